This design comes from an exercise in tuning for small area on the open sky130 flow, not from production work. RTL that was checked went through simulation tests only; none was proved equivalent to the original. The runs stand in the order in which they began. Some may have run side by side, so a run need not build on the results above it, and the first need not be the original design. Not every run is shown, and edits may drop behaviour that the tests do not exercise. Function not checked in run 1: the RTL went through the layout flow alone.

## flow/constraint.sdc

```tcl
create_clock -name core_clock -period 10.0 [get_ports {clk}]
set_input_delay 2.0000 -clock core_clock [delete_from_list [all_inputs] [get_ports {clk}]]
set_output_delay 2.0000 -clock core_clock [all_outputs]
set_load 0.01 [all_outputs]
```

## flow/design.v

```verilog
package rvIsaPkg;
    typedef struct packed {
        logic [6:0] funct7;
        logic [4:0] rs2;
        logic [4:0] rs1;
        logic [2:0] funct3;
        logic [4:0] rd;
        logic [6:0] opcode;
    } rvRType;
    typedef struct packed {
        logic [11:0] imm;
        logic [4:0]  rs1;
        logic [2:0]  funct3;
        logic [4:0]  rd;
        logic [6:0]  opcode;
    } rvIType;
    typedef struct packed {
        logic [6:0] immHi;
        logic [4:0] rs2;
        logic [4:0] rs1;
        logic [2:0] funct3;
        logic [4:0] immLo;
        logic [6:0] opcode;
    } rvSType;
    typedef struct packed {
        logic       imm12;
        logic [5:0] imm10_5;
        logic [4:0] rs2;
        logic [4:0] rs1;
        logic [2:0] funct3;
        logic [3:0] imm4_1;
        logic       imm11;
        logic [6:0] opcode;
    } rvBType;
    typedef struct packed {
        logic [19:0] imm;
        logic [4:0]  rd;
        logic [6:0]  opcode;
    } rvUType;
    typedef struct packed {
        logic       imm20;
        logic [9:0] imm10_1;
        logic       imm11;
        logic [7:0] imm19_12;
        logic [4:0] rd;
        logic [6:0] opcode;
    } rvJType;
    typedef logic [31:0] rvInstWord;
    typedef enum logic [4:0] {
        LOAD   = 5'b00000,
        OPIMM  = 5'b00100,
        STORE  = 5'b01000,
        OP     = 5'b01100,
        LUI    = 5'b01101,
        BRANCH = 5'b11000,
        JALR   = 5'b11001,
        JAL    = 5'b11011,
        SYSTEM = 5'b11100
    } rvOpcode;
    typedef logic [7:0]                asciiChar;
    typedef logic [3*8-1:0]            regText;    
    typedef logic [19*8-1:0]  instText;   
    function automatic asciiChar hexChar(input logic [3:0] nib);
        if (nib < 4'd10) begin
            hexChar = 8'h30 + {4'h0, nib};
        end else begin
            hexChar = 8'h37 + {4'h0, nib};   
        end
    endfunction
endpackage
package traceLinePkg;
    typedef struct packed {
        logic [31:0]         pc;
        logic [31:0]         code;
    } retireRec;
    typedef logic [30*8-1:0] traceLine;
endpackage
`timescale 1ns/1ps
module traceDisasm (
    input  logic                   clk,
    input  logic                   reset,
    input  logic                   retire,
    input  traceLinePkg::retireRec retireData,
    output logic                   charValid,
    output logic [7:0]             charData,
    output logic                   lineDone,
    output logic [16-1:0]  dropCount
);
    localparam logic [3:0] C_R     = 4'd0;    
    localparam logic [3:0] C_IALU  = 4'd1;    
    localparam logic [3:0] C_LW    = 4'd2;
    localparam logic [3:0] C_JALR  = 4'd3;
    localparam logic [3:0] C_SW    = 4'd4;
    localparam logic [3:0] C_BR    = 4'd5;
    localparam logic [3:0] C_JAL   = 4'd6;
    localparam logic [3:0] C_LUI   = 4'd7;
    localparam logic [3:0] C_CSR   = 4'd8;
    localparam logic [3:0] C_MRET  = 4'd9;
    localparam logic [3:0] C_ECALL = 4'd10;
    localparam logic [3:0] C_NOP   = 4'd11;
    localparam logic [3:0] C_STALL = 4'd12;
    localparam logic [3:0] C_ILL   = 4'd13;
    logic        busy;
    logic [4:0]  cnt;
    logic [31:0] pcr;     
    logic [31:7] code;    
    logic [3:0]  cls;
    function automatic logic [3:0] classify(input logic [31:0] w);
        logic [2:0] f3;
        logic [6:0] f7;
        f3 = w[14:12];
        f7 = w[31:25];
        classify = C_ILL;
        if (w == 32'h30200073) begin
            classify = C_MRET;
        end else if (w == 32'h00000073) begin
            classify = C_ECALL;
        end else if (w == 32'h00000013) begin
            classify = C_NOP;
        end else if (w == 32'h00000000) begin
            classify = C_STALL;
        end else begin
            case (w[6:2])
                5'b01100: if (f7 == 7'h00 || (f7 == 7'h20 && (f3 == 3'b000 || f3 == 3'b101)))
                              classify = C_R;
                5'b00100: if ((f3 != 3'b001 && f3 != 3'b101) ||
                              (f3 == 3'b001 && f7 == 7'h00) ||
                              (f3 == 3'b101 && (f7 & 7'h5f) == 7'h00))
                              classify = C_IALU;
                5'b00000: if (f3 == 3'b010) classify = C_LW;
                5'b01000: if (f3 == 3'b010) classify = C_SW;
                5'b11000: if (f3 != 3'b010 && f3 != 3'b011) classify = C_BR;
                5'b11011: classify = C_JAL;
                5'b11001: if (f3 == 3'b000) classify = C_JALR;
                5'b01101: classify = C_LUI;
                5'b11100: if (f3 != 3'b000 && f3 != 3'b100) classify = C_CSR;
                default:  classify = C_ILL;
            endcase
        end
    endfunction
    always_ff @(posedge clk) begin
        if (reset) begin
            busy <= 1'b0;
        end else if (busy) begin
            busy <= cnt != 5'd31;
        end else begin
            busy <= retire;
        end
    end
    always_ff @(posedge clk) begin
        cnt <= busy ? cnt + 5'd1 : 5'd0;
    end
    always_ff @(posedge clk) begin
        if (!busy) begin
            pcr  <= retireData.pc;
            code <= retireData.code[31:7];
            cls  <= classify(retireData.code);
        end else begin
            pcr  <= {pcr[27:0], pcr[31:28]};
        end
    end
    logic [3:0] sub;
    logic       ops;
    logic [7:0] mnChar;
    logic       fieldPos;    
    assign fieldPos = cnt >= 5'd12 && cnt != 5'd31;
    always_ff @(posedge clk) begin
        if (cnt == 5'd11 || (!ops && mnChar == " ")) begin
            sub <= 4'd0;
        end else begin
            sub <= sub + 4'd1;
        end
        if (cnt == 5'd11) begin
            ops <= 1'b0;
        end else if (mnChar == " ") begin
            ops <= 1'b1;
        end
    end
    always_ff @(posedge clk) begin
        if (reset) begin
            dropCount <= '0;
        end else if (retire && busy && dropCount != '1) begin
            dropCount <= dropCount + 1'b1;
        end
    end
    logic [55:0] mn;
    logic [3:0]  fmt;    
    logic [2:0]  f3;
    assign f3 = code[14:12];
    localparam logic [3:0] T_NONE = 4'd0;
    localparam logic [3:0] T_R    = 4'd1;
    localparam logic [3:0] T_I    = 4'd2;
    localparam logic [3:0] T_S    = 4'd3;
    localparam logic [3:0] T_B    = 4'd4;
    localparam logic [3:0] T_J    = 4'd5;
    localparam logic [3:0] T_U    = 4'd6;
    localparam logic [3:0] T_CR   = 4'd7;
    localparam logic [3:0] T_CI   = 4'd8;
    localparam logic [3:0] T_ILL  = 4'd9;
    always_comb begin
        mn   = "       ";
        fmt  = T_NONE;
        case (cls)
            C_R: begin
                fmt = T_R;
                case (f3)
                    3'b000: mn = code[30] ? "sub    " : "add    ";
                    3'b001: mn = "sll    ";
                    3'b010: mn = "slt    ";
                    3'b011: mn = "sltu   ";
                    3'b100: mn = "xor    ";
                    3'b101: mn = code[30] ? "sra    " : "srl    ";
                    3'b110: mn = "or     ";
                    default: mn = "and    ";
                endcase
            end
            C_IALU: begin
                fmt = T_I;
                case (f3)
                    3'b000: mn = "addi   ";
                    3'b001: mn = "slli   ";
                    3'b010: mn = "slti   ";
                    3'b011: mn = "sltiu  ";
                    3'b100: mn = "xori   ";
                    3'b101: mn = code[30] ? "srai   " : "srli   ";
                    3'b110: mn = "ori    ";
                    default: mn = "andi   ";
                endcase
            end
            C_LW:   begin mn = "lw     "; fmt = T_I; end
            C_JALR: begin mn = "jalr   "; fmt = T_I; end
            C_SW:   begin mn = "sw     "; fmt = T_S; end
            C_BR: begin
                fmt = T_B;
                case (f3)
                    3'b000: begin mn = "beq    "; end
                    3'b001: begin mn = "bne    "; end
                    3'b100: begin mn = "blt    "; end
                    3'b101: begin mn = "bge    "; end
                    3'b110: begin mn = "bltu   "; end
                    default: begin mn = "bgeu   "; end
                endcase
            end
            C_JAL:  begin mn = "jal    "; fmt = T_J; end
            C_LUI:  begin mn = "lui    "; fmt = T_U; end
            C_CSR: begin
                fmt = f3[2] ? T_CI : T_CR;
                case (f3[1:0])
                    2'b01:   mn = f3[2] ? "csrrwi " : "csrrw  ";
                    2'b10:   mn = f3[2] ? "csrrsi " : "csrrs  ";
                    default: mn = f3[2] ? "csrrci " : "csrrc  ";
                endcase
            end
            C_MRET:  begin mn = "mret   "; end
            C_ECALL: begin mn = "ecall  "; end
            C_NOP:   begin mn = "nop    "; end
            C_STALL: begin mn = "stall  "; end
            default: begin mn = "illegal"; fmt = T_ILL; end
        endcase
    end
    logic       hex;
    logic [3:0] nib;
    logic [7:0] chr;
    function automatic logic [3:0] rHi(input logic b);
        rHi = {3'b000, b};
    endfunction
    logic [3:0] q;
    assign q = sub;
    logic [3:0] rdH, rdL, rs1H, rs1L, rs2H, rs2L;
    assign rdH  = rHi(code[11]);
    assign rdL  = code[10:7];
    assign rs1H = rHi(code[19]);
    assign rs1L = code[18:15];
    assign rs2H = rHi(code[24]);
    assign rs2L = code[23:20];
    always_comb begin
        hex = 1'b0;
        nib = 4'h0;
        chr = " ";
        if (fmt == T_ILL) begin
            case (q)
                4'd0:  chr = "i";
                4'd1:  chr = "n";
                4'd2:  chr = "s";
                4'd3:  chr = "t";
                4'd4:  chr = "r";
                4'd5:  chr = "u";
                4'd6:  chr = "c";
                4'd7:  chr = "t";
                4'd8:  chr = "i";
                4'd9:  chr = "o";
                4'd10: chr = "n";
                default: chr = " ";
            endcase
        end else if (fmt != T_NONE) begin
            case (q)
                4'd0: chr = "x";
                4'd1: begin hex = 1'b1; nib = (fmt == T_S || fmt == T_B) ? rs1H : rdH; end
                4'd2: begin hex = 1'b1; nib = (fmt == T_S || fmt == T_B) ? rs1L : rdL; end
                4'd3: chr = ",";
                4'd4: case (fmt)
                          T_J: begin hex = 1'b1; nib = rHi(code[31]); end
                          T_U, T_CR, T_CI: begin hex = 1'b1; nib = code[31:28]; end
                          default: chr = "x";
                      endcase
                4'd5: case (fmt)
                          T_R, T_I: begin hex = 1'b1; nib = rs1H; end
                          T_S, T_B: begin hex = 1'b1; nib = rs2H; end
                          T_J: begin hex = 1'b1; nib = code[19:16]; end
                          default: begin hex = 1'b1; nib = code[27:24]; end
                      endcase
                4'd6: case (fmt)
                          T_R, T_I: begin hex = 1'b1; nib = rs1L; end
                          T_J: begin hex = 1'b1; nib = code[15:12]; end
                          default: begin hex = 1'b1; nib = code[23:20]; end
                      endcase
                4'd7: case (fmt)
                          T_J: begin hex = 1'b1; nib = {code[20], code[30:28]}; end
                          T_U: begin hex = 1'b1; nib = code[19:16]; end
                          default: chr = ",";
                      endcase
                4'd8: case (fmt)
                          T_R, T_CR: chr = "x";
                          T_I, T_S: begin hex = 1'b1; nib = code[31:28]; end
                          T_B: begin hex = 1'b1; nib = rHi(code[31]); end
                          T_J: begin hex = 1'b1; nib = code[27:24]; end
                          T_U: begin hex = 1'b1; nib = code[15:12]; end
                          default: begin hex = 1'b1; nib = rs1H; end
                      endcase
                4'd9: case (fmt)
                          T_R: begin hex = 1'b1; nib = rs2H; end
                          T_I: begin hex = 1'b1; nib = code[27:24]; end
                          T_S: begin hex = 1'b1; nib = {code[27:25], code[11]}; end
                          T_B: begin hex = 1'b1; nib = {code[7], code[30:28]}; end
                          T_J: begin hex = 1'b1; nib = {code[23:21], 1'b0}; end
                          T_U: chr = "H";
                          T_CR: begin hex = 1'b1; nib = rs1H; end
                          default: begin hex = 1'b1; nib = rs1L; end
                      endcase
                4'd10: case (fmt)
                          T_R, T_I: begin hex = 1'b1; nib = code[23:20]; end
                          T_S: begin hex = 1'b1; nib = code[10:7]; end
                          T_B: begin hex = 1'b1; nib = {code[27:25], code[11]}; end
                          T_J: chr = "H";
                          T_CR: begin hex = 1'b1; nib = rs1L; end
                          default: chr = " ";
                      endcase
                4'd11: case (fmt)
                          T_I, T_S: chr = "H";
                          T_B: begin hex = 1'b1; nib = {code[10:8], 1'b0}; end
                          default: chr = " ";
                      endcase
                4'd12: chr = fmt == T_B ? "H" : " ";
                default: chr = " ";
            endcase
        end
    end
    assign mnChar = !fieldPos ? 8'h00 : ops ? 8'h00 : sub[2:0] == 3'd7 ? " " : mn[55 - sub[2:0]*8 -: 8];
    logic       oHex;
    logic [3:0] oNib;
    logic [7:0] oChr;
    always_comb begin
        oHex = 1'b0;
        oNib = pcr[7:4];
        oChr = " ";
        if (cnt <= 5'd9) begin
            oHex = 1'b1;
        end else if (cnt == 5'd10) begin
            oChr = ":";
        end else if (cnt == 5'd11) begin
            oChr = " ";
        end else if (cnt == 5'd31) begin
            oChr = 8'h0A;
        end else if (!ops) begin
            oChr = mnChar;
        end else begin
            oHex = hex;
            oNib = nib;
            oChr = chr;
        end
    end
    assign charData  = oHex ? rvIsaPkg::hexChar(oNib) : oChr;
    assign charValid = busy && cnt[4:1] != 4'd0;
    assign lineDone  = busy && cnt == 5'd31;
endmodule
```

## flow/config.mk

```make
export PLATFORM = sky130hd
export DESIGN_NAME = traceDisasm
export DESIGN_NICKNAME = traceDisasm
export VERILOG_FILES = /design/flow/design.v
export SDC_FILE = /design/flow/constraint.sdc
export NUM_CORES = 4
export LEC_CHECK = 0
export ABC_AREA = 1
export CAP_MARGIN = 20
export CORE_MARGIN = 2
export CORE_UTILIZATION = 40
export SLEW_MARGIN = 20
```

## flow/run.sh

```bash
#!/bin/bash
# synth_recipe.tcl (not shown) runs the flow's synth.tcl, then flattens the netlist and writes it again
# the make line also repeats each setting of config.mk as NAME=value (left out here)
make -C /OpenROAD-flow-scripts/flow DESIGN_CONFIG=/design/flow/config.mk WORK_HOME=/design/flow/orfs CLKGATE_MAP_FILE= SYNTH_SCRIPT=/design/flow/synth_recipe.tcl finish
```

==> results.cfg, run 1 <==
[logic_synthesis]
synth-xor-area-share = 0.00130
ys_warn_count = 1
synth_comb_area_leader = simple AND/OR/NAND/NOR gates
synth_top_area_cell = nand2_1
synth_edf_count = 29
muxShareOfSynthArea = 0
synth_simple_gate_area_frac = 0.414
synth-seq-cells = 94
syn_inst = 1082
synthFlopType = dfxtp_1
synth_nets = 1168
synth-adder-area-share = 0.0352
ys_async_sr_fraction = 0
syn_area_um2 = 6760
synthTopCellsByArea = nand2_1, dfxtp_1, edfxtp_1
synth_compound_area_frac = 0.138
synth.top_cell.area_share = 0.200
seq_area_frac_synth = 0.322
avgSynthCellArea_um2 = 6.24
synth_cell_types = 47

[global_routing]
grt_pass1_vias = 7092
grt_first_pass_wirelength_um = 36000
grt_util_all_layers = 0.252
gr-total-overflow = 0
grt_max_degree = 64
antenna_found_initial = 0

[clock_network]
post_cts_buffers = 0
cts_buffers = 9
cts.hold.buffers_added = 0
cts_root_buffer = clkbuf_16
cts_tree = built
clkSinkCount = 94
cts.path.max_buffers = 2
clk_pin_slew_ns = 0.07
insertion_delay_ns = 0.35
cts_resized = 0
cts_max_level = 3

[worst_setup_path]
crit-reg2reg-launch = sub[0]
critPathLaunchType = flip-flop
end_kind = output pin
reg2reg_depth = 18
cpPeakStageDelay_ns = 0.78
worst-endpoint-required_ns = 8.00
crit_start = cls[3]
cp_max_fo = 14
rrSetupSlack_ns = 6.27
slowest_stage = nor2_1
path_cells = inv_2, nand2_2, nor2_1, nor2_1, a21oi_1, nor2_1, a21oi_1, nand3_1, nand2_1, nand2_1, inv_1, ha_1, nand3_1, nand3_1, nand2_1, nand2_1, clkdlybuf4s50_1
worst-setup-path-type = reg2out
path_common_cell = nand2_1
cp.arrival_ns = 3.95
endpoint = charData[4]

[layout]
layout_commonest_cell = nand2_1
design_area_um2 = 8140
area_delta_synth_final_pct = 20.4
fillers = 1771
seq_area_um2 = 2170
diodes = 0
layout_common_cells = nand2_1, inv_1, nor2_1, clkdlybuf4s50_1, nand3_1
utilization = 0.492
nets = 1251
multiInputGateArea_um2 = 3980
drive_gt1_frac = 0.0479

[placement]
dp.final_hpwl_um = 17000
gp_congestion = 0.992
io_buffers = 91
dpl_cell_area_um2 = 7850
dp_slack_ns = 4.50

[outcome]
status = no timing/DRC/antenna violations

[drt]
wl_per_cell_um = 15.7
drt-initial-drc-count = 555
drc = 0
vias_per_cell = 5.30
wl_um = 21900
drt_pass1_iterations = 5
drtAntennaViolNets = 0
vias = 7367

[timing]
fmax_mhz = 168
final-hold-violation-count = 0
fin_ws_ns = 4.05
finalCritPeriodShare = 0.595
final-max-slew-violation-count = 0
rsz0062_at_grt = false
finalSetupViolCount = 0
finalClockSkew_ns = 0.0120
finalSetupTns_ns = 0
max_slew.worst_pin.slew_ns = 1.01
period_needed_ns = 5.95
slew_headroom = 0.327

[floorplanning]
die_h_um = 134
row_count = 47
die-area_um2 = 17900
initial_core_util = 0.409
core_um2 = 16500
ios = 93
die_w_um = 134

[min_path]
hold_class = reg2reg

[job]
max-cap-violations = 0
-- cells by family after synthesis --
group	Yosys count
buf+inv	154
xor+xnor	1
compound gates	163
simple gates	650
flops	94
fa+ha+maj	19
other cells	1
-- worst max-delay path, delay by kind of cell, from the launching register on --
kind | cells | cell delay [ns]
AND/OR/NAND/NOR | 11 | 1.75
adder cells (fa/ha/maj) | 1 | 0.16
buffers and inverters | 3 | 0.77
flip-flops | 1 | 0.54
AO/OA/AOI/OAI | 2 | 0.36
-- metrics by stage --
step,hold WS [ns],instances
after global routing,0.438,1390
after global placement,0.405,1374
after CTS,0.424,1390
final,0.416,1390
after detailed placement,0.409,1374
after floorplan,0.399,1082
-- synthesized netlist by cell type, types with 7 or more instances --
library cell and number:
a21oi_1 53, dfxtp_1 65, edfxtp_1 29, ha_1 19, inv_1 122, inv_2 8
nand2_1 360, nand2_2 11, nand3_1 76, nand4_1 18, nor2_1 122, nor2_4 7
nor3_1 31, o211ai_1 10, o21ai_0 61, o22ai_1 10
-- area by class of cell --
cell class,count,area share
timing repair buffer,93,0.114
clock buffer,12,0.0315
clock inverter,4,0.00369
multi-input combinational,834,0.489
tap,220,0.0338
inverter,133,0.0615
sequential,94,0.267
-- sequential cells by signal, summed over array words and instances, names as in the netlist, named ones only --
register	flops
busy	1
cls	4
cnt	5
code	25
dropCount	16
ops	1
pcr	32
sub	4
-- worst min-delay path by stage --
stage / start / to / slack, ns / cells after the start
3_5_place_dp: pcr[25] / pcr[29] / 0.41 / 2
3_3_place_gp: pcr[14] / pcr[18] / 0.41 / 2
6_report: pcr[31] / pcr[3] / 0.42 / 2
4_1_cts: pcr[31] / pcr[3] / 0.42 / 2
5_1_grt: pcr[18] / pcr[22] / 0.44 / 2
2_1_floorplan: pcr[17] / pcr[21] / 0.40 / 2
-- metal layers --
layer | wire length (um) | global-route usage
met5 | 0 | 0
met2 | 9810 | 0.394
met4 | 714 | 0.106
met1 | 9870 | 0.340
met3 | 1480 | 0.0499
Power of run 1 is not shown: the default activity estimate is doubtful for this run.
==> inputs of run 2 (changes only) <==
==> flow/design.v (replaced) <==
package rvIsaPkg;
    typedef struct packed {
        logic [6:0] funct7;
        logic [4:0] rs2;
        logic [4:0] rs1;
        logic [2:0] funct3;
        logic [4:0] rd;
        logic [6:0] opcode;
    } rvRType;
    typedef struct packed {
        logic [11:0] imm;
        logic [4:0]  rs1;
        logic [2:0]  funct3;
        logic [4:0]  rd;
        logic [6:0]  opcode;
    } rvIType;
    typedef struct packed {
        logic [6:0] immHi;
        logic [4:0] rs2;
        logic [4:0] rs1;
        logic [2:0] funct3;
        logic [4:0] immLo;
        logic [6:0] opcode;
    } rvSType;
    typedef struct packed {
        logic       imm12;
        logic [5:0] imm10_5;
        logic [4:0] rs2;
        logic [4:0] rs1;
        logic [2:0] funct3;
        logic [3:0] imm4_1;
        logic       imm11;
        logic [6:0] opcode;
    } rvBType;
    typedef struct packed {
        logic [19:0] imm;
        logic [4:0]  rd;
        logic [6:0]  opcode;
    } rvUType;
    typedef struct packed {
        logic       imm20;
        logic [9:0] imm10_1;
        logic       imm11;
        logic [7:0] imm19_12;
        logic [4:0] rd;
        logic [6:0] opcode;
    } rvJType;
    typedef logic [31:0] rvInstWord;
    typedef enum logic [4:0] {
        LOAD   = 5'b00000,
        OPIMM  = 5'b00100,
        STORE  = 5'b01000,
        OP     = 5'b01100,
        LUI    = 5'b01101,
        BRANCH = 5'b11000,
        JALR   = 5'b11001,
        JAL    = 5'b11011,
        SYSTEM = 5'b11100
    } rvOpcode;
    typedef logic [7:0]                asciiChar;
    typedef logic [3*8-1:0]            regText;    
    typedef logic [19*8-1:0]  instText;   
    function automatic asciiChar hexChar(input logic [3:0] nib);
        if (nib < 4'd10) begin
            hexChar = 8'h30 + {4'h0, nib};
        end else begin
            hexChar = 8'h37 + {4'h0, nib};   
        end
    endfunction
endpackage
package traceLinePkg;
    typedef struct packed {
        logic [31:0]         pc;
        logic [31:0]         code;
    } retireRec;
    typedef logic [30*8-1:0] traceLine;
endpackage
`timescale 1ns/1ps
module traceDisasm (
    input  logic                   clk,
    input  logic                   reset,
    input  logic                   retire,
    input  traceLinePkg::retireRec retireData,
    output logic                   charValid,
    output logic [7:0]             charData,
    output logic                   lineDone,
    output logic [16-1:0]  dropCount
);
    localparam logic [3:0] C_R     = 4'd0;    
    localparam logic [3:0] C_IALU  = 4'd1;    
    localparam logic [3:0] C_LW    = 4'd2;
    localparam logic [3:0] C_JALR  = 4'd3;
    localparam logic [3:0] C_SW    = 4'd4;
    localparam logic [3:0] C_BR    = 4'd5;
    localparam logic [3:0] C_JAL   = 4'd6;
    localparam logic [3:0] C_LUI   = 4'd7;
    localparam logic [3:0] C_CSR   = 4'd8;
    localparam logic [3:0] C_MRET  = 4'd9;
    localparam logic [3:0] C_ECALL = 4'd10;
    localparam logic [3:0] C_NOP   = 4'd11;
    localparam logic [3:0] C_STALL = 4'd12;
    localparam logic [3:0] C_ILL   = 4'd13;
    localparam logic [3:0] T_NONE = 4'd0;
    localparam logic [3:0] T_R    = 4'd1;
    localparam logic [3:0] T_I    = 4'd2;
    localparam logic [3:0] T_S    = 4'd3;
    localparam logic [3:0] T_B    = 4'd4;
    localparam logic [3:0] T_J    = 4'd5;
    localparam logic [3:0] T_U    = 4'd6;
    localparam logic [3:0] T_CR   = 4'd7;
    localparam logic [3:0] T_CI   = 4'd8;
    localparam logic [3:0] T_ILL  = 4'd9;
    logic        busy;
    logic [4:0]  cnt;
    logic [31:0] pcr;     
    logic [31:7] code;    
    logic [3:0]  cls;
    logic [3:0]  clsIn;
    logic z25, mhi, lo73, lo13, lo00;
    logic [2:0] inF3; logic [6:0] inF7;
    assign inF3 = retireData.code[14:12]; assign inF7 = retireData.code[31:25];
    assign z25 = retireData.code[31:7] == 25'h0;
    assign mhi = retireData.code[31:7] == 25'h0604000;
    assign lo73 = retireData.code[6:0] == 7'h73;
    assign lo13 = retireData.code[6:0] == 7'h13;
    assign lo00 = retireData.code[6:0] == 7'h00;
    logic f7z; assign f7z = inF7 == 7'h00;
    logic [3:0] oc; logic leg;
    always_comb begin
        oc = C_ILL; leg = 1'b0;
        case (retireData.code[6:2])
            5'b01100: begin oc = C_R; leg = f7z || (inF7 == 7'h20 && (inF3 == 3'b000 || inF3 == 3'b101)); end
            5'b00100: begin oc = C_IALU; leg = (inF3[1:0] != 2'b01) || (inF7[6] == 1'b0 && inF7[4:0] == 5'h0 && (inF3[2] || !inF7[5])); end
            5'b00000: begin oc = C_LW; leg = inF3 == 3'b010; end
            5'b01000: begin oc = C_SW; leg = inF3 == 3'b010; end
            5'b11000: begin oc = C_BR; leg = inF3[2:1] != 2'b01; end
            5'b11011: begin oc = C_JAL; leg = 1'b1; end
            5'b11001: begin oc = C_JALR; leg = inF3 == 3'b000; end
            5'b01101: begin oc = C_LUI; leg = 1'b1; end
            5'b11100: begin oc = C_CSR; leg = inF3[1:0] != 2'b00; end
            default: begin oc = C_ILL; leg = 1'b0; end
        endcase
        if (z25 & lo73) clsIn = C_ECALL;
        else if (z25 & lo13) clsIn = C_NOP;
        else if (z25 & lo00) clsIn = C_STALL;
        else if (mhi & lo73) clsIn = C_MRET;
        else clsIn = leg ? oc : C_ILL;
    end
    always_ff @(posedge clk) begin
        if (reset) begin
            busy <= 1'b0;
        end else if (busy) begin
            busy <= cnt != 5'd31;
        end else begin
            busy <= retire;
        end
    end
    always_ff @(posedge clk) begin
        cnt <= busy ? cnt + 5'd1 : 5'd0;
    end
    always_ff @(posedge clk) begin
        if (!busy) begin
            pcr  <= retireData.pc;
            code <= retireData.code[31:7];
            cls  <= clsIn;
        end else begin
            pcr  <= {pcr[27:0], pcr[31:28]};
        end
    end
    logic [16:0] dcCarry;
    logic [15:0] dcSum;
    assign dcCarry[0] = retire & busy;
    always_comb begin
        for (int i = 0; i < 16; i++) begin
            dcSum[i]       = dropCount[i] ^ dcCarry[i];
            dcCarry[i + 1] = dropCount[i] & dcCarry[i];
        end
    end
    always_ff @(posedge clk) begin
        dropCount <= reset ? 16'h0000 : (dcSum | {16{dcCarry[16]}});
    end
    logic [3:0] sub;
    logic       ops;
    logic [7:0] mnChar;
    logic       mnEnd;
    always_ff @(posedge clk) begin
        if (cnt == 5'd11 || mnEnd) begin
            sub <= 4'd0;
        end else begin
            sub <= sub + 4'd1;
        end
        if (cnt == 5'd11) begin
            ops <= 1'b0;
        end else if (mnEnd) begin
            ops <= 1'b1;
        end
    end
    logic [55:0] mn;
    logic [3:0]  fmt;
    logic [2:0]  f3;
    assign f3 = code[14:12];
    always_comb begin
        mn   = "       ";
        fmt  = T_NONE;
        case (cls)
            C_R: begin
                fmt = T_R;
                case (f3)
                    3'b000: mn = code[30] ? "sub    " : "add    ";
                    3'b001: mn = "sll    ";
                    3'b010: mn = "slt    ";
                    3'b011: mn = "sltu   ";
                    3'b100: mn = "xor    ";
                    3'b101: mn = code[30] ? "sra    " : "srl    ";
                    3'b110: mn = "or     ";
                    default: mn = "and    ";
                endcase
            end
            C_IALU: begin
                fmt = T_I;
                case (f3)
                    3'b000: mn = "addi   ";
                    3'b001: mn = "slli   ";
                    3'b010: mn = "slti   ";
                    3'b011: mn = "sltiu  ";
                    3'b100: mn = "xori   ";
                    3'b101: mn = code[30] ? "srai   " : "srli   ";
                    3'b110: mn = "ori    ";
                    default: mn = "andi   ";
                endcase
            end
            C_LW:   begin mn = "lw     "; fmt = T_I; end
            C_JALR: begin mn = "jalr   "; fmt = T_I; end
            C_SW:   begin mn = "sw     "; fmt = T_S; end
            C_BR: begin
                fmt = T_B;
                case (f3)
                    3'b000: begin mn = "beq    "; end
                    3'b001: begin mn = "bne    "; end
                    3'b100: begin mn = "blt    "; end
                    3'b101: begin mn = "bge    "; end
                    3'b110: begin mn = "bltu   "; end
                    default: begin mn = "bgeu   "; end
                endcase
            end
            C_JAL:  begin mn = "jal    "; fmt = T_J; end
            C_LUI:  begin mn = "lui    "; fmt = T_U; end
            C_CSR: begin
                fmt = f3[2] ? T_CI : T_CR;
                case (f3[1:0])
                    2'b01:   mn = f3[2] ? "csrrwi " : "csrrw  ";
                    2'b10:   mn = f3[2] ? "csrrsi " : "csrrs  ";
                    default: mn = f3[2] ? "csrrci " : "csrrc  ";
                endcase
            end
            C_MRET:  begin mn = "mret   "; end
            C_ECALL: begin mn = "ecall  "; end
            C_NOP:   begin mn = "nop    "; end
            C_STALL: begin mn = "stall  "; end
            default: begin mn = "illegal"; fmt = T_ILL; end
        endcase
    end
    assign mnChar = sub[2:0] == 3'd7 ? " " : mn[55 - sub[2:0]*8 -: 8];
    assign mnEnd  = !ops && cnt >= 5'd12 && mnChar == " ";
    logic       hex;
    logic [3:0] nib;
    logic [7:0] chr;
    logic fR, fI, fS, fB, fJ, fU, fCR, fCI, fIll, fC, fSB;
    assign fR = fmt == T_R; assign fI = fmt == T_I; assign fS = fmt == T_S; assign fB = fmt == T_B;
    assign fJ = fmt == T_J; assign fU = fmt == T_U; assign fCR = fmt == T_CR; assign fCI = fmt == T_CI;
    assign fIll = fmt == T_ILL; assign fC = fCR | fCI; assign fSB = fS | fB;
    logic [15:0] qd;
    always_comb for (int i = 0; i < 16; i++) qd[i] = sub == i;
    logic sA, sB, sC, sD, sE, sF, sG, sH, sI, sJ, sK, sL, sM, sN, sO, sP;
    assign sA = qd[1] & (fR|fI|fJ|fU|fC);                         
    assign sB = qd[2] & (fR|fI|fJ|fU|fC) | qd[10] & fS;           
    assign sC = qd[1] & fSB | qd[5] & (fR|fI) | qd[9] & fCR | qd[8] & fCI;    
    assign sD = qd[2] & fSB | qd[6] & (fR|fI) | qd[10] & fCR | qd[9] & fCI;   
    assign sE = qd[5] & fSB | qd[9] & fR;              
    assign sF = qd[6] & (fSB|fU|fC) | qd[10] & (fR|fI);  
    assign sG = qd[4] & (fU|fC) | qd[8] & (fI|fS);     
    assign sH = qd[5] & (fU|fC) | qd[9] & fI | qd[8] & fJ;  
    assign sI = qd[5] & fJ | qd[7] & fU;               
    assign sJ = qd[6] & fJ | qd[8] & fU;               
    assign sK = qd[4] & fJ | qd[8] & fB;               
    assign sL = qd[9] & fB;                            
    assign sM = qd[9] & fS | qd[10] & fB;              
    assign sN = qd[11] & fB;                           
    assign sO = qd[7] & fJ;                            
    assign sP = qd[9] & fJ;                            
    assign hex = sA|sB|sC|sD|sE|sF|sG|sH|sI|sJ|sK|sL|sM|sN|sO|sP;
    assign nib = ({4{sA}} & {3'b0, code[11]}) | ({4{sB}} & code[10:7]) | ({4{sC}} & {3'b0, code[19]}) |
                 ({4{sD}} & code[18:15]) | ({4{sE}} & {3'b0, code[24]}) | ({4{sF}} & code[23:20]) |
                 ({4{sG}} & code[31:28]) | ({4{sH}} & code[27:24]) | ({4{sI}} & code[19:16]) |
                 ({4{sJ}} & code[15:12]) | ({4{sK}} & {3'b0, code[31]}) | ({4{sL}} & {code[7], code[30:28]}) |
                 ({4{sM}} & {code[27:25], code[11]}) | ({4{sN}} & {code[10:8], 1'b0}) |
                 ({4{sO}} & {code[20], code[30:28]}) | ({4{sP}} & {code[23:21], 1'b0});
    logic cx, cc, cH;
    assign cx = ~fIll & (fmt != T_NONE) & (qd[0] | qd[4] & (fR|fI|fSB) | qd[8] & (fR|fCR));
    assign cc = ~fIll & (fmt != T_NONE) & (qd[3] | qd[7] & ~fJ & ~fU);
    assign cH = qd[9] & fU | qd[10] & fJ | qd[11] & (fI|fS) | qd[12] & fB;
    logic [7:0] ill;
    always_comb begin
        case (sub)
            4'd0:  ill = "i";
            4'd1:  ill = "n";
            4'd2:  ill = "s";
            4'd3:  ill = "t";
            4'd4:  ill = "r";
            4'd5:  ill = "u";
            4'd6:  ill = "c";
            4'd7:  ill = "t";
            4'd8:  ill = "i";
            4'd9:  ill = "o";
            4'd10: ill = "n";
            default: ill = " ";
        endcase
    end
    assign chr = fIll ? ill : cx ? "x" : cc ? "," : cH ? "H" : " ";
    logic       oHex;
    logic [3:0] oNib;
    logic [7:0] oChr;
    always_comb begin
        oHex = 1'b0;
        oNib = pcr[7:4];
        oChr = " ";
        if (cnt <= 5'd9) begin
            oHex = 1'b1;
        end else if (cnt == 5'd10) begin
            oChr = ":";
        end else if (cnt == 5'd11) begin
            oChr = " ";
        end else if (cnt == 5'd31) begin
            oChr = 8'h0A;
        end else if (!ops) begin
            oChr = mnChar;
        end else begin
            oHex = hex;
            oNib = nib;
            oChr = chr;
        end
    end
    assign charData  = oHex ? rvIsaPkg::hexChar(oNib) : oChr;
    assign charValid = busy && cnt[4:1] != 4'd0;
    assign lineDone  = busy && cnt == 5'd31;
endmodule
==> results.cfg, run 2 <==
[floorplanning]
initial_core_util = 0.412
core_um2 = 15300
row_count = 45
ios = 93
die-area_um2 = 16800
die_w_um = 130
die_h_um = 130

[drt]
drc = 0
drt-initial-drc-count = 472
wl_um = 18400
wl_per_cell_um = 14.4
drt_pass1_iterations = 5
drtAntennaViolNets = 0
vias_per_cell = 5.09
vias = 6488

[global_routing]
grt_max_degree = 67
grt_util_all_layers = 0.226
grt_first_pass_wirelength_um = 30000
grt_pass1_vias = 6031
antenna_found_initial = 0
gr-total-overflow = 0

[logic_synthesis]
ys_warn_count = 1
synth_most_common_cell = nand2_1
synthFlopType = dfxtp_1
synth_common_cells = nand2_1, inv_1, nor2_1, dfxtp_1, nand3_1
syn_area_um2 = 6310
synth_cell_types = 47
ys_async_sr_fraction = 0
seq_area_frac_synth = 0.344
synth_nets = 1076
synth_edf_count = 29
synthTopCellsByArea = nand2_1, dfxtp_1, edfxtp_1
avgSynthCellArea_um2 = 6.47
syn_inst = 976
synth-seq-cells = 94
synth.top_cell.area_share = 0.208
synth_top_area_cell = nand2_1

[timing]
final-max-slew-violation-count = 0
finalSetupViolCount = 0
rsz0062_at_grt = false
slew_headroom = 0.433
max_slew.worst_pin.slew_ns = 0.847
fmax_mhz = 163
finalCritPeriodShare = 0.613
finalSetupTns_ns = 0
period_needed_ns = 6.13
finalClockSkew_ns = 0.00795
fin_ws_ns = 3.87
final-hold-violation-count = 0

[clock_network]
post_cts_buffers = 0
cts.hold.buffers_added = 0
clkSinkCount = 94
cts.path.max_buffers = 2
cts_tree = built
insertion_delay_ns = 0.34
cts_buffers = 9
cts_root_buffer = clkbuf_16
cts_resized = 0
cts_max_level = 3
clk_pin_slew_ns = 0.08

[outcome]
status = no timing/DRC/antenna violations

[layout]
fillers = 1626
top_regs = pcr: 32 flops, code: 25 flops, dropCount: 16 flops
design_area_um2 = 7700
layout_commonest_cell = nand2_1
seq_area_um2 = 2170
drive_gt1_frac = 0.0489
top_register = pcr
area_delta_synth_final_pct = 22.1
largest_reg_flops = 32
multiInputGateArea_um2 = 3600
diodes = 0
layout_common_cells = nand2_1, inv_1, nor2_1, clkdlybuf4s50_1, dfxtp_1
nets = 1159

[min_path]
worstHoldStart = pcr[31]
hold_depth = 2
hold_class = reg2reg

[worst_setup_path]
rrSetupSlack_ns = 6.00
endpoint = charData[2]
crit-reg2reg-launch = sub[0]
critPathLaunchType = flip-flop
cpPeakStageDelay_ns = 0.66
crit_family = simple AND/OR/NAND/NOR gates
cp.arrival_ns = 4.13
crit_start = sub[0]
path_buf_inv = 5
reg2reg_depth = 19
path_common_cell = nand2_1
slowest_stage = nor2_1
end_kind = output pin
path_cells = ha_1, inv_1, nor2_1, inv_1, o21ai_0, o21ai_0, nand2_1, inv_1, nand3_1, nand2_1, ha_1, inv_1, nand3_1, nand2_1, nand3_1, nand2_1, nand2_1, nand2_1, clkdlybuf4s50_1
rr_endpoint = ill[2]
worst-path-stages = 19
worst-endpoint-required_ns = 8.00
worst-setup-path-type = reg2out
cp_max_fo = 14

[job]
max-cap-violations = 0

[placement]
gp_congestion = 0.940
dp_slack_ns = 4.07
dpl_cell_area_um2 = 7400
io_buffers = 91
dp.final_hpwl_um = 14600
run 2: worst min-delay path by stage:
stage,end
after global placement,pcr[27]
after detailed placement,pcr[3]
after CTS,pcr[3]
after global routing,pcr[27]
final,pcr[3]
after floorplan,pcr[12]
run 2: area by class of cell:
| class | instances | area share |
|---|---|---|
| Multi-Input combinational cell | 742 | 0.467 |
| Sequential cell | 94 | 0.282 |
| Timing Repair Buffer | 93 | 0.120 |
| Inverter | 119 | 0.0580 |
| Tap cell | 211 | 0.0343 |
| Clock buffer | 9 | 0.0292 |
| Clock inverter | 7 | 0.00958 |
run 2: worst register-to-register path, cell delays in order (launching register included):
cell and delay [ns]:
dfxtp_1 0.61, inv_1 0.35, ha_1 0.48, inv_1 0.15, nand2_1 0.17, inv_1 0.08, nor2_1 0.31, inv_1 0.20
o21ai_0 0.16, nand2_1 0.08, a21oi_1 0.13, nand2_1 0.13, nand3_2 0.16, nand2_2 0.13, inv_1 0.09, nand2_1 0.08
ha_1 0.31, inv_1 0.06, nand2_1 0.06, o21ai_0 0.17
run 2: per-stage QoR:
step                cells  hold WS [ns]   util
floorplan             976         0.399      -
global placement     1259         0.407  0.483
detailed placement   1259         0.408  0.483
CTS                  1275         0.426  0.503
global route         1275         0.442  0.503
finish               1275         0.422  0.503
run 2: metal layers:
metal / routed length [um] / vias up / track usage
met2: 8160 / 211 / 0.358
met3: 1200 / 43 / 0.0487
met4: 569 / 0 / 0.0911
li1: - / 3335 / -
met5: 0 / - / 0
met1: 8490 / 2899 / 0.301
run 2: logic make-up (layout without fill, tap and decap cells):
| group | count (synthesis) | in the layout | synth area share |
|---|---|---|---|
| buffers and inverters | 140 | 228 | 0.0860 |
| adders and majority gates | 33 | 33 | 0.0654 |
| and+or+nand+nor | 579 | 579 | 0.391 |
| DFF | 94 | 94 | 0.344 |
| xor gates and xnor gates | 1 | 1 | 0.00139 |
| AOI/OAI and AO/OA | 128 | 128 | 0.112 |
| other | 1 | 1 | 0.000594 |
Power of run 2 is not shown: the default activity estimate is doubtful for this run.
==> inputs of run 3 (changes only) <==
==> flow/flow/run.sh (new file) <==
#!/bin/bash
# The standard layout (standard.sh) with two changes:
#  - synthesis maps logic with an area-oriented ABC script (flow/synth.tcl);
#  - the port buffers are the smallest buffer, sky130_fd_sc_hd__buf_1.
# Each tool's full output goes to the ORFS logs under orfs/logs and, for the
# whole run, to standard.log in this folder.
set -euo pipefail
W=$(pwd)
bash standard.sh SYNTH_SCRIPT="$W/flow/synth.tcl" \
  "BUFFER_PORTS_ARGS=-buffer_cell sky130_fd_sc_hd__buf_1" finish > "$W/standard.log" 2>&1
==> flow/flow/area.abc (new file) <==
strash
ifraig
scorr
dc2
drw
drf
dc2
strash
dch -f
amap
topo
==> flow/flow/synth.tcl (new file) <==
# Standard synthesis (synth_recipe.tcl, unchanged) with one difference: the
# technology-mapping ABC call uses an area-oriented script (area.abc) in place
# of ORFS's delay-oriented one. Registers are mapped by dfflibmap before ABC,
# so they are the standard synthesis's registers.
set area_abc [file join [file dirname [file normalize [info script]]] area.abc]
proc abc {args} {
  global area_abc
  set i [lsearch -exact $args -script]
  if {$i >= 0} {
    lset args [expr {$i + 1}] $area_abc
  }
  yosys abc {*}$args
}
source [file join [file dirname [file dirname [file normalize [info script]]]] synth_recipe.tcl]
==> flow/standard.sh (new file) <==
#!/bin/bash
# synth_recipe.tcl (not shown) runs the flow's synth.tcl, then flattens the netlist and writes it again
# the make line also repeats each setting of config.mk as NAME=value (left out here)
make -C /OpenROAD-flow-scripts/flow DESIGN_CONFIG=/design/flow/config.mk WORK_HOME=/design/flow/orfs CLKGATE_MAP_FILE= SYNTH_SCRIPT=/design/flow/synth_recipe.tcl "${@:-finish}"
--- a/flow/config.mk
+++ b/flow/config.mk
@@ -11,2 +11,3 @@
 export CORE_UTILIZATION = 40
+export CTS_BUF_LIST = sky130_fd_sc_hd__clkbuf_8
 export SLEW_MARGIN = 20
removed: flow/run.sh
==> results.cfg, run 3 <==
[layout]
multiInputGateArea_um2 = 2920
drive_gt1_frac = 0.0273
nets = 863
largest_reg_flops = 32
top_regs = pcr: 32 flops, code: 25 flops, dropCount: 16 flops
top_register = pcr
diodes = 0
fillers = 1338
layout_commonest_cell = nor2_1
area_delta_synth_final_pct = 14.3
seq_area_um2 = 2170
layout_common_cells = nor2_1, buf_1, clkinv_1, dfxtp_1, nand2_1

[logic_synthesis]
syn_inst = 660
synth_cell_types = 45
synth_top_area_cell = dfxtp_1
synth-seq-cells = 94
synth.top_cell.area_share = 0.241
seq_area_frac_synth = 0.403
synth_most_common_cell = nor2_1
synth_edf_count = 29
synth_nets = 760
synth_common_cells = nor2_1, clkinv_1, dfxtp_1, nand2_1, o21ai_0
synthTopCellsByArea = dfxtp_1, edfxtp_1, nor2_1
ys_async_sr_fraction = 0
synthFlopType = dfxtp_1
syn_area_um2 = 5390
avgSynthCellArea_um2 = 8.17
ys_warn_count = 1

[clock_network]
cts.hold.buffers_added = 0
post_cts_buffers = 0
cts.path.max_buffers = 2
cts_tree = built
cts_resized = 0
insertion_delay_ns = 0.39
cts_buffers = 9
clkSinkCount = 94
cts_max_level = 3
cts_root_buffer = clkbuf_8
clk_pin_slew_ns = 0.11

[min_path]
hold_depth = 1
hold_class = reg2reg

[timing]
max_slew.worst_pin.slew_ns = 1.19
finalClockSkew_ns = 0.0105
finalCritPeriodShare = 0.666
slew_headroom = 0.203
finalSetupTns_ns = 0
period_needed_ns = 6.66
fin_ws_ns = 3.34
rsz0062_at_grt = false
final-hold-violation-count = 0
fmax_mhz = 150
finalSetupViolCount = 0
final-max-slew-violation-count = 0

[worst_setup_path]
worst-setup-path-type = reg2out
crit_start = sub[0]
crit-reg2reg-launch = cls[2]
cpPeakStageDelay_ns = 0.72
path_buf_inv = 5
worst-path-stages = 15
path_cells = clkinv_1, ha_1, and3_1, a22oi_1, clkinv_1, a222oi_1, clkinv_1, a2111oi_0, o22ai_1, clkinv_1, a21oi_1, nor2b_1, o21ai_0, nor2b_1, buf_1
rrSetupSlack_ns = 4.98
worst-endpoint-required_ns = 8.00
crit_family = compound AO/OA/AOI/OAI gates
reg2reg_depth = 18
cp_max_fo = 16
critPathLaunchType = flip-flop
rr_endpoint = ill[0]
slowest_stage = dfxtp_1
endpoint = charData[4]
end_kind = output pin
path_common_cell = clkinv_1
cp.arrival_ns = 4.66

[job]
max-cap-violations = 0

[floorplanning]
ios = 93
core_um2 = 13200
die_w_um = 120
die_h_um = 120
row_count = 42
die-area_um2 = 14400
initial_core_util = 0.409

[global_routing]
grt_pass1_vias = 5280
grt_max_degree = 67
grt_first_pass_wirelength_um = 26900
gr-total-overflow = 0
antenna_found_initial = 0
grt_util_all_layers = 0.234

[drt]
vias_per_cell = 5.77
drtAntennaViolNets = 0
wl_um = 16300
wl_per_cell_um = 17.3
drt-initial-drc-count = 668
drc = 0
vias = 5443
drt_pass1_iterations = 6

[placement]
dp.final_hpwl_um = 12800
gp_congestion = 0.975
dp_slack_ns = 3.81
io_buffers = 91

[outcome]
status = no timing/DRC/antenna violations
==> run 3: changes by cell type in the layout (fill, tap and decap cells not counted), sizes merged, moves of 33 or more <==
cell           change
nand2            -319
inv              -118
buf               +93
clkdlybuf4s50     -91
clkinv            +72
nand3             -45
o22a              +33
==> run 3: final cells by class <==
type                    count  share of cell area
repair buffers             95              0.0603
flip-flops and latches     94               0.352
clock inverters             7              0.0118
well taps                 176              0.0357
multi-input cells         489               0.475
clock buffers               9              0.0201
inverters                  74              0.0451
==> run 3: kinds of logic (layout without fill, tap and decap cells) <==
| family | Yosys count | in the layout | share of synthesized area |
|---|---|---|---|
| adders and majority gates | 33 | 33 | 0.0766 |
| and+or+nand+nor | 275 | 275 | 0.229 |
| DFF | 94 | 94 | 0.403 |
| buffers and inverters | 77 | 185 | 0.0543 |
| other | 1 | 1 | 0.000696 |
| AOI/OAI and AO/OA | 180 | 180 | 0.237 |
==> run 3: through the flow <==
step	hold slack (ns)	cell area (um2)	std cells	util
final	0.440	6160	944	0.467
after global routing	0.460	6160	944	0.467
after CTS	0.443	6160	944	0.467
after detailed placement	0.419	5970	928	0.452
after global placement	0.414	5970	928	0.452
after floorplan	0.413	5390	660	-
==> run 3: worst min path at each step <==
stage	startpoint	endpoint	slack, ns
floorplan	pcr[28]	pcr[0]	0.41
detailed placement	pcr[27]	pcr[31]	0.42
global placement	pcr[26]	pcr[30]	0.41
global route	pcr[0]	pcr[4]	0.46
CTS	pcr[20]	pcr[24]	0.44
finish	pcr[0]	pcr[4]	0.44
==> run 3: per-layer routing <==
layer	up-vias	global-route usage	routed length, um
li1	2636	-	-
met1	2501	0.298	7130
met2	262	0.373	7410
met3	44	0.0613	1290
met4	0	0.101	512
met5	-	0	0
Power of run 3 is not shown: the default activity estimate is doubtful for this run.
==> inputs of run 4 (changes only) <==
==> flow/run.sh (new file) <==
#!/bin/bash
# synth_recipe.tcl (not shown) runs the flow's synth.tcl, then flattens the netlist and writes it again
# the make line also repeats each setting of config.mk as NAME=value (left out here)
make -C /OpenROAD-flow-scripts/flow DESIGN_CONFIG=/design/flow/config.mk WORK_HOME=/design/flow/orfs CLKGATE_MAP_FILE= SYNTH_SCRIPT=/design/flow/synth_recipe.tcl finish
removed: flow/flow/run.sh
removed: flow/flow/area.abc
removed: flow/flow/synth.tcl
removed: flow/standard.sh
==> results.cfg, run 4 <==
[logic_synthesis]
synth-seq-cells = 94
ys_warn_count = 1
synth_cell_types = 47
synth_common_cells = nand2_1, inv_1, nor2_1, dfxtp_1, nand3_1
synth_top_area_cell = nand2_1
synth_simple_gate_area_frac = 0.391
synth_nets = 1076
synth-xor-area-share = 0.00139
synth_edf_count = 29
synth_comb_area_leader = simple AND/OR/NAND/NOR gates
syn_inst = 976
muxShareOfSynthArea = 0
seq_area_frac_synth = 0.344
syn_area_um2 = 6310
ys_async_sr_fraction = 0
synthTopCellsByArea = nand2_1, dfxtp_1, edfxtp_1
synth-adder-area-share = 0.0654
synth.top_cell.area_share = 0.208
synth_most_common_cell = nand2_1
synthFlopType = dfxtp_1
avgSynthCellArea_um2 = 6.47
synth_compound_area_frac = 0.112

[outcome]
status = no timing/DRC/antenna violations

[timing]
rsz0062_at_grt = false
finalClockSkew_ns = 0.0154
max_slew.worst_pin.slew_ns = 0.823
fmax_mhz = 162
final-hold-violation-count = 0
period_needed_ns = 6.18
finalSetupTns_ns = 0
finalSetupViolCount = 0
slew_headroom = 0.449
finalCritPeriodShare = 0.618
final-max-slew-violation-count = 0

[drt]
drtAntennaViolNets = 0
drt-initial-drc-count = 458
drc = 0
drt_pass1_iterations = 6
vias_per_cell = 5.03
vias = 6419
wl_per_cell_um = 14.4
wl_um = 18400

[clock_network]
cts_root_buffer = clkbuf_8
cts_buffers = 9
cts_tree = built
cts.hold.buffers_added = 0
post_cts_buffers = 0
cts_resized = 0
clkSinkCount = 94
clk_pin_slew_ns = 0.11
cts_max_level = 3
insertion_delay_ns = 0.38
cts.path.max_buffers = 2

[global_routing]
gr-total-overflow = 0
grt_first_pass_wirelength_um = 29900
grt_util_all_layers = 0.226
antenna_found_initial = 0
grt_max_degree = 67
grt_pass1_vias = 6001

[worst_setup_path]
worst-endpoint-required_ns = 8.00
worst-setup-path-type = reg2out
rrSetupSlack_ns = 6.03
cp.arrival_ns = 4.18
critPathLaunchType = flip-flop
end_kind = output pin
cp_max_fo = 14

[floorplanning]
core_um2 = 15300
die-area_um2 = 16800
die_w_um = 130
row_count = 45
die_h_um = 130
initial_core_util = 0.412
ios = 93

[layout]
area_delta_synth_final_pct = 20.5
top_regs = pcr: 32 flops, code: 25 flops, dropCount: 16 flops
layout_common_cells = nand2_1, inv_1, nor2_1, clkdlybuf4s50_1, dfxtp_1
nets = 1159
top_register = pcr
drive_gt1_frac = 0.0489
largest_reg_flops = 32
diodes = 0
layout_commonest_cell = nand2_1
fillers = 1631

[job]
max-cap-violations = 0

[placement]
dp.final_hpwl_um = 14600
gp_congestion = 0.940
io_buffers = 91

[min_path]
hold_class = reg2reg
-- run 4: cell types whose count changed in the layout (fill, tap and decap cells not counted), moves of 44 or more --
cell             change
nand3_1             +44
clkdlybuf4s50_1     +91
buf_1               -91
nand2_1            +309
inv_1              +111
clkinv_1            -73
-- run 4: routing by layer --
metal | vias to the layer above | GRT usage | routed length, um | part of all wire
met4 | 0 | 0.0835 | 501 | 0.027
met2 | 194 | 0.361 | 8200 | 0.45
met3 | 37 | 0.0475 | 1110 | 0.061
met5 | - | 0 | 0 | 0
li1 | 3328 | - | - | -
met1 | 2860 | 0.301 | 8590 | 0.47
-- run 4: through the flow --
stage	hold slack, ns	util	setup slack (ns)	area [um2]	instances
3_3_place_gp	0.407	0.483	4.15	7400	1259
6_report	0.426	0.496	3.82	7600	1275
5_1_grt	0.452	0.496	3.46	7600	1275
2_1_floorplan	0.399	-	4.72	6310	976
4_1_cts	0.432	0.496	3.89	7600	1275
3_5_place_dp	0.408	0.483	4.07	7400	1259
-- run 4: layout make-up --
| class | instances | area, um2 | area share |
|---|---|---|---|
| clock inverters | 7 | 73.8 | 0.00971 |
| clock buffers | 9 | 124 | 0.0163 |
| inverters | 119 | 447 | 0.0588 |
| repair buffers | 93 | 926 | 0.122 |
| multi-input cells | 742 | 3600 | 0.473 |
| flip-flops and latches | 94 | 2170 | 0.286 |
| well taps | 211 | 264 | 0.0347 |
-- run 4: logic make-up after synthesis --
kind of cell	after synthesis
AO/OA/AOI/OAI	128
XOR/XNOR	1
adder cells (fa/ha/maj)	33
buffers and inverters	140
flip-flops	94
other	1
AND/OR/NAND/NOR	579
-- run 4: critical path: stages, from the launching register on --
cell and delay [ns]:
dfxtp_1 0.62, ha_1 0.31, inv_1 0.06, nor2_1 0.64, inv_1 0.16, o21ai_0 0.32, o21ai_0 0.14, nand2_1 0.08
inv_1 0.04, nand3_1 0.10, nand2_1 0.11, ha_1 0.21, inv_1 0.05, nand3_1 0.06, nand2_1 0.07, nand3_1 0.06
nand2_1 0.06, nand2_1 0.05, nand2_1 0.11, clkdlybuf4s50_1 0.55
-- run 4: final timing paths --
| kind | from | depth (start not counted) | endpoint |
|---|---|---|---|
| max | sub[0] | 19 | charData[2] |
| min | pcr[31] | 2 | pcr[3] |
| max reg2reg | sub[0] | 19 | ill[2] |
| min reg2reg | pcr[31] | 2 | pcr[3] |
Power of run 4 is not shown: the default activity estimate is doubtful for this run.
==> inputs of run 5 (changes only) <==
--- a/flow/design.v
+++ b/flow/design.v
@@ -197,3 +197,2 @@
     end
-    logic [55:0] mn;
     logic [3:0]  fmt;
@@ -202,64 +201,130 @@
     always_comb begin
-        mn   = "       ";
-        fmt  = T_NONE;
         case (cls)
-            C_R: begin
-                fmt = T_R;
-                case (f3)
-                    3'b000: mn = code[30] ? "sub    " : "add    ";
-                    3'b001: mn = "sll    ";
-                    3'b010: mn = "slt    ";
-                    3'b011: mn = "sltu   ";
-                    3'b100: mn = "xor    ";
-                    3'b101: mn = code[30] ? "sra    " : "srl    ";
-                    3'b110: mn = "or     ";
-                    default: mn = "and    ";
-                endcase
-            end
-            C_IALU: begin
-                fmt = T_I;
-                case (f3)
-                    3'b000: mn = "addi   ";
-                    3'b001: mn = "slli   ";
-                    3'b010: mn = "slti   ";
-                    3'b011: mn = "sltiu  ";
-                    3'b100: mn = "xori   ";
-                    3'b101: mn = code[30] ? "srai   " : "srli   ";
-                    3'b110: mn = "ori    ";
-                    default: mn = "andi   ";
+            C_R:               fmt = T_R;
+            C_IALU, C_LW, C_JALR: fmt = T_I;
+            C_SW:              fmt = T_S;
+            C_BR:              fmt = T_B;
+            C_JAL:             fmt = T_J;
+            C_LUI:             fmt = T_U;
+            C_CSR:             fmt = f3[2] ? T_CI : T_CR;
+            C_MRET, C_ECALL, C_NOP, C_STALL: fmt = T_NONE;
+            default:           fmt = T_ILL;
+        endcase
+    end
+    logic isI, isSub;
+    assign isI = cls == C_IALU;
+    assign isSub = cls == C_R && code[30];
+    always_comb begin
+        mnChar = " ";
+        case (cls)
+            C_R, C_IALU: begin
+                case (sub[2:0])
+                    3'd0: case (f3)
+                              3'b000: mnChar = isSub ? "s" : "a";
+                              3'b100: mnChar = "x";
+                              3'b110: mnChar = "o";
+                              3'b111: mnChar = "a";
+                              default: mnChar = "s";
+                          endcase
+                    3'd1: case (f3)
+                              3'b000: mnChar = isSub ? "u" : "d";
+                              3'b100: mnChar = "o";
+                              3'b101, 3'b110: mnChar = "r";
+                              3'b111: mnChar = "n";
+                              default: mnChar = "l";
+                          endcase
+                    3'd2: case (f3)
+                              3'b000: mnChar = isSub ? "b" : "d";
+                              3'b001: mnChar = "l";
+                              3'b010, 3'b011: mnChar = "t";
+                              3'b100: mnChar = "r";
+                              3'b101: mnChar = code[30] ? "a" : "l";
+                              3'b110: mnChar = isI ? "i" : " ";
+                              default: mnChar = "d";
+                          endcase
+                    3'd3: mnChar = f3 == 3'b110 ? " " : isI ? "i" : f3 == 3'b011 ? "u" : " ";
+                    3'd4: mnChar = isI && f3 == 3'b011 ? "u" : " ";
+                    default: mnChar = " ";
                 endcase
             end
-            C_LW:   begin mn = "lw     "; fmt = T_I; end
-            C_JALR: begin mn = "jalr   "; fmt = T_I; end
-            C_SW:   begin mn = "sw     "; fmt = T_S; end
             C_BR: begin
-                fmt = T_B;
-                case (f3)
-                    3'b000: begin mn = "beq    "; end
-                    3'b001: begin mn = "bne    "; end
-                    3'b100: begin mn = "blt    "; end
-                    3'b101: begin mn = "bge    "; end
-                    3'b110: begin mn = "bltu   "; end
-                    default: begin mn = "bgeu   "; end
+                case (sub[2:0])
+                    3'd0: mnChar = "b";
+                    3'd1: mnChar = f3[2] ? (f3[0] ? "g" : "l") : (f3[0] ? "n" : "e");
+                    3'd2: mnChar = f3[2] ? (f3[0] ? "e" : "t") : (f3[0] ? "e" : "q");
+                    3'd3: mnChar = f3[2:1] == 2'b11 ? "u" : " ";
+                    default: mnChar = " ";
                 endcase
             end
-            C_JAL:  begin mn = "jal    "; fmt = T_J; end
-            C_LUI:  begin mn = "lui    "; fmt = T_U; end
             C_CSR: begin
-                fmt = f3[2] ? T_CI : T_CR;
-                case (f3[1:0])
-                    2'b01:   mn = f3[2] ? "csrrwi " : "csrrw  ";
-                    2'b10:   mn = f3[2] ? "csrrsi " : "csrrs  ";
-                    default: mn = f3[2] ? "csrrci " : "csrrc  ";
+                case (sub[2:0])
+                    3'd0: mnChar = "c";
+                    3'd1: mnChar = "s";
+                    3'd2, 3'd3: mnChar = "r";
+                    3'd4: mnChar = f3[1] ? (f3[0] ? "c" : "s") : "w";
+                    3'd5: mnChar = f3[2] ? "i" : " ";
+                    default: mnChar = " ";
+                endcase
+            end
+            C_JAL, C_JALR: begin
+                case (sub[2:0])
+                    3'd0: mnChar = "j";
+                    3'd1: mnChar = "a";
+                    3'd2: mnChar = "l";
+                    3'd3: mnChar = cls == C_JALR ? "r" : " ";
+                    default: mnChar = " ";
                 endcase
             end
-            C_MRET:  begin mn = "mret   "; end
-            C_ECALL: begin mn = "ecall  "; end
-            C_NOP:   begin mn = "nop    "; end
-            C_STALL: begin mn = "stall  "; end
-            default: begin mn = "illegal"; fmt = T_ILL; end
+            C_LW, C_SW: begin
+                case (sub[2:0])
+                    3'd0: mnChar = cls == C_LW ? "l" : "s";
+                    3'd1: mnChar = "w";
+                    default: mnChar = " ";
+                endcase
+            end
+            C_LUI: case (sub[2:0])
+                    3'd0: mnChar = "l";
+                    3'd1: mnChar = "u";
+                    3'd2: mnChar = "i";
+                    default: mnChar = " ";
+                endcase
+            C_MRET: case (sub[2:0])
+                    3'd0: mnChar = "m";
+                    3'd1: mnChar = "r";
+                    3'd2: mnChar = "e";
+                    3'd3: mnChar = "t";
+                    default: mnChar = " ";
+                endcase
+            C_ECALL: case (sub[2:0])
+                    3'd0: mnChar = "e";
+                    3'd1: mnChar = "c";
+                    3'd2: mnChar = "a";
+                    3'd3, 3'd4: mnChar = "l";
+                    default: mnChar = " ";
+                endcase
+            C_NOP: case (sub[2:0])
+                    3'd0: mnChar = "n";
+                    3'd1: mnChar = "o";
+                    3'd2: mnChar = "p";
+                    default: mnChar = " ";
+                endcase
+            C_STALL: case (sub[2:0])
+                    3'd0: mnChar = "s";
+                    3'd1: mnChar = "t";
+                    3'd2: mnChar = "a";
+                    3'd3, 3'd4: mnChar = "l";
+                    default: mnChar = " ";
+                endcase
+            default: case (sub[2:0])
+                    3'd0: mnChar = "i";
+                    3'd1, 3'd2: mnChar = "l";
+                    3'd3: mnChar = "e";
+                    3'd4: mnChar = "g";
+                    3'd5: mnChar = "a";
+                    3'd6: mnChar = "l";
+                    default: mnChar = " ";
+                endcase
         endcase
     end
-    assign mnChar = sub[2:0] == 3'd7 ? " " : mn[55 - sub[2:0]*8 -: 8];
-    assign mnEnd  = !ops && cnt >= 5'd12 && mnChar == " ";
+    assign mnEnd  = !ops && cnt >= 5'd12 && !mnChar[6];
     logic       hex;
==> flow/flow/run.sh (new file) <==
#!/bin/bash
# The standard layout (standard.sh) with two changes:
#  - synthesis maps logic with an area-oriented ABC script (flow/synth.tcl);
#  - the port buffers are the smallest buffer, sky130_fd_sc_hd__buf_1.
# Each tool's full output goes to the ORFS logs under orfs/logs and, for the
# whole run, to standard.log in this folder.
set -euo pipefail
W=$(pwd)
bash standard.sh SYNTH_SCRIPT="$W/flow/synth.tcl" \
  "BUFFER_PORTS_ARGS=-buffer_cell sky130_fd_sc_hd__buf_1" finish > "$W/standard.log" 2>&1
==> flow/flow/area.abc (new file) <==
strash
ifraig
scorr
dc2
drw
drf
dc2
strash
dch -f
amap
topo
==> flow/flow/synth.tcl (new file) <==
# Standard synthesis (synth_recipe.tcl, unchanged) with one difference: the
# technology-mapping ABC call uses an area-oriented script (area.abc) in place
# of ORFS's delay-oriented one. Registers are mapped by dfflibmap before ABC,
# so they are the standard synthesis's registers.
set area_abc [file join [file dirname [file normalize [info script]]] area.abc]
proc abc {args} {
  global area_abc
  set i [lsearch -exact $args -script]
  if {$i >= 0} {
    lset args [expr {$i + 1}] $area_abc
  }
  yosys abc {*}$args
}
source [file join [file dirname [file dirname [file normalize [info script]]]] synth_recipe.tcl]
==> flow/standard.sh (new file) <==
#!/bin/bash
# synth_recipe.tcl (not shown) runs the flow's synth.tcl, then flattens the netlist and writes it again
# the make line also repeats each setting of config.mk as NAME=value (left out here)
make -C /OpenROAD-flow-scripts/flow DESIGN_CONFIG=/design/flow/config.mk WORK_HOME=/design/flow/orfs CLKGATE_MAP_FILE= SYNTH_SCRIPT=/design/flow/synth_recipe.tcl "${@:-finish}"
removed: flow/run.sh
==> results.cfg, run 5 <==
[timing]
slew_headroom = 0.508
finalSetupTns_ns = 0
final-hold-violation-count = 0
rsz0062_at_grt = false
max_slew.worst_pin.slew_ns = 0.735
finalClockSkew_ns = 0.0127
finalSetupViolCount = 0
finalCritPeriodShare = 0.625
fmax_mhz = 160
period_needed_ns = 6.25
final-max-slew-violation-count = 0

[drt]
wl_per_cell_um = 16.8
drt_pass1_iterations = 9
drc = 0
vias = 5313
wl_um = 15700
vias_per_cell = 5.68
drt-initial-drc-count = 478
drtAntennaViolNets = 0

[worst_setup_path]
critPathLaunchType = flip-flop
reg2reg_depth = 17
cp_max_fo = 9
end_kind = output pin
worst-endpoint-required_ns = 8.00
rrSetupSlack_ns = 5.21
worst-setup-path-type = reg2out
cp.arrival_ns = 4.25
crit-reg2reg-launch = sub[0]
rr_endpoint = ill[0]

[logic_synthesis]
synthFlopType = dfxtp_1
synth_common_cells = nor2_1, clkinv_1, dfxtp_1, nand2_1, o22a_1
avgSynthCellArea_um2 = 8.14
seq_area_frac_synth = 0.408
synth_nets = 751
synthTopCellsByArea = dfxtp_1, edfxtp_1, nor2_1
ys_warn_count = 1
synth_edf_count = 29
syn_area_um2 = 5320
syn_inst = 653
synth_most_common_cell = nor2_1
synth_cell_types = 49
synth_top_area_cell = dfxtp_1
synth-seq-cells = 94
ys_async_sr_fraction = 0
synth.top_cell.area_share = 0.245

[clock_network]
cts.path.max_buffers = 2
cts.hold.buffers_added = 0
clkSinkCount = 94
post_cts_buffers = 0
cts_tree = built
insertion_delay_ns = 0.39
cts_root_buffer = clkbuf_8
clk_pin_slew_ns = 0.11
cts_resized = 0
cts_buffers = 9
cts_max_level = 3

[global_routing]
grt_first_pass_wirelength_um = 25300
antenna_found_initial = 0
grt_max_degree = 68
gr-total-overflow = 0
grt_pass1_vias = 5145
grt_util_all_layers = 0.224

[layout]
seq_area_um2 = 2170
drive_gt1_frac = 0.0250
nets = 852
area_delta_synth_final_pct = 14.5
top_regs = pcr: 32 flops, code: 25 flops, dropCount: 16 flops
layout_commonest_cell = nor2_1
multiInputGateArea_um2 = 2860
fillers = 1319
diodes = 0
top_register = pcr
layout_common_cells = nor2_1, buf_1, clkinv_1, dfxtp_1, nand2_1
largest_reg_flops = 32

[floorplanning]
die-area_um2 = 14200
ios = 93
initial_core_util = 0.405
die_h_um = 119
die_w_um = 119
core_um2 = 13100
row_count = 42

[placement]
io_buffers = 91
gp_congestion = 1.02
dp.final_hpwl_um = 12300

[job]
max-cap-violations = 0

[min_path]
hold_depth = 1
hold_class = reg2reg
hold_end = pcr[15]
worstHoldStart = pcr[11]

[outcome]
status = no timing/DRC/antenna violations
[run 5: cell count changes in the layout (fill, tap and decap cells not counted), moves of 13 or more]
cell,change
a21oi_1,-33
o22a_1,+34
nor2_1,+60
nand3_1,-49
or2_0,+13
nand4_1,-15
inv_1,-111
nor3_1,+18
buf_1,+91
nand2_1,-303
o21ai_0,-18
clkinv_1,+70
clkdlybuf4s50_1,-91
[run 5: layout make-up]
class                      count  area share
inverter                      71      0.0438
sequential                    94       0.357
multi-input combinational    485       0.470
timing repair buffer          93      0.0586
tap                          176      0.0362
clock buffer                   9      0.0203
clock inverter                 7      0.0142
[run 5: kinds of logic (layout without fill, tap and decap cells)]
group	after synthesis	count (layout)	synth area share
AND/OR/NAND/NOR	290	290	0.240
flip-flops	94	94	0.408
adder cells (fa/ha/maj)	31	31	0.0729
other	1	1	0.000705
XOR/XNOR	1	1	0.00165
buffers and inverters	74	180	0.0529
AO/OA/AOI/OAI	162	162	0.224
[run 5: critical path, stage by stage, from the launching register on]
cell and delay, ns:
dfxtp_1 0.49, clkinv_1 0.18, ha_1 0.25, clkinv_1 0.10, nor2_1 0.17, nand2_1 0.26
o32a_1 0.18, o21ai_0 0.12, a31oi_1 0.17, o21ai_0 0.15, and2_0 0.19, a2111o_1 0.40
o21ai_0 0.15, ha_1 0.21, clkinv_1 0.06, or2_0 0.26, o21a_1 0.19, o32ai_1 0.14
buf_1 0.19
[run 5: worst max path at each step]
stage | slack (ns) | end | cells after the start | startpoint
floorplan | 4.65 | dropCount[0] | 19 | retire
global placement | 4.28 | charData[2] | 15 | sub[0]
detailed placement | 4.23 | charData[2] | 18 | sub[0]
CTS | 3.76 | charData[2] | 18 | sub[0]
global route | 3.37 | charData[2] | 18 | sub[0]
finish | 3.75 | charData[2] | 18 | sub[0]
[run 5: routing by layer]
metal	track usage	routed length (um)	vias to the layer above
met5	0	0	-
li1	-	-	2587
met2	0.365	7210	249
met3	0.0589	1200	50
met4	0.101	527	0
met1	0.278	6780	2427
[run 5: metrics by stage]
stage               hold WS, ns   util  setup slack, ns  cells  cell area (um2)
finish                    0.448  0.464             3.75    935             6090
global route              0.452  0.464             3.37    935             6090
CTS                       0.439  0.464             3.76    935             6090
detailed placement        0.420  0.448             4.23    919             5880
global placement          0.416  0.448             4.28    919             5880
floorplan                 0.413      -             4.65    653             5320
Power of run 5 is not shown: the default activity estimate is doubtful for this run.
==> inputs of run 6 (changes only) <==
--- a/flow/design.v
+++ b/flow/design.v
@@ -366,19 +366,11 @@
     assign cH = qd[9] & fU | qd[10] & fJ | qd[11] & (fI|fS) | qd[12] & fB;
-    logic [7:0] ill;
-    always_comb begin
-        case (sub)
-            4'd0:  ill = "i";
-            4'd1:  ill = "n";
-            4'd2:  ill = "s";
-            4'd3:  ill = "t";
-            4'd4:  ill = "r";
-            4'd5:  ill = "u";
-            4'd6:  ill = "c";
-            4'd7:  ill = "t";
-            4'd8:  ill = "i";
-            4'd9:  ill = "o";
-            4'd10: ill = "n";
-            default: ill = " ";
-        endcase
-    end
+    logic [7:0] ill;    
+    assign ill = (qd[0] | qd[8])  ? "i" :
+                 (qd[1] | qd[10]) ? "n" :
+                 qd[2]            ? "s" :
+                 (qd[3] | qd[7])  ? "t" :
+                 qd[4]            ? "r" :
+                 qd[5]            ? "u" :
+                 qd[6]            ? "c" :
+                 qd[9]            ? "o" : " ";
     assign chr = fIll ? ill : cx ? "x" : cc ? "," : cH ? "H" : " ";
--- a/flow/config.mk
+++ b/flow/config.mk
@@ -12,2 +12,4 @@
 export CTS_BUF_LIST = sky130_fd_sc_hd__clkbuf_8
+export CTS_CLUSTER_DIAMETER = 200
+export CTS_CLUSTER_SIZE = 40
 export SLEW_MARGIN = 20
==> results.cfg, run 6 <==
[logic_synthesis]
synthFlopType = dfxtp_1
avgSynthCellArea_um2 = 8.09
synthTopCellsByArea = dfxtp_1, edfxtp_1, nor2_1
synth_top_area_cell = dfxtp_1
synth_most_common_cell = nor2_1
synth_cell_types = 50
syn_area_um2 = 5150
synth_edf_count = 29
ys_warn_count = 1
ys_async_sr_fraction = 0
seq_area_frac_synth = 0.398
syn_inst = 637
synth-seq-cells = 88
synth_nets = 733
synth.top_cell.area_share = 0.229
synth_common_cells = nor2_1, clkinv_1, dfxtp_1, nor3_1, nand2_1

[clock_network]
post_cts_buffers = 0
cts_buffers = 9
cts_max_level = 3
cts.path.max_buffers = 2
clk_pin_slew_ns = 0.09
cts.hold.buffers_added = 0
cts_root_buffer = clkbuf_8
insertion_delay_ns = 0.37
cts_tree = built
cts_resized = 0
clkSinkCount = 88

[floorplanning]
die-area_um2 = 13800
initial_core_util = 0.408
core_um2 = 12600
die_w_um = 118
die_h_um = 118
row_count = 41
ios = 93

[timing]
slew_headroom = 0.416
period_needed_ns = 7.04
final-max-slew-violation-count = 0
finalSetupViolCount = 0
finalSetupTns_ns = 0
final-hold-violation-count = 0
fmax_mhz = 142
finalClockSkew_ns = 0.0119
rsz0062_at_grt = false
max_slew.worst_pin.slew_ns = 0.873
finalCritPeriodShare = 0.704

[layout]
nets = 835
drive_gt1_frac = 0.0242
layout_common_cells = nor2_1, buf_1, clkinv_1, dfxtp_1, nor3_1
area_delta_synth_final_pct = 14.8
diodes = 0
top_regs = pcr: 32 flops, code: 25 flops, dropCount: 16 flops
largest_reg_flops = 32
layout_commonest_cell = nor2_1
top_register = pcr

[global_routing]
grt_pass1_vias = 5178
antenna_found_initial = 0
grt_max_degree = 38
gr-total-overflow = 0
grt_first_pass_wirelength_um = 26500
grt_util_all_layers = 0.237

[worst_setup_path]
worst-endpoint-required_ns = 8.00
cp.arrival_ns = 5.04
worst-setup-path-type = reg2out
end_kind = output pin
cp_max_fo = 15
critPathLaunchType = flip-flop

[job]
max-cap-violations = 0

[placement]
gp_congestion = 0.996
io_buffers = 91
dp.final_hpwl_um = 12700

[drt]
vias_per_cell = 5.83
wl_per_cell_um = 17.6
drt-initial-drc-count = 549
drt_pass1_iterations = 8
vias = 5344
drtAntennaViolNets = 0
drc = 0
wl_um = 16100

[outcome]
status = no timing/DRC/antenna violations

[min_path]
hold_class = reg2reg
run 6: cell count changes after synthesis, sizes merged, moves of 4 or more:
cell | before | now
nor2 | 155 | 142
nor3 | 32 | 48
a31oi | 13 | 8
nand2 | 46 | 37
o21a | 10 | 2
o22ai | 7 | 14
clkinv | 71 | 65
a22oi | 7 | 3
dfxtp | 65 | 59
a21oi | 22 | 26
o21ai | 20 | 28
run 6: layout make-up:
cell class | count | area [um2]
fill | 1322 | 6700
multi-input combinational | 483 | 2850
tap | 172 | 215
timing repair buffer | 92 | 349
clock buffer | 10 | 138
clock inverter | 6 | 68.8
inverter | 65 | 244
sequential | 88 | 2050
run 6: logic make-up after synthesis:
family          synth area share
other cells             0.000728
simple gates               0.251
fa+ha+maj                 0.0704
buf+inv                   0.0488
compound gates             0.231
flops                      0.398
run 6: path summary, 6_finish.rpt:
check	startpoint	endpoint	slack, ns	cells after the start
setup reg to reg	busy	dropCount[1]	5.27	20
hold / removal	pcr[9]	pcr[13]	0.43	1
hold reg to reg	pcr[9]	pcr[13]	0.43	1
setup / recovery	sub[0]	charData[2]	2.96	19
run 6: worst max-delay path, stage by stage (launching register included):
cell	delay, ns
dfxtp_1	0.37
clkinv_1	0.13
ha_1	0.19
clkinv_1	0.10
nor2_1	0.46
clkinv_1	0.58
nor2_1	0.49
clkinv_1	0.30
o21ai_0	0.54
or2_0	0.22
a222oi_1	0.10
nand4_1	0.11
o21ai_0	0.17
nand2_1	0.13
nand2_1	0.12
nor2_1	0.15
nor2_1	0.05
a21oi_1	0.13
a32o_1	0.17
buf_1	0.17
run 6: stage by stage:
stage                util  instance area (um2)  std cells  hold WS (ns)  setup WS [ns]
floorplan               -                 5150        637         0.413           4.65
global placement    0.453                 5710        900         0.416           3.55
detailed placement  0.453                 5710        900         0.422           3.68
CTS                 0.469                 5920        916         0.441           3.23
global route        0.469                 5920        916         0.449           2.67
finish              0.469                 5920        916         0.434           2.96
run 6: metal layers:
metal  vias to the layer above  GRT usage  share of wire
met2                       279      0.378           0.46
met4                         0     0.0979          0.035
met3                        56     0.0615          0.090
met1                      2460      0.305           0.42
li1                       2549          -              -
met5                         -          0              0
Power of run 6 is not shown: the default activity estimate is doubtful for this run.
==> inputs of run 7 (changes only) <==
==> flow/flow/area.abc (replaced) <==
strash
ifraig
scorr
dc2
drw
drf
dc2
strash
&get -n
&deepsyn -T 60 -S 7
&put
strash
dch -f
amap
topo
--- a/flow/flow/synth.tcl
+++ b/flow/flow/synth.tcl
@@ -1,3 +1,3 @@
 # Standard synthesis (synth_recipe.tcl, unchanged) with one difference: the
-# technology-mapping ABC call uses an area-oriented script (area.abc) in place
+# technology-mapping ABC call uses an area-oriented script (area.abc, with ABC's deep AIG synthesis) in place
 # of ORFS's delay-oriented one. Registers are mapped by dfflibmap before ABC,
--- a/flow/config.mk
+++ b/flow/config.mk
@@ -12,4 +12,2 @@
 export CTS_BUF_LIST = sky130_fd_sc_hd__clkbuf_8
-export CTS_CLUSTER_DIAMETER = 200
-export CTS_CLUSTER_SIZE = 40
 export SLEW_MARGIN = 20
==> results.cfg, run 7 <==
[floorplanning]
row_count = 40
die_h_um = 115
die_w_um = 115
ios = 93
core_um2 = 12000
die-area_um2 = 13100
initial_core_util = 0.409

[clock_network]
cts_resized = 0
cts.path.max_buffers = 2
clk_pin_slew_ns = 0.10
cts_buffers = 9
insertion_delay_ns = 0.37
cts_max_level = 3
post_cts_buffers = 0
cts_tree = built
clkSinkCount = 88
cts.hold.buffers_added = 0
cts_root_buffer = clkbuf_8

[drt]
drtAntennaViolNets = 0
drc = 0
vias = 4986
wl_um = 15200
wl_per_cell_um = 18.2
drt_pass1_iterations = 5
drt-initial-drc-count = 348
vias_per_cell = 5.96

[global_routing]
antenna_found_initial = 0
grt_pass1_vias = 4764
grt_max_degree = 68
grt_util_all_layers = 0.238
gr-total-overflow = 0
grt_first_pass_wirelength_um = 24300

[logic_synthesis]
synth.top_cell.area_share = 0.241
synth-seq-cells = 88
synthFlopType = dfxtp_1
synth_top_area_cell = dfxtp_1
syn_area_um2 = 4890
synth_common_cells = nor2_1, clkinv_1, dfxtp_1, nand2_1
ys_async_sr_fraction = 0
synth_cell_types = 46
syn_inst = 582
synth_nets = 678
synth_edf_count = 29
avgSynthCellArea_um2 = 8.41
synthTopCellsByArea = dfxtp_1, edfxtp_1, nor2_1
synth_most_common_cell = nor2_1
ys_warn_count = 1
seq_area_frac_synth = 0.419

[layout]
fillers = 1183
largest_reg_flops = 32
nets = 781
top_register = pcr
diodes = 0
layout_commonest_cell = nor2_1
top_regs = pcr: 32 flops, code: 25 flops, dropCount: 16 flops
design_area_um2 = 5630
area_delta_synth_final_pct = 15.0
seq_area_um2 = 2050
multiInputGateArea_um2 = 2590
drive_gt1_frac = 0.0275
layout_common_cells = nor2_1, buf_1, clkinv_1, dfxtp_1, nand2_1

[min_path]
hold_class = reg2reg

[timing]
rsz0062_at_grt = false
final-max-slew-violation-count = 0
fmax_mhz = 148
finalSetupViolCount = 0
max_slew.worst_pin.slew_ns = 0.716
finalClockSkew_ns = 0.00891
finalCritPeriodShare = 0.677
finalSetupTns_ns = 0
final-hold-violation-count = 0
period_needed_ns = 6.77
slew_headroom = 0.522

[placement]
gp_congestion = 1.03
io_buffers = 91
dp.final_hpwl_um = 11900
dpl_cell_area_um2 = 5430

[worst_setup_path]
end_kind = output pin
worst-endpoint-required_ns = 8.00
critPathLaunchType = flip-flop
cp.arrival_ns = 4.77
worst-setup-path-type = reg2out
cp_max_fo = 10

[outcome]
status = no timing/DRC/antenna violations

[job]
max-cap-violations = 0
## run 7: path summary, 6_finish.rpt
check / startpoint / to / slack, ns / cells past startpoint
worst min register to register: pcr[17] / pcr[21] / 0.46 / 1
worst min-delay path: pcr[17] / pcr[21] / 0.46 / 1
worst max-delay path: sub[0] / charData[6] / 3.23 / 16
worst max register to register: busy / dropCount[4] / 5.83 / 21
## run 7: final cells by class
cell class	count	area share
Clock buffer	9	0.0220
Clock inverter	7	0.0136
Inverter	65	0.0434
Multi-Input combinational cell	428	0.460
Sequential cell	88	0.365
Tap cell	147	0.0327
Timing Repair Buffer	93	0.0634
## run 7: stage by stage
step,hold WS [ns],instances,worst slack [ns],utilization
after floorplan,0.426,582,4.65,-
after global placement,0.433,821,3.73,0.454
after detailed placement,0.433,821,3.86,0.454
after CTS,0.456,837,3.40,0.470
after global routing,0.470,837,2.87,0.470
final,0.455,837,3.23,0.470
## run 7: logic make-up after synthesis
family | synth area share
compound gates | 0.243
fa+ha+maj | 0.0742
buf+inv | 0.0514
flops | 0.419
other cells | 0.000767
simple gates | 0.211
## run 7: worst max-delay path, cell delays in order, from the launching register on
cell and delay (ns):
dfxtp_1 0.40, clkinv_1 0.11, ha_1 0.42, clkinv_1 0.34
nor2_1 0.51, clkinv_1 0.37, or3_1 0.44, o21ai_0 0.14
nor4_1 0.11, a31oi_1 0.26, a21oi_1 0.17, o21bai_1 0.21
nor2_1 0.25, clkinv_1 0.13, nor2_1 0.22, a31o_1 0.14
buf_1 0.15
## run 7: per-layer routing
| layer | part of all wire | GRT usage |
|---|---|---|
| met1 | 0.43 | 0.308 |
| met4 | 0.050 | 0.143 |
| met5 | 0 | 0 |
| met3 | 0.076 | 0.0508 |
| met2 | 0.45 | 0.366 |
Power of run 7 is not shown: the default activity estimate is doubtful for this run.
==> inputs of run 8 (changes only) <==
==> flow/flow/run.sh (replaced) <==
#!/bin/bash
# The standard layout (standard.sh) with three changes:
#  - synthesis maps logic with an area-oriented ABC script (flow/synth.tcl,
#    flow/area.abc); registers are mapped before ABC, as in the standard flow;
#  - the port buffers are the smallest buffer, sky130_fd_sc_hd__buf_1;
#  - clock tree synthesis inserts no dummy loads.
# Each tool's full output goes to the ORFS logs under orfs/logs and, for the
# whole run, to standard.log in this folder.
set -euo pipefail
W=$(pwd)
bash standard.sh SYNTH_SCRIPT="$W/flow/synth.tcl" \
  "BUFFER_PORTS_ARGS=-buffer_cell sky130_fd_sc_hd__buf_1" \
  "CTS_ARGS=-sink_clustering_enable -repair_clock_nets -buf_list sky130_fd_sc_hd__clkbuf_8 -dont_use_dummy_load" \
  finish > "$W/standard.log" 2>&1
==> results.cfg, run 8 <==
[layout]
fillers = 1195
layout_common_cells = nor2_1, buf_1, clkinv_1, dfxtp_1, nand2_1
area_delta_synth_final_pct = 13.4
largest_reg_flops = 32
drive_gt1_frac = 0.0176
top_regs = pcr: 32 flops, code: 25 flops, dropCount: 16 flops
nets = 781
layout_commonest_cell = nor2_1
diodes = 0
instances_no_fill = 830
top_register = pcr

[floorplanning]
ios = 93
die_h_um = 115
row_count = 40
core_um2 = 12000
die_w_um = 115
initial_core_util = 0.409
die-area_um2 = 13100

[global_routing]
gr-total-overflow = 0
grt_pass1_vias = 4739
grt_util_all_layers = 0.237
grt_max_degree = 68
grt_first_pass_wirelength_um = 24200
antenna_found_initial = 0

[worst_setup_path]
end_kind = output pin
cp_max_fo = 10
critPathLaunchType = flip-flop
reg2reg_depth = 21
cp.arrival_ns = 4.74
worst-endpoint-required_ns = 8.00
worst-setup-path-type = reg2out

[clock_network]
clk_pin_slew_ns = 0.10
clkSinkCount = 88
cts_buffers = 9
cts.path.max_buffers = 2
cts_resized = 0
cts_root_buffer = clkbuf_8
cts_tree = built
insertion_delay_ns = 0.38
cts_max_level = 3
cts.hold.buffers_added = 0
post_cts_buffers = 0

[placement]
dp.final_hpwl_um = 11900
dp_slack_ns = 3.86
dp.cells = 821
io_buffers = 91
gp_congestion = 1.03

[outcome]
status = no timing/DRC/antenna violations

[logic_synthesis]
synth_edf_count = 29
synth_nets = 678
synth_common_cells = nor2_1, clkinv_1, dfxtp_1, nand2_1
seq_area_frac_synth = 0.419
avgSynthCellArea_um2 = 8.41
synthTopCellsByArea = dfxtp_1, edfxtp_1, nor2_1
synth-seq-cells = 88
syn_area_um2 = 4890
ys_async_sr_fraction = 0
synth_most_common_cell = nor2_1
syn_inst = 582
ys_warn_count = 1
synth.top_cell.area_share = 0.241
synth_cell_types = 46
synthFlopType = dfxtp_1
synth_top_area_cell = dfxtp_1

[drt]
drt_pass1_iterations = 5
wl_per_cell_um = 18.3
drc = 0
drtAntennaViolNets = 0
wl_um = 15200
vias = 4945
drt-initial-drc-count = 362
vias_per_cell = 5.96

[timing]
max_slew.worst_pin.slew_ns = 0.719
slew_headroom = 0.520
finalClockSkew_ns = 0.0253
finalSetupTns_ns = 0
fin_ws_ns = 3.26
finalCritPeriodShare = 0.674
rsz0062_at_grt = false
finalHoldWorstSlack_ns = 0.441
period_needed_ns = 6.74
fmax_mhz = 148
final-hold-violation-count = 0
final-max-slew-violation-count = 0
finalSetupViolCount = 0

[job]
max-cap-violations = 0

[min_path]
hold_class = reg2reg
hold_depth = 1
-- run 8: through the flow --
| step | cell area [um2] | util |
|---|---|---|
| 6_report | 5550 | 0.464 |
| 5_1_grt | 5550 | 0.464 |
| 4_1_cts | 5550 | 0.464 |
| 3_5_place_dp | 5430 | 0.454 |
| 3_3_place_gp | 5430 | 0.454 |
| 2_1_floorplan | 4890 | - |
-- run 8: area by class of cell --
cell class                 instances  area, um2  area share
clock buffer                       9        124      0.0223
inverter                          65        244      0.0440
multi-input combinational        428       2590       0.467
sequential                        88       2050       0.370
tap                              147        184      0.0331
timing repair buffer              93        357      0.0643
-- run 8: worst paths after layout --
check | from | end | slack, ns
setup reg to reg | busy | dropCount[7] | 5.83
hold reg to reg | pcr[17] | pcr[21] | 0.44
setup / recovery | sub[0] | charData[6] | 3.26
hold / removal | pcr[17] | pcr[21] | 0.44
-- run 8: cell families (layout without fill, tap and decap cells) --
family / after synthesis / in the layout / share of synthesized area
compound gates: 165 / 165 / 0.243
fa+ha+maj: 29 / 29 / 0.0742
buf+inv: 66 / 167 / 0.0514
flops: 88 / 88 / 0.419
other cells: 1 / 1 / 0.000767
simple gates: 233 / 233 / 0.211
-- run 8: routing by layer --
layer  share of wire  GRT usage  vias to the layer above
met1            0.43      0.305                     2287
met5               0          0                        -
met3           0.075     0.0508                       59
met2            0.44      0.364                      245
li1                -          -                     2354
met4           0.051      0.143                        0
-- run 8: critical path, cell delays in order (launching register included) --
cell and delay, ns:
dfxtp_1 0.39, clkinv_1 0.11, ha_1 0.41, clkinv_1 0.34, nor2_1 0.51, clkinv_1 0.38, or3_1 0.45, o21ai_0 0.14
nor4_1 0.12, a31oi_1 0.26, a21oi_1 0.17, o21bai_1 0.21, nor2_1 0.25, clkinv_1 0.14, nor2_1 0.22, a31o_1 0.14
buf_1 0.15
Power of run 8 is not shown: the default activity estimate is doubtful for this run.
==> inputs of run 9 (changes only) <==
--- a/flow/config.mk
+++ b/flow/config.mk
@@ -10,3 +10,3 @@
 export CORE_MARGIN = 2
-export CORE_UTILIZATION = 40
+export CORE_UTILIZATION = 65
 export CTS_BUF_LIST = sky130_fd_sc_hd__clkbuf_8
==> results.cfg, run 9 <==
[outcome]
status = no timing/DRC/antenna violations

[floorplanning]
ios = 93
core_um2 = 7250
die-area_um2 = 8240
initial_core_util = 0.674
row_count = 31
die_h_um = 90.8
die_w_um = 90.8

[worst_setup_path]
worst-setup-path-type = reg2out
cp_max_fo = 6
cpPeakStageDelay_ns = 0.48
crit_family = compound AO/OA/AOI/OAI gates
crit_start = cls[2]
slowest_stage = edfxtp_1
worst-endpoint-required_ns = 8.00
path_buf_inv = 5
critPathLaunchType = flip-flop
end_kind = output pin
cp.arrival_ns = 4.63
crit-reg2reg-launch = busy
path_common_cell = clkinv_1
path_cells = clkinv_1, nor2_1, clkinv_1, nor2_1, clkinv_1, a221oi_1, a31oi_1, nand2_1, o22ai_1, a221oi_1, o211ai_1, o21ai_0, clkinv_1, o21bai_1, nor2_1, or2_0, o21ai_0, buf_1

[timing]
rsz0062_at_grt = false
fmax_mhz = 151
finalClockSkew_ns = 0.0306
finalHoldWorstSlack_ns = 0.437
max_slew.worst_pin.slew_ns = 0.748
finalCritPeriodShare = 0.663
final-hold-violation-count = 0
finalSetupTns_ns = 0
final-max-slew-violation-count = 0
period_needed_ns = 6.63
slew_headroom = 0.501
finalSetupViolCount = 0

[clock_network]
cts_root_buffer = clkbuf_8
cts_resized = 0
clk_pin_slew_ns = 0.09
clkSinkCount = 88
post_cts_buffers = 0
cts.path.max_buffers = 2
cts_buffers = 9
cts_tree = built
insertion_delay_ns = 0.36
cts_max_level = 3
cts.hold.buffers_added = 0

[drt]
vias = 5313
drt_pass1_iterations = 7
wl_per_cell_um = 19.8
wl_um = 15500
drt-initial-drc-count = 863
drc = 0
vias_per_cell = 6.79
drtAntennaViolNets = 0

[logic_synthesis]
synth_edf_count = 29
synth_cell_types = 46
avgSynthCellArea_um2 = 8.41
synthTopCellsByArea = dfxtp_1, edfxtp_1, nor2_1
ys_warn_count = 1
synth-adder-area-share = 0.0742
muxShareOfSynthArea = 0
synth_most_common_cell = nor2_1
synth_simple_gate_area_frac = 0.211
synth_nets = 678
synth.top_cell.area_share = 0.241
ys_async_sr_fraction = 0
seq_area_frac_synth = 0.419
synth_compound_area_frac = 0.243
synth-seq-cells = 88
syn_area_um2 = 4890
synthFlopType = dfxtp_1
synth_top_area_cell = dfxtp_1
synth_common_cells = nor2_1, clkinv_1, dfxtp_1, nand2_1
syn_inst = 582
synth-xor-area-share = 0
synth_comb_area_leader = compound AO/OA/AOI/OAI gates

[global_routing]
antenna_found_initial = 0
gr-total-overflow = 0
grt_pass1_vias = 5124
grt_first_pass_wirelength_um = 24500
grt_util_all_layers = 0.374
grt_max_degree = 68

[layout]
top_register = pcr
drive_gt1_frac = 0.0176
top_regs = pcr: 32 flops, code: 25 flops, dropCount: 16 flops
area_delta_synth_final_pct = 12.2
nets = 781
largest_reg_flops = 32
layout_common_cells = nor2_1, buf_1, clkinv_1, dfxtp_1, nand2_1
layout_commonest_cell = nor2_1
diodes = 0

[job]
max-cap-violations = 0

[placement]
gp_congestion = 1.12
dp.final_hpwl_um = 11800
io_buffers = 91

[min_path]
hold_class = reg2reg
worstHoldStart = pcr[18]
run 9: per-layer routing:
layer | share of wire | wire length, um | GRT usage | vias to the layer above
li1 | - | - | - | 2358
met4 | 0.064 | 992 | 0.214 | 0
met5 | 0 | 0 | 0 | -
met2 | 0.47 | 7310 | 0.636 | 492
met1 | 0.35 | 5370 | 0.427 | 2335
met3 | 0.12 | 1810 | 0.0927 | 128
run 9: cells by family (layout without fill, tap and decap cells):
kind of cell,Yosys count,count (layout)
compound gates,165,165
other cells,1,1
fa+ha+maj,29,29
simple gates,233,233
buf+inv,66,167
flops,88,88
run 9: final timing paths:
path                                endpoint  slack, ns  depth (start not counted)
worst min register to register       pcr[22]       0.44                          1
worst max-delay path             charData[0]       3.37                         18
worst min-delay path                 pcr[22]       0.44                          1
worst max register to register  dropCount[2]       5.94                         20
run 9: through the flow:
step / cells / setup slack, ns / util / area [um2]
after floorplan: 582 / 4.65 / - / 4890
after global placement: 773 / 4.02 / 0.740 / 5370
after detailed placement: 773 / 3.91 / 0.740 / 5370
after CTS: 782 / 3.51 / 0.757 / 5490
after global routing: 782 / 3.01 / 0.757 / 5490
final: 782 / 3.37 / 0.757 / 5490
run 9: final cells by class:
type | instances | area (um2)
Multi-Input combinational cell | 428 | 2590
Tap cell | 99 | 124
Sequential cell | 88 | 2050
Clock buffer | 9 | 124
Inverter | 65 | 244
Timing Repair Buffer | 93 | 357
Fill cell | 513 | 1760
run 9: worst register-to-register path, delay by kind of cell, from the launching register on:
kind / cells / cell delay [ns]
adder cells (fa/ha/maj): 15 / 2.80
AND/OR/NAND/NOR: 4 / 0.72
flip-flops: 1 / 0.33
buffers and inverters: 1 / 0.06
Power of run 9 is not shown: the default activity estimate is doubtful for this run.
==> inputs of run 10 (changes only) <==
--- a/flow/design.v
+++ b/flow/design.v
@@ -118,7 +118,14 @@
     logic [3:0]  clsIn;
-    logic z25, mhi, lo73, lo13, lo00;
-    logic [2:0] inF3; logic [6:0] inF7;
-    assign inF3 = retireData.code[14:12]; assign inF7 = retireData.code[31:25];
-    assign z25 = retireData.code[31:7] == 25'h0;
-    assign mhi = retireData.code[31:7] == 25'h0604000;
+    logic       z25;      
+    logic       mhi;      
+    logic       lo73;
+    logic       lo13;
+    logic       lo00;
+    logic [2:0] inF3;
+    logic [6:0] inF7;
+    logic       f7z;
+    assign inF3 = retireData.code[14:12];
+    assign inF7 = retireData.code[31:25];
+    assign z25  = retireData.code[31:7] == 25'h0;
+    assign mhi  = retireData.code[31:7] == 25'h0604000;
     assign lo73 = retireData.code[6:0] == 7'h73;
@@ -126,4 +133,5 @@
     assign lo00 = retireData.code[6:0] == 7'h00;
-    logic f7z; assign f7z = inF7 == 7'h00;
-    logic [3:0] oc; logic leg;
+    assign f7z  = inF7 == 7'h00;
+    logic [3:0] oc;
+    logic       leg;
     always_comb begin
@@ -152,3 +160,3 @@
         end else if (busy) begin
-            busy <= cnt != 5'd31;
+            busy <= cnt != 5'd19;
         end else begin
@@ -158,3 +166,3 @@
     always_ff @(posedge clk) begin
-        cnt <= busy ? cnt + 5'd1 : 5'd0;
+        cnt <= busy ? cnt + 5'd1 : 5'd20;
     end
@@ -186,3 +194,3 @@
     always_ff @(posedge clk) begin
-        if (cnt == 5'd11 || mnEnd) begin
+        if (cnt == 5'd31 || mnEnd) begin
             sub <= 4'd0;
@@ -191,3 +199,3 @@
         end
-        if (cnt == 5'd11) begin
+        if (cnt == 5'd31) begin
             ops <= 1'b0;
@@ -328,3 +336,3 @@
     end
-    assign mnEnd  = !ops && cnt >= 5'd12 && !mnChar[6];
+    assign mnEnd  = !ops && cnt <= 5'd18 && !mnChar[6];
     logic       hex;
@@ -383,9 +391,9 @@
         oChr = " ";
-        if (cnt <= 5'd9) begin
+        if (cnt >= 5'd20 && cnt <= 5'd29) begin
             oHex = 1'b1;
-        end else if (cnt == 5'd10) begin
+        end else if (cnt == 5'd30) begin
             oChr = ":";
-        end else if (cnt == 5'd11) begin
-            oChr = " ";
         end else if (cnt == 5'd31) begin
+            oChr = " ";
+        end else if (cnt == 5'd19) begin
             oChr = 8'h0A;
@@ -400,4 +408,4 @@
     assign charData  = oHex ? rvIsaPkg::hexChar(oNib) : oChr;
-    assign charValid = busy && cnt[4:1] != 4'd0;
-    assign lineDone  = busy && cnt == 5'd31;
+    assign charValid = busy && cnt[4:1] != 4'b1010;
+    assign lineDone  = busy && cnt == 5'd19;
 endmodule
--- a/flow/config.mk
+++ b/flow/config.mk
@@ -10,3 +10,3 @@
 export CORE_MARGIN = 2
-export CORE_UTILIZATION = 65
+export CORE_UTILIZATION = 40
 export CTS_BUF_LIST = sky130_fd_sc_hd__clkbuf_8
==> results.cfg, run 10 <==
[drt]
drt_pass1_iterations = 5
maxUsedRoutingLayer = met4
drc = 0
drtAntennaViolNets = 0
wl_um = 14700
vias = 4830
wl_met3_um = 1020
drt-met1-wl_um = 6680
wl_per_cell_um = 17.8
drt-initial-drc-count = 415
met2RoutedLength_um = 6690
vias_per_cell = 5.83

[worst_setup_path]
critPathLaunchType = flip-flop
cpPeakStageDelay_ns = 0.56
path_cells = clkinv_1, nor2_1, clkinv_1, nor2_1, nor3_1, a31oi_1, or3_1, o21ai_0, or4_1, or4b_1, o41ai_1, o21ai_0, o21ai_0, nor2_1, clkinv_1, nor2_1, a21oi_1, buf_1
reg2reg_depth = 20
slowest_stage = o41ai_1
worst-setup-path-type = reg2out
worst-path-stages = 18
cp.arrival_ns = 5.12
worst-endpoint-required_ns = 8.00
path_common_cell = nor2_1
crit-reg2reg-launch = busy
crit_family = simple AND/OR/NAND/NOR gates
cp_max_fo = 8
path_buf_inv = 4
crit_start = cls[2]
end_kind = output pin

[logic_synthesis]
synth_most_common_cell = nor2_1
syn_area_um2 = 4870
synth_common_cells = nor2_1, clkinv_1, dfxtp_1, nand2_1
synth_nets = 675
synth_edf_count = 29
synthTopCellsByArea = dfxtp_1, edfxtp_1, nor2_1
synth-seq-cells = 88
synthFlopType = dfxtp_1
synth.top_cell.area_share = 0.243
synth_cell_types = 48
syn_inst = 580
avgSynthCellArea_um2 = 8.39
ys_warn_count = 1
seq_area_frac_synth = 0.422
synth_top_area_cell = dfxtp_1
ys_async_sr_fraction = 0

[clock_network]
clk_pin_slew_ns = 0.09
cts_root_buffer = clkbuf_8
insertion_delay_ns = 0.36
cts_buffers = 9
cts_resized = 0
cts_max_level = 3
post_cts_buffers = 0
cts.hold.buffers_added = 0
cts_tree = built
cts.path.max_buffers = 2
clkSinkCount = 88

[floorplanning]
ios = 93
initial_core_util = 0.407
core_um2 = 12000
row_count = 40
die_w_um = 114
die_h_um = 114
die-area_um2 = 13100

[timing]
finalSetupViolCount = 0
finalCritPeriodShare = 0.712
final-max-slew-violation-count = 0
finalClockSkew_ns = 0.0486
rsz0062_at_grt = false
finalHoldWorstSlack_ns = 0.459
slew_headroom = 0.375
period_needed_ns = 7.12
finalSetupTns_ns = 0
fmax_mhz = 140
max_slew.worst_pin.slew_ns = 0.934
final-hold-violation-count = 0

[layout]
largest_reg_flops = 32
top_register = pcr
layout_common_cells = nor2_1, buf_1, clkinv_1, dfxtp_1, nand2_1
layout_commonest_cell = nor2_1
nets = 778
area_delta_synth_final_pct = 13.5
drive_gt1_frac = 0.0176
diodes = 0
top_regs = pcr: 32 flops, code: 25 flops, dropCount: 16 flops
instances_no_fill = 828

[global_routing]
gr-total-overflow = 0
grt_max_degree = 68
grt_pass1_vias = 4803
antenna_found_initial = 0
grt_util_all_layers = 0.234
grt_first_pass_wirelength_um = 24100

[placement]
dp.cells = 819
gp_congestion = 0.974
dp.final_hpwl_um = 11600
io_buffers = 91

[outcome]
status = no timing/DRC/antenna violations

[min_path]
hold_class = reg2reg
hold_depth = 1
worstHoldStart = pcr[31]

[job]
max-cap-violations = 0
==> run 10: cell families after synthesis <==
group | after synthesis | synth area share
AO/OA/AOI/OAI | 170 | 0.247
buffers and inverters | 69 | 0.0540
other | 1 | 0.000771
flip-flops | 88 | 0.422
adder cells (fa/ha/maj) | 28 | 0.0720
AND/OR/NAND/NOR | 224 | 0.205
==> run 10: layer usage <==
layer,track usage,up-vias
li1,-,2338
met1,0.311,2270
met2,0.363,191
met3,0.0635,31
met4,0.0919,0
met5,0,-
==> run 10: final timing paths <==
| path | endpoint | slack [ns] |
|---|---|---|
| worst max-delay path | charData[4] | 2.88 |
| worst min-delay path | pcr[3] | 0.46 |
| worst max register to register | dropCount[11] | 6.02 |
| worst min register to register | pcr[3] | 0.46 |
==> run 10: final cells by class <==
| type | count | area (um2) |
|---|---|---|
| Clock buffer | 9 | 124 |
| Fill cell | 1184 | 6440 |
| Inverter | 68 | 255 |
| Multi-Input combinational cell | 423 | 2550 |
| Sequential cell | 88 | 2050 |
| Tap cell | 147 | 184 |
| Timing Repair Buffer | 93 | 357 |
==> run 10: metrics by stage <==
step	area, um2	utilization	worst slack, ns
3_3_place_gp	5400	0.451	3.46
5_1_grt	5520	0.462	2.35
4_1_cts	5520	0.462	2.98
2_1_floorplan	4870	-	4.30
6_report	5520	0.462	2.88
3_5_place_dp	5400	0.451	3.39
Power of run 10 is not shown: the default activity estimate is doubtful for this run.
==> inputs of run 11 (changes only) <==
--- a/flow/flow/run.sh
+++ b/flow/flow/run.sh
@@ -12,3 +12,3 @@
   "BUFFER_PORTS_ARGS=-buffer_cell sky130_fd_sc_hd__buf_1" \
-  "CTS_ARGS=-sink_clustering_enable -repair_clock_nets -buf_list sky130_fd_sc_hd__clkbuf_8 -dont_use_dummy_load" \
+  "CTS_ARGS=-sink_clustering_enable -repair_clock_nets -buf_list sky130_fd_sc_hd__clkbuf_8 -dont_use_dummy_load -sink_clustering_size 30 -sink_clustering_max_diameter 150" \
   finish > "$W/standard.log" 2>&1
==> results.cfg, run 11 <==
[worst_setup_path]
cp.arrival_ns = 5.00
worst-setup-path-type = reg2out
critPathLaunchType = flip-flop
end_kind = output pin
worst-endpoint-required_ns = 8.00
cp_max_fo = 9

[layout]
drive_gt1_frac = 0.0176
top_regs = pcr: 32 flops, code: 25 flops, dropCount: 16 flops
layout_commonest_cell = nor2_1
utilization = 0.463
largest_reg_flops = 32
diodes = 0
top_register = pcr
area_delta_synth_final_pct = 13.5
nets = 780
layout_common_cells = nor2_1, buf_1, clkinv_1, dfxtp_1, nand2_1

[drt]
drt_pass1_iterations = 7
vias_per_cell = 5.93
drc = 0
wl_per_cell_um = 18.9
vias = 4925
drt-initial-drc-count = 399
wl_um = 15700
drtAntennaViolNets = 0

[logic_synthesis]
synth_common_cells = nor2_1, clkinv_1, dfxtp_1, nand2_1, a22o_1
synth_cell_types = 52
synth_top_area_cell = dfxtp_1
synth_nets = 677
synth.top_cell.area_share = 0.242
synthTopCellsByArea = dfxtp_1, edfxtp_1, nor2_1
ys_async_sr_fraction = 0
synthFlopType = dfxtp_1
synth_edf_count = 29
seq_area_frac_synth = 0.421
syn_area_um2 = 4880
synth-seq-cells = 88
syn_inst = 582
ys_warn_count = 1
avgSynthCellArea_um2 = 8.38
synth_most_common_cell = nor2_1

[timing]
max_slew.worst_pin.slew_ns = 0.761
period_needed_ns = 7.00
finalSetupViolCount = 0
final-max-slew-violation-count = 0
slew_headroom = 0.480
rsz0062_at_grt = false
fmax_mhz = 143
final-hold-violation-count = 0
finalCritPeriodShare = 0.700
finalSetupTns_ns = 0
finalClockSkew_ns = 0.0253

[floorplanning]
core_um2 = 12000
initial_core_util = 0.408
row_count = 40
die_w_um = 114
die_h_um = 114
ios = 93
die-area_um2 = 13100

[clock_network]
clk_pin_slew_ns = 0.08
cts_max_level = 3
post_cts_buffers = 0
cts_resized = 0
cts.path.max_buffers = 2
cts_root_buffer = clkbuf_8
clkSinkCount = 88
cts_buffers = 9
cts.hold.buffers_added = 0
insertion_delay_ns = 0.36
cts_tree = built

[global_routing]
grt_max_degree = 68
grt_util_all_layers = 0.245
antenna_found_initial = 0
grt_pass1_vias = 4805
gr-total-overflow = 0
grt_first_pass_wirelength_um = 24900

[placement]
io_buffers = 91
dp.final_hpwl_um = 12400
gp_congestion = 0.959

[min_path]
hold_class = reg2reg

[outcome]
status = no timing/DRC/antenna violations

[job]
max-cap-violations = 0
-- run 11: final timing paths --
check	start	to	slack, ns	depth (start not counted)
worst max-delay path	cls[3]	charData[0]	3.00	18
worst min register to register	pcr[26]	pcr[30]	0.46	1
worst min-delay path	pcr[26]	pcr[30]	0.46	1
worst max register to register	cls[3]	sub[3]	6.07	13
-- run 11: per-layer routing --
| layer | vias to the layer above | track usage | wire (um) |
|---|---|---|---|
| met3 | 60 | 0.0482 | 1200 |
| met1 | 2252 | 0.292 | 6210 |
| li1 | 2342 | - | - |
| met2 | 271 | 0.408 | 7520 |
| met4 | 0 | 0.145 | 755 |
| met5 | - | 0 | 0 |
-- run 11: cells by family after synthesis --
group | synth area share
adders and majority gates | 0.0718
buffers and inverters | 0.0562
and+or+nand+nor | 0.203
AOI/OAI and AO/OA | 0.248
other | 0.000768
DFF | 0.421
-- run 11: final cells by class --
type / count / area (um2)
fillers: 1202 / 6420
clock buffers: 9 / 124
well taps: 147 / 184
multi-input cells: 422 / 2550
repair buffers: 93 / 357
inverters: 71 / 267
flip-flops and latches: 88 / 2050
-- run 11: metrics by stage --
stage	cells	hold WS (ns)	setup slack, ns	cell area, um2
6_report	830	0.456	3.00	5540
5_1_grt	830	0.472	2.69	5540
4_1_cts	830	0.459	3.01	5540
3_5_place_dp	821	0.443	3.42	5410
3_3_place_gp	821	0.433	3.28	5410
2_1_floorplan	582	0.426	4.65	4880
-- run 11: critical path: stages, from the launching register on --
cell and delay (ns):
edfxtp_1 0.62, clkinv_1 0.36, nor2_1 0.38, nand2_1 0.20, clkinv_1 0.17, a21oi_1 0.07, or3_1 0.35, o22a_1 0.27
or2_0 0.24, o22ai_1 0.30, clkinv_1 0.17, o22ai_1 0.18, a2111oi_0 0.09, a21oi_1 0.30, o21ai_0 0.19, nor2_1 0.23
clkinv_1 0.16, o221ai_1 0.19, buf_1 0.17
Power of run 11 is not shown: the default activity estimate is doubtful for this run.

==> separate check: timing with driven ports <==
In the flow no input, the clock included, has a driving cell. The finished layouts below were timed again as built, in two steps. Step 1 (the two cells are an assumption about what drives the block):
set clk [get_ports {clk}]
set_driving_cell -lib_cell sky130_fd_sc_hd__clkbuf_16 $clk
set_driving_cell -lib_cell sky130_fd_sc_hd__buf_2 [delete_from_list [all_inputs] $clk]
Step 2, shift: input delay + t, output delay - t, t = (earliest + latest rising clock arrival at the registers) / 2. This alone moves slack from input paths to output paths. a / b / c = ideal / step 1 / step 2; a / b = the first two.
| run | shift t [ns] | setup slack, ns | hold slack, ns |
|---|---|---|---|
| run 1 | 0.390 | 4.047 / 4.002 / 4.392 | 0.416 / 0.416 / 0.416 |
| run 2 | 0.377 | 3.874 / 3.837 / 4.082 | 0.422 / 0.422 / 0.422 |
| run 3 | 0.416 | 3.341 / 3.305 / 3.721 | 0.440 / 0.440 / 0.440 |
| run 4 | 0.400 | 3.823 / 3.791 / 4.086 | 0.426 / 0.426 / 0.426 |
| run 5 | 0.417 | 3.747 / 3.714 / 4.131 | 0.448 / 0.448 / 0.448 |
| run 6 | 0.397 | 2.962 / 2.926 / 3.323 | 0.434 / 0.434 / 0.434 |
| run 7 | 0.406 | 3.230 / 3.193 / 3.599 | 0.455 / 0.455 / 0.455 |
| run 8 | 0.394 | 3.256 / 3.219 / 3.613 | 0.441 / 0.441 / 0.441 |
| run 9 | 0.377 | 3.371 / 3.339 / 3.715 | 0.437 / 0.437 / 0.437 |
| run 10 | 0.372 | 2.882 / 2.848 / 3.220 | 0.459 / 0.459 / 0.459 |
| run 11 | 0.373 | 3.003 / 2.972 / 3.345 | 0.456 / 0.456 / 0.456 |
After both steps setup and hold are still met in every run listed.
